Source: an optimization exercise on an open RTL-to-GDS flow (aim: small area). Production flows keep margins and buffers that such runs may drop. The RTL was checked by simulation tests, not by an equivalence proof against the original design. Order is by start time. A run may have started before the one above it ended, and the first run may already hold edits. The series may have gaps, and a smaller design here may also do less where the tests do not look.

===== flow/run.sh =====
#!/bin/bash
# synth_recipe.tcl (not shown) runs the flow's synth.tcl, then flattens the netlist and writes it again
# the make line also repeats each setting of config.mk as NAME=value (left out here)
make -C /OpenROAD-flow-scripts/flow DESIGN_CONFIG=/design/flow/config.mk WORK_HOME=/design/flow/orfs CLKGATE_MAP_FILE= SYNTH_SCRIPT=/design/flow/synth_recipe.tcl finish

===== flow/design.v =====
module spi_eeprom_responder #(
    parameter int ADDR_W = 8
) (
    input  logic              ACLK,
    input  logic              ARESETn,
    input  logic              SPI_SCK,
    input  logic              SPI_MOSI,
    input  logic              SPI_CS,
    output logic              SPI_MISO,
    input  logic [ADDR_W-1:0] MEM_RADDR,
    output logic [7:0]        MEM_RDATA,
    output logic              WR_STROBE,
    output logic              WEL
);
    typedef enum logic [2:0] {IDLE, CMD, ADDR_H, ADDR_L, WR_DATA, RD_DATA, STATUS, IGNORE} state_t;
    typedef enum logic [1:0] {ARM_NONE, ARM_SET, ARM_CLR} arm_t;
    state_t            state_q, state_d;
    arm_t              arm_q, arm_d;
    logic [2:0]        sck_q, sck_d, cs_q, cs_d, bit_cnt_q, bit_cnt_d;
    logic [1:0]        mosi_q, mosi_d;
    logic [6:0]        shift_q, shift_d;
    logic [7:0]        tx_q, tx_d, mem_rdata_q, mem_rdata_d;
    logic [ADDR_W-1:0] addr_q, addr_d;
    logic              miso_q, miso_d, load_q, load_d, is_rd_q, is_rd_d;
    logic              wrote_q, wrote_d, wel_q, wel_d, wr_strobe_q, wr_strobe_d;
    logic              mem_we;
    logic [7:0]        mem [2**ADDR_W];
    wire       sck_rise  = sck_q[1] & ~sck_q[2];
    wire       sck_fall  = ~sck_q[1] & sck_q[2];
    wire       cs_low    = ~cs_q[1];
    wire       cs_rise   = cs_q[1] & ~cs_q[2];
    wire [7:0] rx_byte   = {shift_q, mosi_q[1]};
    wire       byte_done = cs_low & sck_rise & (bit_cnt_q == 3'd7);
    wire       shifting  = (state_q == RD_DATA) || (state_q == STATUS);
    wire [7:0] tx_src    = (state_q == STATUS) ? {6'b0, wel_q, 1'b0} : mem[addr_q];
    always_ff @(posedge ACLK) begin
        if (!ARESETn) state_q <= IDLE;
        else          state_q <= state_d;
    end
    always_comb begin
        state_d = state_q;
        case (state_q)
            IDLE:    state_d = cs_low ? CMD : IDLE;
            CMD:     if (byte_done) state_d = (rx_byte == 8'h05) ? STATUS :
                                              (rx_byte == 8'h03 || rx_byte == 8'h02) ? ADDR_H : IGNORE;
            ADDR_H:  if (byte_done) state_d = ADDR_L;
            ADDR_L:  if (byte_done) state_d = is_rd_q ? RD_DATA : WR_DATA;
            default: ;
        endcase
        if (cs_rise) state_d = IDLE;
    end
    always_comb begin
        sck_d       = {sck_q[1:0], SPI_SCK};
        cs_d        = {cs_q[1:0], SPI_CS};
        mosi_d      = {mosi_q[0], SPI_MOSI};
        shift_d     = shift_q;
        bit_cnt_d   = bit_cnt_q;
        addr_d      = addr_q;
        tx_d        = tx_q;
        miso_d      = miso_q;
        load_d      = load_q;
        is_rd_d     = is_rd_q;
        wrote_d     = wrote_q;
        arm_d       = arm_q;
        wel_d       = wel_q;
        wr_strobe_d = 1'b0;
        mem_we      = 1'b0;
        mem_rdata_d = mem[MEM_RADDR];
        if (cs_low && sck_rise) begin
            shift_d   = rx_byte[6:0];
            bit_cnt_d = bit_cnt_q + 3'd1;
            if (state_q == ADDR_H || state_q == ADDR_L) addr_d = ADDR_W'({addr_q, mosi_q[1]});
            if (state_q == IGNORE) arm_d = ARM_NONE;
        end
        if (byte_done) begin
            case (state_q)
                CMD: begin
                    arm_d   = (rx_byte == 8'h06) ? ARM_SET : (rx_byte == 8'h04) ? ARM_CLR : ARM_NONE;
                    is_rd_d = rx_byte == 8'h03;
                    load_d  = rx_byte == 8'h05;
                end
                ADDR_L:  load_d = is_rd_q;
                WR_DATA: if (wel_q) begin
                    mem_we      = ARESETn;
                    wr_strobe_d = 1'b1;
                    addr_d      = addr_q + 1'b1;
                    wrote_d     = 1'b1;
                end
                RD_DATA: begin
                    addr_d = addr_q + 1'b1;
                    load_d = 1'b1;
                end
                STATUS:  load_d = 1'b1;
                default: ;
            endcase
        end
        if (cs_low && sck_fall && shifting) begin
            miso_d = load_q ? tx_src[7] : tx_q[7];
            tx_d   = load_q ? {tx_src[6:0], 1'b0} : {tx_q[6:0], 1'b0};
            load_d = 1'b0;
        end
        if (cs_rise) begin
            bit_cnt_d = 3'd0;
            miso_d    = 1'b0;
            load_d    = 1'b0;
            arm_d     = ARM_NONE;
            wrote_d   = 1'b0;
            wel_d     = wrote_q ? 1'b0 : (arm_q == ARM_SET) ? 1'b1 : (arm_q == ARM_CLR) ? 1'b0 : wel_q;
        end
    end
    always_ff @(posedge ACLK) begin
        if (!ARESETn) begin
            sck_q       <= 3'b000;
            cs_q        <= 3'b111;
            mosi_q      <= 2'b00;
            shift_q     <= 7'd0;
            bit_cnt_q   <= 3'd0;
            addr_q      <= '0;
            tx_q        <= 8'd0;
            miso_q      <= 1'b0;
            load_q      <= 1'b0;
            is_rd_q     <= 1'b0;
            wrote_q     <= 1'b0;
            arm_q       <= ARM_NONE;
            wel_q       <= 1'b0;
            wr_strobe_q <= 1'b0;
            mem_rdata_q <= 8'd0;
        end else begin
            sck_q       <= sck_d;
            cs_q        <= cs_d;
            mosi_q      <= mosi_d;
            shift_q     <= shift_d;
            bit_cnt_q   <= bit_cnt_d;
            addr_q      <= addr_d;
            tx_q        <= tx_d;
            miso_q      <= miso_d;
            load_q      <= load_d;
            is_rd_q     <= is_rd_d;
            wrote_q     <= wrote_d;
            arm_q       <= arm_d;
            wel_q       <= wel_d;
            wr_strobe_q <= wr_strobe_d;
            mem_rdata_q <= mem_rdata_d;
        end
    end
    always_ff @(posedge ACLK) begin
        if (mem_we) mem[addr_q] <= rx_byte;
    end
    assign SPI_MISO  = miso_q;
    assign MEM_RDATA = mem_rdata_q;
    assign WR_STROBE = wr_strobe_q;
    assign WEL       = wel_q;
endmodule

===== flow/constraint.sdc =====
create_clock -name core_clock -period 7.0 [get_ports {ACLK}]
set_input_delay 1.4000 -clock core_clock [delete_from_list [all_inputs] [get_ports {ACLK}]]
set_output_delay 1.4000 -clock core_clock [all_outputs]
set_load 0.01 [all_outputs]

===== flow/config.mk =====
export PLATFORM = sky130hd
export DESIGN_NAME = spi_eeprom_responder
export DESIGN_NICKNAME = spi_eeprom_responder
export VERILOG_FILES = /design/flow/design.v
export SDC_FILE = /design/flow/constraint.sdc
export NUM_CORES = 4
export LEC_CHECK = 0
export CAP_MARGIN = 20
export CORE_MARGIN = 2
export CORE_UTILIZATION = 40
export SLEW_MARGIN = 20

==> results of run 1 <==
[state kept, by name, summed over array words and instances (netlist names), 2 cells and up]
register / flops
mem_rdata_q: 8
addr_q: 8
cs_q: 3
state_q: 3
bit_cnt_q: 3
shift_q: 7
arm_q: 2
mem: 2048
tx_q: 7
mosi_q: 2
sck_q: 3
[worst reg2reg max path: stages, from the launching register on]
cell and delay, ns:
sky130_fd_sc_hd__dfxtp_4 0.89, sky130_fd_sc_hd__buf_12 0.45, sky130_fd_sc_hd__mux4_2 0.63, sky130_fd_sc_hd__mux2_2 0.37, sky130_fd_sc_hd__a2111oi_0 0.53, sky130_fd_sc_hd__o31a_1 0.38, sky130_fd_sc_hd__nand3_1 0.40, sky130_fd_sc_hd__a31oi_1 0.60
sky130_fd_sc_hd__a221oi_1 0.19
[cell type report]
cell class              count  area [µm²]  area share [%]
diodes                      5        12.5          0.0114
clock buffers             273        5820            5.30
clock inverters           137        1420            1.29
inverters                  13        63.8          0.0582
multi-input cells        2584       33700            30.8
flip-flops and latches   2100       62600            57.1
well taps                3202        4010            3.65
repair buffers            213        1980            1.81
[layout by cell type (no fill, tap or decap), types with 12 or more instances in the layout]
master	count
sky130_fd_sc_hd__a211oi_1	17
sky130_fd_sc_hd__buf_4	164
sky130_fd_sc_hd__and3_1	20
sky130_fd_sc_hd__nand2_1	240
sky130_fd_sc_hd__a21oi_1	75
sky130_fd_sc_hd__clkinv_2	40
sky130_fd_sc_hd__o32ai_1	13
sky130_fd_sc_hd__clkinv_1	46
sky130_fd_sc_hd__nor3_1	25
sky130_fd_sc_hd__clkinvlp_4	12
sky130_fd_sc_hd__clkbuf_1	43
sky130_fd_sc_hd__a22o_1	17
sky130_fd_sc_hd__mux2i_1	198
sky130_fd_sc_hd__buf_12	25
sky130_fd_sc_hd__o21ai_0	64
sky130_fd_sc_hd__clkbuf_16	221
sky130_fd_sc_hd__nand4_1	20
sky130_fd_sc_hd__bufinv_16	24
sky130_fd_sc_hd__a22oi_1	93
sky130_fd_sc_hd__a221oi_1	31
sky130_fd_sc_hd__edfxtp_1	2048
sky130_fd_sc_hd__nand3_1	78
sky130_fd_sc_hd__o22ai_1	23
sky130_fd_sc_hd__a31oi_1	22
sky130_fd_sc_hd__nor2_1	306
sky130_fd_sc_hd__and2_1	16
sky130_fd_sc_hd__nor2_2	39
sky130_fd_sc_hd__nor2b_1	14
sky130_fd_sc_hd__nand2b_1	12
sky130_fd_sc_hd__clkdlybuf4s50_1	18
sky130_fd_sc_hd__mux4_2	1083
sky130_fd_sc_hd__dfxtp_1	36
sky130_fd_sc_hd__dfxtp_4	13
[cell families after synthesis]
logic type | Yosys count
flip-flops | 2100
AND/OR/NAND/NOR | 836
XOR/XNOR | 3
buffers and inverters | 432
AO/OA/AOI/OAI | 446
adder cells (fa/ha/maj) | 6
multiplexers | 1293
[per-stage QoR]
stage,hold slack (ns),cells,utilization (%),setup slack [ns]
final,0.443,8527,45.0,2.41
after global routing,0.461,8523,45.0,2.30
after CTS,0.446,8521,45.0,2.50
after detailed placement,0.419,8111,42.0,1.82
after global placement,0.424,8109,42.0,1.83
after floorplan,0.386,5116,-,2.03
[path summary, 6_finish.rpt]
path	startpoint	end	slack (ns)	cells after the start
worst max-delay path	addr_q[0]	tx_q[2]	2.41	8
worst min-delay path	mosi_q[0]	mosi_q[1]	0.44	1
worst max register to register	addr_q[0]	tx_q[2]	2.41	8
worst min register to register	mosi_q[0]	mosi_q[1]	0.44	1
[per-layer routing]
metal  GRT usage, %  part of all wire, %  wire, µm
met5              0                0.032       107
met3           7.36                   12     40300
met4           13.8                  6.0     20400
met1           36.3                   37    127000
met2           40.1                   45    152000
==> run notes, run 1 <==
- Ranked by instance count, the synthesized netlist is headed by sky130_fd_sc_hd__edfxtp_1 (2,048), sky130_fd_sc_hd__mux4_2 (1,083), sky130_fd_sc_hd__nor2_1 (346).
- After clock tree synthesis, the clock-pin slew on the worst setup and hold paths is 0.07 ns.
- The maximum level of the CTS H-tree is 4.
- Among all cell types in the netlist, the one instantiated most often is sky130_fd_sc_hd__edfxtp_1.
- Global routing finished with a remaining overflow of 0.
- The synthesis-to-layout area growth is 11.7%.
- The signal on the critical path passes through buf_12 > mux4_2 > mux2_2 > a2111oi_0 > o31a_1 > nand3_1 > a31oi_1 > a221oi_1.
- Routability-driven placement finished with a final weighted congestion of around 1.
- The slowest stage cell on the critical path is sky130_fd_sc_hd__dfxtp_4.
- The synthesized netlist devotes 3.18% of its cell area to compound gates.
- Measured against the total synthesized area, the mux share comes to 27.0%.
- The total number of vias is 57,600.
- The clock reaches the later pin of the worst-skew pair after 0.90 ns.
- The number of setup buffers added after CTS is 0.
- In the routed design, unresolved DRC markers number 0.
- The number of inserted filler cells in the final layout is 20,600.
- By area the synthesized netlist is led by sky130_fd_sc_hd__edfxtp_1 (63%), sky130_fd_sc_hd__mux4_2 (25%), sky130_fd_sc_hd__mux2i_1 (2.0%), sky130_fd_sc_hd__nor2_1 (1.3%), sky130_fd_sc_hd__dfxtp_1 (1.1%).
- Synthesis inferred 2,100 register bits.
- The number of gates resized after cts is 0.
- The classification of the worst setup path is reg2reg.
- The worst slew margin relative to its limit is 16.8%.
- STA puts the critical path data required time at 7.76 ns.
- The most used flip-flop cell after synthesis is sky130_fd_sc_hd__edfxtp_1.
- The number of CTS-inserted buffers is 217.
- Summing the areas of all fa, ha and maj instances in the mapped netlist gives 0.0765% of the synthesized area.
- Counting flops with an async set or reset pin after synthesis yields a share of 0%.
- The floorplan step set the die width to approximately 500 µm.
- The initialized floorplan defines 181 standard-cell rows.
- The number of antenna violations at the first check in global routing was 19.
- The effective utilization at floorplan is 40.3%.
- Setup repair after global routing left no endpoint under its margin.
- Across the run, the number of max-cap violations was 0.
- Of all nets on the critical path, the largest fanout is 50.
- The number of global-route vias before repair is 56,000.
- The number of iterations in the first detailed-routing pass is 8.
- For this run, the slowest stage of the critical path takes 0.89 ns.
- The number of setup violations in the final report is 0.
- The family with the most delay on the worst path is compound AO/OA/AOI/OAI gates.
- The total negative slack is 0 ns.
- At the end of the flow, the number of nets in the layout was 5,148.
- The wire length of the first global-routing pass is 466,000 µm.
- The total of hold buffers inserted after clock tree synthesis is 0.
- The core region is 244,000 µm².
- The routed design has 339,000 µm of wire.
- The clock root buffer is sky130_fd_sc_hd__clkbuf_16.
- The synthesized cell area is 98,200 µm².
- The share of synthesized cell area in and, or, nand and nor gates is 3.82%.
- The top achievable clock speed is 218 MHz.
- The total placed instance area is 102,000 µm².
- After synthesis, the largest family of logic cells by area is multiplexers.
- The worst hold path class is reg2reg.
- In this run the tool buffered the top-level ports with 23 buffer cells.
- For the final database, setup skew stands at about 0.041 ns.
- The average instance in the mapped netlist occupies 19.2 µm².
- Of the synthesized area, sequential elements account for 63.7%.
- Counting distinct cell types in the post-synthesis netlist gives 72.
- The number of hold-slack violations in the final timing report is 0.
- Data arrives at the worst endpoint at 5.34 ns.
- The gate count of the mapped netlist is 5,116.
- The TritonCTS clock tree is built.
- The top cell type by area accounts for about 63% of the synthesized area.
- STA classifies the critical path endpoint as a register.
- The run finished with no timing, DRC or antenna violations.
- The die area is approximately 250,000 µm².
- For this run, the total global-route usage over all layers was measured as 26.9%.
- The total number of clock tree sinks is 2,100.
- The count of pins on the block boundary is 24.
- Dividing the detail-routed wire length by the instance count gives 39.8 µm.
- The largest net degree at the start of global routing is 211.
- The proportion of layout cells with a drive suffix above 1 is between 30% and 40%.
- The number of warnings reported in the yosys synthesis log is 1.
- The maximum count of clock buffers along a single path is 3.
- The DRC violation total after the first TritonRoute iteration is 9,340.
- The time the worst path needs with I/O delays and setup is 4.59 ns.
- Counting every net in the synthesized netlist gives 5,135.
- The number of antenna-violating nets in the routed design is 0.
- The part of the cycle the worst path needs is 65.5%.
- The chip height is approximately 500 µm.
- The synthesized design contains approximately 2,000 enable-type register cells.
- The biggest area contributor in the post-synthesis netlist is sky130_fd_sc_hd__edfxtp_1.
- The count of final max-slew check failures came to 0.
- The xor/xnor share of the synthesized area is 0.0268%.
- After routing the design area is 110,000 µm².
- Detailed placement finished with a half-perimeter wire length of 224,000 µm.
- The vias per cell is 6.75.
- STA classifies the critical path startpoint as a register.
- The number of buffers and inverters on the critical path is 1.
- For the pin with the worst max-slew slack, the measured transition is 1.25 ns.
Power of run 1 is not shown: the default activity estimate is doubtful for this run.
==> inputs of run 2 (changes only) <==
--- a/flow/design.v
+++ b/flow/design.v
@@ -26,3 +26,7 @@
     logic              mem_we;
-    logic [7:0]        mem [2**ADDR_W];
+    logic [8*2**ADDR_W-1:0] arr_q;           
+    logic [15:0]       ahi, alo, lhi, llo;     
+    logic [255:0]      asel_n, lsel_n;         
+    logic [7:0]        wdat, tx_mem, rd_mem, tx_raw, rd_raw;
+    logic              pol_q;                  
     wire       sck_rise  = sck_q[1] & ~sck_q[2];
@@ -34,3 +38,3 @@
     wire       shifting  = (state_q == RD_DATA) || (state_q == STATUS);
-    wire [7:0] tx_src    = (state_q == STATUS) ? {6'b0, wel_q, 1'b0} : mem[addr_q];
+    wire [7:0] tx_src    = (state_q == STATUS) ? {6'b0, wel_q, 1'b0} : tx_mem;
     always_ff @(posedge ACLK) begin
@@ -67,3 +71,3 @@
         mem_we      = 1'b0;
-        mem_rdata_d = mem[MEM_RADDR];
+        mem_rdata_d = rd_mem;
         if (cs_low && sck_rise) begin
@@ -145,4 +149,34 @@
     end
-    always_ff @(posedge ACLK) begin
-        if (mem_we) mem[addr_q] <= rx_byte;
+    always_comb begin
+        for (int i = 0; i < 16; i++) begin
+            ahi[i] = addr_q[7:4] == 4'(i);
+            alo[i] = addr_q[3:0] == 4'(i);
+            lhi[i] = MEM_RADDR[7:4] == 4'(i);
+            llo[i] = MEM_RADDR[3:0] == 4'(i);
+        end
+        for (int r = 0; r < 256; r++) begin
+            asel_n[r] = ~(ahi[r / 16] & alo[r % 16]);
+            lsel_n[r] = ~(lhi[r / 16] & llo[r % 16]);
+        end
+        wdat = {8{~mem_we}} | (rx_byte ^ {8{pol_q}});
+        tx_mem = tx_raw ^ {8{pol_q}};
+        rd_mem = rd_raw ^ {8{pol_q}};
+    end
+    for (genvar b = 0; b < 8; b++) begin : g_rd
+        logic [255:0] col;
+        for (genvar r = 0; r < 256; r++) begin : g_col
+            assign col[r] = arr_q[8*r+b];
+        end
+        spi_eeprom_rdtree u_tx (.d(col), .s_n(asel_n), .y(tx_raw[b]));
+        spi_eeprom_rdtree u_rd (.d(col), .s_n(lsel_n), .y(rd_raw[b]));
+    end
+    always_ff @(posedge ACLK) pol_q <= ~pol_q;
+    for (genvar r = 0; r < 256; r++) begin : g_row
+        logic       wr;
+        logic [7:0] nxt;
+        spi_eeprom_nor2 u_wr (.a(asel_n[r]), .b(~mem_we), .y(wr));
+        for (genvar b = 0; b < 8; b++) begin : g_bit
+            spi_eeprom_hold u_hold (.q(arr_q[8*r+b]), .wr(wr), .sel_n(asel_n[r]), .d(wdat[b]), .y(nxt[b]));
+        end
+        always_ff @(posedge ACLK) arr_q[8*r +: 8] <= nxt;
     end
@@ -153 +187,53 @@
 endmodule
+module spi_eeprom_hold (
+    input  logic q, wr, sel_n, d,
+    output logic y
+);
+    assign y = ~((q | wr) & (sel_n | d));
+endmodule
+module spi_eeprom_nor2 (
+    input  logic a, b,
+    output logic y
+);
+    assign y = ~(a | b);
+endmodule
+module spi_eeprom_oai22 (
+    input  logic a0, s0, a1, s1,
+    output logic y
+);
+    assign y = ~((a0 | s0) & (a1 | s1));
+endmodule
+module spi_eeprom_nor4 (
+    input  logic [3:0] a,
+    output logic y
+);
+    assign y = ~|a;
+endmodule
+module spi_eeprom_nand4 (
+    input  logic [3:0] a,
+    output logic y
+);
+    assign y = ~&a;
+endmodule
+module spi_eeprom_rdtree (
+    input  logic [255:0] d, s_n,
+    output logic         y
+);
+    logic [127:0] l1;
+    logic [31:0]  l2;
+    logic [7:0]   l3;
+    logic [1:0]   l4;
+    for (genvar i = 0; i < 128; i++) begin : g_l1
+        spi_eeprom_oai22 u (.a0(d[2*i]), .s0(s_n[2*i]), .a1(d[2*i+1]), .s1(s_n[2*i+1]), .y(l1[i]));
+    end
+    for (genvar i = 0; i < 32; i++) begin : g_l2
+        spi_eeprom_nor4 u (.a(l1[4*i +: 4]), .y(l2[i]));
+    end
+    for (genvar i = 0; i < 8; i++) begin : g_l3
+        spi_eeprom_nand4 u (.a(l2[4*i +: 4]), .y(l3[i]));
+    end
+    for (genvar i = 0; i < 2; i++) begin : g_l4
+        spi_eeprom_nor4 u (.a(l3[4*i +: 4]), .y(l4[i]));
+    end
+    assign y = l4[0] & l4[1];
+endmodule
==> flow/flow/run.sh (new file) <==
#!/bin/bash
# Standard ORFS layout, except that ABC maps the logic for minimum area ("map -a")
# instead of the stock area script (which adds buffers and upsizes cells).
set -e
cp -r "$FLOW_HOME/scripts" scripts_mod
cp flow/abc_map_area.script scripts_mod/abc_area.script
export SCRIPTS_DIR=$PWD/scripts_mod
bash standard.sh synth > synth.log 2>&1
bash standard.sh > layout.log 2>&1
==> flow/flow/abc_map_area.script (new file) <==
strash
map -a
topo
==> flow/standard.sh (new file) <==
#!/bin/bash
# synth_recipe.tcl (not shown) runs the flow's synth.tcl, then flattens the netlist and writes it again
# the make line also repeats each setting of config.mk as NAME=value (left out here)
make -C /OpenROAD-flow-scripts/flow DESIGN_CONFIG=/design/flow/config.mk WORK_HOME=/design/flow/orfs CLKGATE_MAP_FILE= SYNTH_SCRIPT=/design/flow/synth_recipe.tcl "${@:-finish}"
--- a/flow/config.mk
+++ b/flow/config.mk
@@ -7,2 +7,3 @@
 export LEC_CHECK = 0
+export ABC_AREA = 1
 export CAP_MARGIN = 20
@@ -11 +12,3 @@
 export SLEW_MARGIN = 20
+export SYNTH_HIERARCHICAL = 1
+export SYNTH_MINIMUM_KEEP_SIZE = 0
removed: flow/run.sh
==> run 2 against run 1 <==
Clock skew decreased by 0.012 ns. Via count increased by 41%. Synthesized cell count increased by 59%. Largest cell class unchanged. Global-route usage increased by 7.2 points. Non-clock buffer count decreased by 69.
==> run notes, run 2 <==
- The number of setup buffers added after CTS is 0 (unchanged).
- The number of setup violations in the final report came to 0 (unchanged).
- The worst hold slack after final layout is 0.398 ns (-0.0450 ns).
- The wire length per cell after detailed routing was 31.7 µm (-20%).
- The count of final max-slew check failures was 0 (unchanged).
- In the synthesized netlist, the cells that appear most often are sky130_fd_sc_hd__o22ai_1 (4,096), sky130_fd_sc_hd__dfxtp_1 (2,101), sky130_fd_sc_hd__nand2_1 (646).
- The proportion of layout cells with a drive suffix above 1 came to 6.70% (-25 points).
- The number of inserted filler cells in the final layout is 18,300 (-11%).
- For this run, the leading register cell type out of synthesis is sky130_fd_sc_hd__dfxtp_1.
- The total wire length is 355,000 µm (+4.7%).
- The die area is 196,000 µm² (-21%).
- The final core area utilization was 46.7% (+1.7 points).
- The number of antenna violations at the first check in global routing came to 16 (-3).
- The total of hold buffers inserted after clock tree synthesis was 0 (unchanged).
- The reported max-cap violation count is 0 (unchanged).
- In the layout the commonest cells are sky130_fd_sc_hd__o22ai_1 (4,096), sky130_fd_sc_hd__dfxtp_1 (2,101), sky130_fd_sc_hd__nand2_1 (646).
- The number of iterations in the first detailed-routing pass is 6 (-2).
- Setup repair after global routing left no endpoint under its margin.
- The post-detailed-placement half-perimeter wirelength was 238,000 µm (+6.4%).
- The total negative slack was 0 ns (unchanged).
- The time the worst path needs with I/O delays and setup was 5.56 ns (+0.974 ns).
- The maximum count of clock buffers along a single path is 3 (unchanged).
- The largest net degree at the start of global routing was 116 (-45%).
- Leaving out fill and tap cells, the most frequent cell in the layout is sky130_fd_sc_hd__o22ai_1.
- The top achievable clock speed is 180 MHz (-18%).
- The area of the multi-input gates came to 35,200 µm² (+4.2%).
- The number of hold-slack violations in the final timing report is 0 (unchanged).
- The flip-flop count of the largest register after layout was 2,048 (unchanged).
- The synthesized cell area was 77,000 µm² (-22%).
- The cell sitting at the root of the clock tree is a sky130_fd_sc_hd__clkbuf_16.
- The flow ran to the end and the layout has no timing, DRC or antenna violations.
- The wire length of the first global-routing pass is 505,000 µm (+8.5%).
- The average cell area after synthesis is 9.49 µm² (-51%).
- The part of the cycle the worst path needs is 79.4% (+14 points).
- The area share of the largest cell type after synthesis was 54.6% (-8.1 points).
- The core outline area is 192,000 µm² (-21%).
- The transition time of the tightest slew-check pin is 1.19 ns (-0.0578 ns).
- The register with the most flip-flops is arr_q.
- The portion of the post-synthesis area used by sequential elements was 54.6% (-9.1 points).
- The number of gates resized after cts came to 0 (unchanged).
- The clock insertion delay at the later pin of the skew report is 0.87 ns (-0.03 ns).
- The weighted congestion at the end of routability-driven global placement is 1.01 (+3.9%).
- The number of antenna-violating nets in the routed design is 0 (unchanged).
- The share of synthesized flip-flops with an asynchronous set or reset is 0% (unchanged).
- The post-route clock skew is 0.0291 ns (-0.0117 ns).
- The number of flip-flops and latches in the synthesized netlist is 2,101 (+0.048%).
- The number of warnings reported in the yosys synthesis log is 7 (+6).
- The chip height is 443 µm (-11%).
- The count of pins on the block boundary is 24 (unchanged).
- The area growth from synthesis to layout is 16.2%.
- The worst slew margin relative to its limit is 20.5% (+3.7 points).
- The maximum level of the CTS H-tree was 4 (unchanged).
- The critical path is of the in2reg type.
- The total overflow reported by the global router is 0 (unchanged).
- The largest registers in the layout are arr_q: 2048 flops, addr_q: 8 flops, mem_rdata_q: 8 flops.
- The total placed instance area is 81,900 µm² (-20%).
- The critical path required time was 7.72 ns (-0.04 ns).
- The endpoint type of the worst setup path is a register.
- The number of nets in the layout is 8,498 (+65%).
- The die width came to 443 µm (-11%).
- The number of enable-type register cells in the synthesized netlist is 0 (-100%).
- The clock slew at the register clock pins of the worst setup and hold paths is 0.06 ns (about the same).
- The gate count of the mapped netlist is 8,116 (+59%).
- The maximum fanout encountered on the critical timing path came to 11 (-78%).
- The min-delay analysis places its worst path in the category reg2reg.
- The DRC violation total after the first TritonRoute iteration is 10,400 (+11%).
- The number of CTS-inserted buffers is 217 (unchanged).
- The storage element area is 42,100 µm² (-33%).
- The distinct cell type count after synthesis is 22 (-69%).
- The effective utilization at floorplan is 40.1% (-0.15 points).
- Sorting the synthesized cells by area gives the leading types as sky130_fd_sc_hd__dfxtp_1 (55%), sky130_fd_sc_hd__o22ai_1 (33%), sky130_fd_sc_hd__nor4_1 (4.4%), sky130_fd_sc_hd__nand2_1 (3.1%), sky130_fd_sc_hd__nor2_1 (1.7%).
- The vias per cell is 7.23 (+7.1%).
- The largest total area in the synthesized netlist belongs to sky130_fd_sc_hd__dfxtp_1.
- The net count of the mapped netlist was 8,135 (+58%).
- The data arrival time at the worst-slack endpoint is 6.28 ns (+0.94 ns).
- TritonCTS built the clock tree.
- The detailed-route DRC error count was 0 (unchanged).
- The total number of clock tree sinks is 2,101 (+0.048%).
- The startpoint class of the critical path is an input pin.
- The total number of vias came to 81,000 (+41%).
- The number of global-route vias before repair was 73,700 (+31%).
- In the post-synthesis netlist, the cell with the most instances is sky130_fd_sc_hd__o22ai_1.
- The cell area after layout was 89,600 µm² (-18%).
- The cell row count was 161 (-11%).
- The all-layer global routing usage is 34.1% (+7.2 points).
- The number of buffers added on ports is 23 (unchanged).
[run 2: cell count changes in the layout (fill, tap and decap cells not counted), moves of 41 or more]
cell	change
sky130_fd_sc_hd__a22oi_1	-93
sky130_fd_sc_hd__buf_4	-56
sky130_fd_sc_hd__clkbuf_8	+41
sky130_fd_sc_hd__dfxtp_1	+2065
sky130_fd_sc_hd__edfxtp_1	-2048
sky130_fd_sc_hd__mux2i_1	-198
sky130_fd_sc_hd__mux4_2	-1083
sky130_fd_sc_hd__nand2_1	+406
sky130_fd_sc_hd__nand3_1	-74
sky130_fd_sc_hd__nand4_1	+117
sky130_fd_sc_hd__nor4_1	+527
sky130_fd_sc_hd__o22ai_1	+4073
[run 2: kinds of logic (layout without fill, tap and decap cells)]
| logic type | count (synthesis) | count (layout) | synth area share [%] |
|---|---|---|---|
| AOI/OAI and AO/OA | 4199 | 4199 | 34.0 |
| DFF | 2101 | 2101 | 54.6 |
| and+or+nand+nor | 1739 | 1739 | 10.9 |
| buffers and inverters | 58 | 605 | 0.283 |
| xor gates and xnor gates | 13 | 13 | 0.148 |
| adders and majority gates | 6 | 6 | 0.0974 |
| other | 0 | 10 | 0 |
[run 2: through the flow]
step	setup slack, ns	instances
2_1_floorplan	-1.96	8116
3_3_place_gp	0.226	10800
3_5_place_dp	0.748	10800
4_1_cts	1.67	11200
5_1_grt	1.43	11200
6_report	1.44	11200
[run 2: cell type report]
| cell class | count | area share, % |
|---|---|---|
| Antenna cell | 10 | 0.0279 |
| Clock buffer | 312 | 7.23 |
| Clock inverter | 91 | 1.30 |
| Inverter | 58 | 0.251 |
| Multi-Input combinational cell | 5957 | 39.3 |
| Sequential cell | 2101 | 47.0 |
| Tap cell | 2526 | 3.53 |
| Timing Repair Buffer | 144 | 1.44 |
[run 2: worst paths after layout]
path | from | to | slack, ns | cells after the start
setup reg to reg | addr_q[2] | tx_q[2] | 1.46 | 17
hold reg to reg | mosi_q[0] | mosi_q[1] | 0.40 | 2
setup / recovery | MEM_RADDR[0] | mem_rdata_q[7] | 1.44 | 13
hold / removal | mosi_q[0] | mosi_q[1] | 0.40 | 2
[run 2: layer usage]
layer | wire [µm] | global-route usage (%) | vias up
met2 | 152000 | 51.0 | 4936
li1 | - | - | 35600
met4 | 27200 | 22.9 | 8
met1 | 142000 | 44.4 | 39300
met5 | 50 | 0 | -
met3 | 34400 | 7.04 | 1142
[run 2: per-module statistics from Yosys, one instance, submodules excluded]
module | cell area [µm²] | flops+latches | times used | cells
spi_eeprom_responder | 46100 | 2101 | 1 | 3076
spi_eeprom_rdtree | 7.51 | 0 | 16 | 1
spi_eeprom_hold | 6.26 | 0 | 2048 | 1
spi_eeprom_nand4 | 6.26 | 0 | 128 | 1
spi_eeprom_nor4 | 6.26 | 0 | 544 | 1
spi_eeprom_oai22 | 6.26 | 0 | 2048 | 1
spi_eeprom_nor2 | 3.75 | 0 | 256 | 1
[run 2: critical path: stages]
cell	delay, ns
sky130_fd_sc_hd__clkdlybuf4s50_1	0.59
sky130_fd_sc_hd__clkinv_1	0.12
sky130_fd_sc_hd__nand2_1	0.33
sky130_fd_sc_hd__nor2_4	0.23
sky130_fd_sc_hd__buf_4	0.34
sky130_fd_sc_hd__nand2_1	0.34
sky130_fd_sc_hd__o22ai_1	0.14
sky130_fd_sc_hd__nor4_1	0.59
sky130_fd_sc_hd__nand4_1	0.66
sky130_fd_sc_hd__nor4_2	1.02
sky130_fd_sc_hd__and2_2	0.31
sky130_fd_sc_hd__or2_2	0.11
sky130_fd_sc_hd__a21oi_1	0.05
Power of run 2 is not shown: the default activity estimate is doubtful for this run.
==> inputs of run 3 (changes only) <==
--- a/flow/design.v
+++ b/flow/design.v
@@ -18,15 +18,15 @@
     arm_t              arm_q, arm_d;
-    logic [2:0]        sck_q, sck_d, cs_q, cs_d, bit_cnt_q, bit_cnt_d;
-    logic [1:0]        mosi_q, mosi_d;
-    logic [6:0]        shift_q, shift_d;
-    logic [7:0]        tx_q, tx_d, mem_rdata_q, mem_rdata_d;
+    logic [2:0]        sck_q, cs_q, bit_cnt_q, bit_cnt_d;
+    logic [1:0]        mosi_q;
+    logic [6:0]        shift_q;
+    logic [7:0]        mem_rdata_d, mem_rdata_q;
     logic [ADDR_W-1:0] addr_q, addr_d;
-    logic              miso_q, miso_d, load_q, load_d, is_rd_q, is_rd_d;
+    logic              miso_q, miso_d, is_rd_q, is_rd_d;
     logic              wrote_q, wrote_d, wel_q, wel_d, wr_strobe_q, wr_strobe_d;
-    logic              mem_we;
-    logic [8*2**ADDR_W-1:0] arr_q;           
-    logic [15:0]       ahi, alo, lhi, llo;     
-    logic [255:0]      asel_n, lsel_n;         
-    logic [7:0]        wdat, tx_mem, rd_mem, tx_raw, rd_raw;
-    logic              pol_q;                  
+    logic              mem_we, tx_bit;
+    logic              pol_q;                    
+    logic [2047:0]     arr_q;                    
+    logic [15:0]       ahi, alo, lhi, llo;       
+    logic [255:0]      asel_n, lsel_n;           
+    logic [7:0]        wdat, tx_raw, rd_raw;
     wire       sck_rise  = sck_q[1] & ~sck_q[2];
@@ -38,7 +38,2 @@
     wire       shifting  = (state_q == RD_DATA) || (state_q == STATUS);
-    wire [7:0] tx_src    = (state_q == STATUS) ? {6'b0, wel_q, 1'b0} : tx_mem;
-    always_ff @(posedge ACLK) begin
-        if (!ARESETn) state_q <= IDLE;
-        else          state_q <= state_d;
-    end
     always_comb begin
@@ -56,11 +51,9 @@
     always_comb begin
-        sck_d       = {sck_q[1:0], SPI_SCK};
-        cs_d        = {cs_q[1:0], SPI_CS};
-        mosi_d      = {mosi_q[0], SPI_MOSI};
-        shift_d     = shift_q;
+        tx_bit = tx_raw[~bit_cnt_q] ^ pol_q;
+        if (state_q == STATUS) tx_bit = (bit_cnt_q == 3'd6) & wel_q;
+    end
+    always_comb begin
         bit_cnt_d   = bit_cnt_q;
         addr_d      = addr_q;
-        tx_d        = tx_q;
         miso_d      = miso_q;
-        load_d      = load_q;
         is_rd_d     = is_rd_q;
@@ -71,5 +64,3 @@
         mem_we      = 1'b0;
-        mem_rdata_d = rd_mem;
         if (cs_low && sck_rise) begin
-            shift_d   = rx_byte[6:0];
             bit_cnt_d = bit_cnt_q + 3'd1;
@@ -83,5 +74,3 @@
                     is_rd_d = rx_byte == 8'h03;
-                    load_d  = rx_byte == 8'h05;
                 end
-                ADDR_L:  load_d = is_rd_q;
                 WR_DATA: if (wel_q) begin
@@ -92,7 +81,3 @@
                 end
-                RD_DATA: begin
-                    addr_d = addr_q + 1'b1;
-                    load_d = 1'b1;
-                end
-                STATUS:  load_d = 1'b1;
+                RD_DATA: addr_d = addr_q + 1'b1;
                 default: ;
@@ -100,7 +85,3 @@
         end
-        if (cs_low && sck_fall && shifting) begin
-            miso_d = load_q ? tx_src[7] : tx_q[7];
-            tx_d   = load_q ? {tx_src[6:0], 1'b0} : {tx_q[6:0], 1'b0};
-            load_d = 1'b0;
-        end
+        if (cs_low && sck_fall && shifting) miso_d = tx_bit;
         if (cs_rise) begin
@@ -108,3 +89,2 @@
             miso_d    = 1'b0;
-            load_d    = 1'b0;
             arm_d     = ARM_NONE;
@@ -113,2 +93,3 @@
         end
+        mem_rdata_d = rd_raw ^ {8{pol_q}};
     end
@@ -116,12 +97,7 @@
         if (!ARESETn) begin
+            state_q     <= IDLE;
             sck_q       <= 3'b000;
             cs_q        <= 3'b111;
-            mosi_q      <= 2'b00;
-            shift_q     <= 7'd0;
             bit_cnt_q   <= 3'd0;
-            addr_q      <= '0;
-            tx_q        <= 8'd0;
             miso_q      <= 1'b0;
-            load_q      <= 1'b0;
-            is_rd_q     <= 1'b0;
             wrote_q     <= 1'b0;
@@ -132,12 +108,7 @@
         end else begin
-            sck_q       <= sck_d;
-            cs_q        <= cs_d;
-            mosi_q      <= mosi_d;
-            shift_q     <= shift_d;
+            state_q     <= state_d;
+            sck_q       <= {sck_q[1:0], SPI_SCK};
+            cs_q        <= {cs_q[1:0], SPI_CS};
             bit_cnt_q   <= bit_cnt_d;
-            addr_q      <= addr_d;
-            tx_q        <= tx_d;
             miso_q      <= miso_d;
-            load_q      <= load_d;
-            is_rd_q     <= is_rd_d;
             wrote_q     <= wrote_d;
@@ -149,2 +120,8 @@
     end
+    always_ff @(posedge ACLK) begin
+        mosi_q <= {mosi_q[0], SPI_MOSI};
+        if (cs_low && sck_rise) shift_q <= rx_byte[6:0];
+        addr_q  <= addr_d;
+        is_rd_q <= is_rd_d;
+    end
     always_comb begin
@@ -161,4 +138,2 @@
         wdat = {8{~mem_we}} | (rx_byte ^ {8{pol_q}});
-        tx_mem = tx_raw ^ {8{pol_q}};
-        rd_mem = rd_raw ^ {8{pol_q}};
     end
==> flow/flow/run.sh (replaced) <==
#!/bin/bash
# Standard ORFS layout with two changes:
#  - ABC maps the logic for minimum area ("map -a") instead of the stock area script
#    (which adds buffers and upsizes cells); registers are untouched by ABC.
#  - CTS uses larger sink clusters and no dummy loads, so fewer clock buffers.
set -e
cp -r "$FLOW_HOME/scripts" scripts_mod
cp flow/abc_map_area.script scripts_mod/abc_area.script
export SCRIPTS_DIR=$PWD/scripts_mod
export CTS_ARGS="-sink_clustering_enable -repair_clock_nets -dont_use_dummy_load -sink_clustering_size 24 -sink_clustering_max_diameter 60"
bash standard.sh synth > synth.log 2>&1
bash standard.sh > layout.log 2>&1
--- a/flow/config.mk
+++ b/flow/config.mk
@@ -10,3 +10,3 @@
 export CORE_MARGIN = 2
-export CORE_UTILIZATION = 40
+export CORE_UTILIZATION = 60
 export SLEW_MARGIN = 20
==> run 3 against run 2 <==
Final area is 6.2% lower. Via count increased by 1.5%. Setup slack worse by 1.2 ns. Die area down 33%. Critical path depth rose by 6. Register-to-register slack got worse by 1.2 ns. First-iteration DRC count is 35% higher. Sequential cell count is 8 lower. Clock-buffer cell count shrank 172. Area after synthesis is 0.56% lower. Utilization rose by 19 points. Synthesized cell count down 1.2%. Largest cell class unchanged.
==> run notes, run 3 <==
- The end point of the critical path is miso_q.
- The clock root buffer is sky130_fd_sc_hd__clkbuf_16.
- The portion of the post-synthesis area used by sequential elements was 54.8% (+0.20 points).
- The reported max-cap violation count came to 0 (unchanged).
- The startpoint of the worst hold path is mosi_q[0].
- The top achievable clock speed is 148 MHz (-18%).
- The maximum count of clock buffers along a single path is 3 (unchanged).
- The cell area after layout is 84,000 µm² (-6.2%).
- The post-synthesis compound-gate area fraction came to 34.0% (about the same).
- The gate count of the mapped netlist is 8,022 (-1.2%).
- Setup repair after global routing left no endpoint under its margin.
- The share of cell area taken by muxes after synthesis was 0.0523% (+0.052 points).
- The total placed instance area came to 80,300 µm² (-1.9%).
- The worst register-to-register path begins at addr_q[0].
- The average cell area after synthesis came to 9.55 µm² (+0.61%).
- The part of the cycle the worst path needs came to 96.5% (+17 points).
- The largest net degree at the start of global routing is 179 (+54%).
- The number of buffers added on ports is 23 (unchanged).
- The critical path goes through clkinv_1 > ha_1 > clkinv_1 > nor3_2 > buf_4 > nand2_1 > o22ai_1 > nor4_1 > nand4_1 > nor4_1 > and2_2 > nand2_1 > a21oi_1 > a21oi_1 > o21ai_0 > xor2_1 > o21a_1 > o21a_1 > nor2_1.
- The worst slew margin relative to its limit is 8.33% (-12 points).
- The number of cells on the worst reg-to-reg path is 19 (+2).
- The time the worst path needs with I/O delays and setup came to 6.75 ns (+1.20 ns).
- Compared with the post-synthesis result, the final layout area differs by 9.61%.
- The biggest cell delay along the critical path is 1.27 ns (+0.25 ns).
- The maximum fanout encountered on the critical timing path was 17 (+6).
- The synthesized cell area was 76,600 µm² (-0.56%).
- The core outline area came to 127,000 µm² (-34%).
- The startpoint class of the critical path is a register.
- The number of nets in the layout came to 8,334 (-1.9%).
- The net count of the mapped netlist was 8,042 (-1.1%).
- The count of pins on the block boundary is 24 (unchanged).
- sky130_fd_sc_hd__o22ai_1 is the most common cell in the netlist.
- The die area came to 131,000 µm² (-33%).
- The number of global-route vias before repair came to 72,600 (-1.4%).
- The total number of clock tree sinks is 2,093 (-0.38%).
- The all-layer global routing usage is 48.4% (+14 points).
- The largest registers in the layout are arr_q: 2048 flops, addr_q: 8 flops, mem_rdata_q: 8 flops.
- The start point of the critical path is addr_q[0].
- The transition time of the tightest slew-check pin came to 1.36 ns (+0.172 ns).
- Of all cell types, the one taking the most synthesized area is sky130_fd_sc_hd__dfxtp_1.
- The worst reg-to-reg setup slack is 0.25 ns (-1.21 ns).
- The wire length per cell after detailed routing is 33.3 µm (+5.1%).
- The total number of vias is 82,200 (+1.5%).
- The chip height is 361 µm (-18%).
- The maximum level of the CTS H-tree is 4 (unchanged).
- The clock insertion delay at the later pin of the skew report is 0.82 ns (-0.05 ns).
- The worst reg2reg path endpoint is miso_q.
- The slowest stage of the critical path is the sky130_fd_sc_hd__nor4_1 cell.
- The post-detailed-placement half-perimeter wirelength is 221,000 µm (-7.3%).
- The number of setup buffers added after CTS is 0 (unchanged).
- The effective utilization at floorplan is 60.2% (+20 points).
- The number of setup violations in the final report came to 0 (unchanged).
- The weighted congestion at the end of routability-driven global placement is 1.08 (+7.1%).
- After synthesis, the largest family of logic cells by area is compound AO/OA/AOI/OAI gates.
- The number of iterations in the first detailed-routing pass is 10 (+4).
- The share of synthesized cell area in and, or, nand and nor gates is 10.7% (-0.23 points).
- The number of CTS-inserted buffers is 140 (-35%).
- STA classifies the critical path endpoint as a register.
- The number of antenna-violating nets in the routed design is 0 (unchanged).
- The data arrival time at the worst-slack endpoint is 7.38 ns (+1.10 ns).
- The cell row count was 131 (-19%).
- The distinct cell type count after synthesis is 26 (+18%).
- The area share of the largest cell type after synthesis is 54.5% (-0.11 points).
- The share of synthesized flip-flops with an asynchronous set or reset is 0% (unchanged).
- The total overflow reported by the global router is 0 (unchanged).
- The register with the most flip-flops is arr_q.
- The post-route clock skew is 0.0479 ns (+0.0188 ns).
- The classification of the worst setup path is reg2reg.
- The number of warnings reported in the yosys synthesis log was 7 (unchanged).
- The number of gates resized after cts is 0 (unchanged).
- The commonest cells after synthesis are sky130_fd_sc_hd__o22ai_1 (4,096), sky130_fd_sc_hd__dfxtp_1 (2,085), sky130_fd_sc_hd__nand2_1 (605).
- The number of antenna violations at the first check in global routing is 14 (-2).
- The number of hold-slack violations in the final timing report is 0 (unchanged).
- The count of final max-slew check failures is 0 (unchanged).
- The number of flip-flops and latches in the synthesized netlist is 2,093 (-0.38%).
- The die width came to 361 µm (-18%).
- The arithmetic-cell share of the synthesized area counting full adders, half adders and majority gates is 0.114% (+0.017 points).
- The TritonCTS clock tree is built.
- The critical path required time is 7.63 ns (-0.09 ns).
- The xor/xnor share of the synthesized area is 0.126% (-0.022 points).
- In the layout the commonest cells are sky130_fd_sc_hd__o22ai_1 (4,096), sky130_fd_sc_hd__dfxtp_1 (2,085), sky130_fd_sc_hd__nand2_1 (601).
- The most used flip-flop cell after synthesis is sky130_fd_sc_hd__dfxtp_1.
- The DRC violation total after the first TritonRoute iteration came to 14,000 (+35%).
- The proportion of layout cells with a drive suffix above 1 is 4.23% (-2.5 points).
- The vias per cell was 8.23 (+14%).
- The clock slew at the register clock pins of the worst setup and hold paths is 0.07 ns (about the same).
- The total of hold buffers inserted after clock tree synthesis came to 0 (unchanged).
- Leaving out fill and tap cells, the most frequent cell in the layout is sky130_fd_sc_hd__o22ai_1.
- The number of enable-type register cells in the synthesized netlist is 8 (+8).
- The flip-flop count of the largest register after layout is 2,048 (unchanged).
- The run finished with no timing, DRC or antenna violations.
- The wire length of the first global-routing pass is 481,000 µm (-4.8%).
- Ranked by total cell area, the synthesized netlist is headed by sky130_fd_sc_hd__dfxtp_1 (54%), sky130_fd_sc_hd__o22ai_1 (33%), sky130_fd_sc_hd__nor4_1 (4.5%), sky130_fd_sc_hd__nand2_1 (3.0%), sky130_fd_sc_hd__nor2_1 (1.6%).
- The detailed-route DRC error count is 0 (unchanged).
- The total wire length is 333,000 µm (-6.3%).
- The path class of the tightest hold or removal check is reg2reg.
[run 3: cell types whose count changed after synthesis, sizes merged, moves of 8 or more]
cell    change
a221oi      +8
o221ai      -8
nand2      -41
dfxtp      -16
edfxtp      +8
a21oi      -30
[run 3: layer usage]
layer  share of wire, %  routed length (µm)  GRT usage (%)
met3                 15               50300           15.6
met2                 40              132000           66.5
met1                 37              123000           64.5
met4                8.3               27800           33.2
met5              0.055                 182              0
[run 3: worst min path at each step]
stage | endpoint | slack [ns] | depth (start not counted)
floorplan | mosi_q[1] | 0.31 | 0
global placement | mosi_q[1] | 0.41 | 0
detailed placement | mosi_q[1] | 0.41 | 0
CTS | mosi_q[1] | 0.41 | 0
global route | mosi_q[1] | 0.43 | 0
finish | mosi_q[1] | 0.43 | 0
[run 3: per-module statistics from Yosys (local to each module, per instance)]
module                times used  area (µm²)  cells
spi_eeprom_hold             2048        6.26      1
spi_eeprom_nor4              544        6.26      1
spi_eeprom_nor2              256        3.75      1
spi_eeprom_oai22            2048        6.26      1
spi_eeprom_rdtree             16        7.51      1
spi_eeprom_nand4             128        6.26      1
spi_eeprom_responder           1       45700   2982
[run 3: cell type report]
type / instances / area, µm²
fill: 10600 / 43200
antenna: 15 / 37.5
multi-input combinational: 5878 / 34800
inverter: 51 / 204
sequential: 2093 / 42000
timing repair buffer: 150 / 1370
clock buffer: 140 / 3500
tap: 1662 / 2080
[run 3: stage by stage]
step / hold WS, ns / TNS, ns / std cells / worst slack [ns] / util [%]
after floorplan: 0.310 / -60.18 / 8022 / -0.0784 / -
after global placement: 0.410 / 0 / 9827 / 0.785 / 63.1
after detailed placement: 0.412 / 0 / 9829 / 0.896 / 63.2
after CTS: 0.413 / 0 / 9969 / 0.912 / 65.9
after global routing: 0.433 / 0 / 9974 / 0.313 / 66.0
final: 0.425 / 0 / 9989 / 0.245 / 66.0
[run 3: logic make-up after synthesis]
logic type / count (synthesis)
compound gates: 4173
flops: 2093
simple gates: 1683
buf+inv: 51
xor+xnor: 11
fa+ha+maj: 7
mux: 4
[run 3: worst max-delay path: cells and delay by family (launching register included)]
kind | cells | cell delay (ns)
AND/OR/NAND/NOR | 8 | 3.71
AO/OA/AOI/OAI | 6 | 1.22
buffers and inverters | 3 | 0.73
XOR/XNOR | 1 | 0.25
flip-flops | 1 | 0.41
adder cells (fa/ha/maj) | 1 | 0.27
Power of run 3 is not shown: the default activity estimate is doubtful for this run.
==> inputs of run 4 (changes only) <==
==> flow/flow/run.sh (replaced) <==
#!/bin/bash
# Standard ORFS layout with two changes:
#  - ABC maps the logic for minimum area ("map -a") instead of the stock area script
#    (which adds buffers and upsizes cells); registers are untouched by ABC.
#  - CTS uses small clkbuf_4 leaf buffers and no dummy loads, so less clock-tree area.
set -e
cp -r "$FLOW_HOME/scripts" scripts_mod
cp flow/abc_map_area.script scripts_mod/abc_area.script
export SCRIPTS_DIR=$PWD/scripts_mod
export CTS_ARGS="-sink_clustering_enable -repair_clock_nets -dont_use_dummy_load -sink_clustering_size 8 -sink_clustering_max_diameter 40 -buf_list sky130_fd_sc_hd__clkbuf_4"
bash standard.sh synth > synth.log 2>&1
bash standard.sh > layout.log 2>&1
--- a/flow/config.mk
+++ b/flow/config.mk
@@ -8,6 +8,6 @@
 export ABC_AREA = 1
-export CAP_MARGIN = 20
+export CAP_MARGIN = 0
 export CORE_MARGIN = 2
 export CORE_UTILIZATION = 60
-export SLEW_MARGIN = 20
+export SLEW_MARGIN = 0
 export SYNTH_HIERARCHICAL = 1
==> run 4 against run 3 <==
The layout now fails its checks (capacitance limit, slew limit, setup timing). Routed wire length rose by 0.89%. Sequential cell count did not move. Maximum frequency fell by 3.7%. Die area did not move. First-iteration DRC count rose by 9.6%. Register-to-register slack got worse by 0.26 ns. Area after synthesis did not move. Global-route usage rose by 0.34 points.
==> run notes, run 4 <==
- In the final layout, the registers with the most flip-flops are arr_q: 2048 flops, addr_q: 8 flops, mem_rdata_q: 8 flops.
- Setup repair after global routing left no endpoint under its margin.
- The average cell area after synthesis is 9.55 µm² (unchanged).
- The detailed-route wire length on metal 1 was 123,000 µm (+0.24%).
- The worst slew margin relative to its limit is -0.914% (-9.2 points).
- The post-placement cell count is 9,827 (-0.020%).
- The flip-flop count of the largest register after layout is 2,048 (unchanged).
- The largest net degree at the start of global routing is 179 (unchanged).
- The detailed route wirelength on metal3 is 51,300 µm (+1.9%).
- The die width is 361 µm (unchanged).
- The vias per cell is 8.17 (-0.69%).
- The wire length per cell after detailed routing came to 33.0 µm (-1.1%).
- The number of setup violations in the final report was 1 (+1).
- The part of the cycle the worst path needs is 100% (+3.7 points).
- The family with the most delay on the worst path is simple AND/OR/NAND/NOR gates.
- The maximum fanout encountered on the critical timing path came to 17 (unchanged).
- The post-synthesis compound-gate area fraction was 34.0% (unchanged).
- The number of global-route vias before repair was 74,000 (+1.9%).
- The number of hold-slack violations in the final timing report came to 0 (unchanged).
- The number of gates resized after cts is 0 (unchanged).
- The setup slack after layout was -0.0150 ns (-0.260 ns).
- The register with the most flip-flops is arr_q.
- The post-route non-filler standard cell count is 10,200 (+2.0%).
- The critical path required time is 8.24 ns (+0.61 ns).
- The time the worst path needs with I/O delays and setup came to 7.02 ns (+0.260 ns).
- The number of antenna-violating nets in the routed design was 0 (unchanged).
- The synthesized cell area was 76,600 µm² (unchanged).
- The reported max-cap violation count came to 1 (+1).
- The wire length of the first global-routing pass is 484,000 µm (+0.61%).
- Leaving out fill and tap cells, the most frequent cell in the layout is sky130_fd_sc_hd__o22ai_1.
- The number of iterations in the first detailed-routing pass is 10 (unchanged).
- The reasons given for failing layout checks are capacitance limit, slew limit, setup timing.
- The commonest cells after synthesis are sky130_fd_sc_hd__o22ai_1 (4,096), sky130_fd_sc_hd__dfxtp_1 (2,085), sky130_fd_sc_hd__nand2_1 (605).
- The total number of clock tree sinks is 2,093 (unchanged).
- The top achievable clock speed is 143 MHz (-3.7%).
- Yosys attributes the largest share of cell area to sky130_fd_sc_hd__dfxtp_1 (54%), sky130_fd_sc_hd__o22ai_1 (33%), sky130_fd_sc_hd__nor4_1 (4.5%), sky130_fd_sc_hd__nand2_1 (3.0%), sky130_fd_sc_hd__nor2_1 (1.6%).
- The number of CTS-inserted buffers was 335 (+140%).
- Traced cell by cell, the critical path runs through clkinv_1 > ha_1 > clkinv_1 > nor3_2 > buf_4 > nand2_1 > o22ai_1 > nor4_1 > nand4_1 > nor4_1 > and2_2 > nand2_1 > nand2_1 > a21oi_1 > o21ai_0 > xor2_1 > o21a_1 > o21a_1 > nor2_1.
- The total of hold buffers inserted after clock tree synthesis is 0 (unchanged).
- In this run the top signal layer used is met5.
- The maximum count of clock buffers along a single path is 4 (+1).
- The total overflow reported by the global router is 0 (unchanged).
- The chip height is 361 µm (unchanged).
- The share of cell area taken by muxes after synthesis came to 0.0523% (unchanged).
- The number of flip-flops and latches in the synthesized netlist is 2,093 (unchanged).
- The net count of the mapped netlist is 8,042 (unchanged).
- The effective utilization at floorplan is 60.2% (unchanged).
- The data arrival time at the worst-slack endpoint came to 8.25 ns (+0.87 ns).
- The share of synthesized flip-flops with an asynchronous set or reset is 0% (unchanged).
- The maximum level of the CTS H-tree is 5 (+1).
- The total number of vias was 83,300 (+1.3%).
- The detailed-route DRC error count was 0 (unchanged).
- The cell row count was 131 (unchanged).
- The all-layer global routing usage came to 48.8% (+0.34 points).
- The DRC violation total after the first TritonRoute iteration is 15,400 (+9.6%).
- The count of pins on the block boundary is 24 (unchanged).
- The proportion of layout cells with a drive suffix above 1 came to 6.35% (+2.1 points).
- The xor/xnor share of the synthesized area is 0.126% (unchanged).
- The clock root buffer is sky130_fd_sc_hd__clkbuf_4.
- By area, the combinational part of the netlist is dominated by compound AO/OA/AOI/OAI gates.
- The run finished, with violations left.
- The sum of met2 wire segment lengths after detailed routing is 133,000 µm (+0.85%).
- The share of synthesized cell area in and, or, nand and nor gates was 10.7% (unchanged).
- In the layout the commonest cells are sky130_fd_sc_hd__o22ai_1 (4,096), sky130_fd_sc_hd__dfxtp_1 (2,085), sky130_fd_sc_hd__nand2_1 (601).
- The post-detailed-placement half-perimeter wirelength is 220,000 µm (-0.32%).
- The tightest min-delay check is of the reg2reg type.
- By startpoint and endpoint, the worst setup path is classified as reg2reg.
- The cell with the most instances after synthesis is sky130_fd_sc_hd__o22ai_1.
- The number of antenna violations at the first check in global routing is 16 (+2).
- The core outline area is 127,000 µm² (unchanged).
- The weighted congestion at the end of routability-driven global placement is 1.08 (unchanged).
- The cell type with the highest aggregate area in the netlist is sky130_fd_sc_hd__dfxtp_1.
- The number of setup buffers added after CTS is 0 (unchanged).
- The clock slew at the register clock pins of the worst setup and hold paths is 0.10 ns (+0.03 ns).
- The number of enable-type register cells in the synthesized netlist is 8 (unchanged).
- The count of final max-slew check failures is 17 (+17).
- The count of buffering cells on the critical path with inverters included was 3 (unchanged).
- The number of buffers added on ports is 23 (unchanged).
- Among the stages of the critical path, the cell type that occurs most often is sky130_fd_sc_hd__nand2_1.
- The gate count of the mapped netlist was 8,022 (unchanged).
- The post-route clock skew is 0.101 ns (+0.0532 ns).
- The portion of the post-synthesis area used by sequential elements was 54.8% (unchanged).
- For this run, the leading register cell type out of synthesis is sky130_fd_sc_hd__dfxtp_1.
- The distinct cell type count after synthesis is 26 (unchanged).
- Compared with the post-synthesis result, the final layout area differs by 8.18%.
- The biggest cell delay along the critical path is 1.35 ns (+0.08 ns).
- TritonCTS built the clock tree.
- The clock insertion delay at the later pin of the skew report is 1.39 ns (+0.57 ns).
- The worst setup path is captured at a register.
- The total wire length is 336,000 µm (+0.89%).
- The transition time of the tightest slew-check pin is 1.51 ns (+0.148 ns).
- The number of warnings reported in the yosys synthesis log was 7 (unchanged).
- The arithmetic-cell share of the synthesized area counting full adders, half adders and majority gates is 0.114% (unchanged).
- STA classifies the critical path startpoint as a register.
- The die area is 131,000 µm² (unchanged).
- The area share of the largest cell type after synthesis is 54.5% (unchanged).
- The number of nets in the layout is 8,523 (+2.3%).
- The slowest stage cell on the critical path is sky130_fd_sc_hd__nor4_1.
-- run 4: worst paths after layout --
check	endpoint	cells after the start	slack [ns]	from
max	miso_q	19	-0.02	addr_q[0]
min	mosi_q[1]	0	0.40	mosi_q[0]
max reg2reg	miso_q	19	-0.02	addr_q[0]
min reg2reg	mosi_q[1]	0	0.40	mosi_q[0]
-- run 4: final cells by class --
type	count	area [µm²]
flip-flops and latches	2093	42000
diodes	29	72.6
fillers	10800	44300
inverters	51	204
well taps	1662	2080
multi-input cells	5878	34800
repair buffers	144	1240
clock buffers	335	2510
-- run 4: per-module statistics from Yosys, one instance, submodules excluded, a selection --
module,area [µm²],flip-flops and latches
spi_eeprom_hold,6.26,0
spi_eeprom_nand4,6.26,0
spi_eeprom_nor4,6.26,0
spi_eeprom_oai22,6.26,0
spi_eeprom_rdtree,7.51,0
spi_eeprom_responder,45700,2093
-- run 4: per-layer routing --
layer  vias to the layer above  GRT usage (%)
met2                      7175           67.3
met5                         -              0
met1                     39100           64.3
li1                      35400              -
met4                        16           33.0
met3                      1606           16.5
-- run 4: stage by stage --
| step | utilization [%] | hold WS (ns) | instance area, µm² | setup TNS [ns] | worst slack [ns] |
|---|---|---|---|---|---|
| floorplan | - | 0.310 | 76700 | -60.18 | -0.0784 |
| global placement | 63.1 | 0.410 | 80300 | 0 | 0.785 |
| detailed placement | 63.1 | 0.395 | 80300 | 0 | 0.785 |
| CTS | 65.1 | 0.398 | 82800 | 0 | 0.860 |
| global route | 65.1 | 0.445 | 82800 | 0 | 0.162 |
| finish | 65.2 | 0.404 | 82900 | -0.0150 | -0.0150 |
-- run 4: cell families (layout without fill, tap and decap cells) --
group,count (synthesis),after routing
mux,4,4
other cells,0,29
fa+ha+maj,7,7
xor+xnor,11,11
compound gates,4173,4173
buf+inv,51,530
simple gates,1683,1683
flops,2093,2093
Power of run 4 is not shown: the default activity estimate is doubtful for this run.
==> inputs of run 5 (changes only) <==
--- a/flow/config.mk
+++ b/flow/config.mk
@@ -8,6 +8,6 @@
 export ABC_AREA = 1
-export CAP_MARGIN = 0
+export CAP_MARGIN = 20
 export CORE_MARGIN = 2
-export CORE_UTILIZATION = 60
-export SLEW_MARGIN = 0
+export CORE_UTILIZATION = 70
+export SLEW_MARGIN = 20
 export SYNTH_HIERARCHICAL = 1
==> run 5 against run 4 <==
Now clean on timing, DRC and antenna. Critical path depth stayed put. Sequential cell count stayed put. Clock skew is 0.0063 ns higher. Via count is 1.9% higher. Die area is 14% lower. Final area is 0.30% lower. Clock-buffer cell count is 17 lower.
==> run notes, run 5 <==
- The number of buffers added on ports is 23 (unchanged).
- The path class of the tightest hold or removal check is reg2reg.
- The distinct cell type count after synthesis was 26 (unchanged).
- The cell type with the highest aggregate area in the netlist is sky130_fd_sc_hd__dfxtp_1.
- The synthesized cell area came to 76,600 µm² (unchanged).
- The part of the cycle the worst path needs is 87.6% (-13 points).
- The transition time of the tightest slew-check pin was 1.30 ns (-0.206 ns).
- The number of nets in the layout came to 8,493 (-0.35%).
- The worst slew margin relative to its limit is 13.1% (+14 points).
- The number of global-route vias before repair is 75,200 (+1.6%).
- The clock insertion delay at the later pin of the skew report was 1.31 ns (-0.08 ns).
- The all-layer global routing usage came to 54.4% (+5.7 points).
- The gate count of the mapped netlist is 8,022 (unchanged).
- The number of gates resized after cts is 0 (unchanged).
- The family with the most delay on the worst path is simple AND/OR/NAND/NOR gates.
- The proportion of layout cells with a drive suffix above 1 came to 6.13% (-0.23 points).
- The core outline area is 109,000 µm² (-15%).
- The clock root buffer is sky130_fd_sc_hd__clkbuf_4.
- The total number of clock tree sinks is 2,093 (unchanged).
- The DRC violation total after the first TritonRoute iteration is 16,200 (+5.6%).
- The biggest cell delay along the critical path is 1.11 ns (-0.24 ns).
- The number of flip-flops and latches in the synthesized netlist is 2,093 (unchanged).
- The clock slew at the register clock pins of the worst setup and hold paths was 0.09 ns (about the same).
- The total number of vias is 84,800 (+1.9%).
- The run finished with no timing, DRC or antenna violations.
- The critical path in this run is classified as reg2reg.
- The largest registers in the layout are arr_q: 2048 flops, addr_q: 8 flops, mem_rdata_q: 8 flops.
- The total of hold buffers inserted after clock tree synthesis is 0 (unchanged).
- The count of buffering cells on the critical path with inverters included is 3 (unchanged).
- The data arrival time at the worst-slack endpoint is 7.37 ns (-0.88 ns).
- The number of enable-type register cells in the synthesized netlist was 8 (unchanged).
- In the layout the commonest cells are sky130_fd_sc_hd__o22ai_1 (4,096), sky130_fd_sc_hd__dfxtp_1 (2,085), sky130_fd_sc_hd__nand2_1 (601).
- The largest net degree at the start of global routing is 169 (-5.6%).
- The detailed-route DRC error count is 0 (unchanged).
- The maximum fanout encountered on the critical timing path is 17 (unchanged).
- The number of antenna-violating nets in the routed design was 0 (unchanged).
- The number of iterations in the first detailed-routing pass is 15 (+5).
- TritonCTS built the clock tree.
- The portion of the post-synthesis area used by sequential elements is 54.8% (unchanged).
- The maximum level of the CTS H-tree came to 5 (unchanged).
- The effective utilization at floorplan is 70.5% (+10 points).
- The weighted congestion at the end of routability-driven global placement is 1.13 (+4.6%).
- The wire length per cell after detailed routing is 32.4 µm (-1.6%).
- The time the worst path needs with I/O delays and setup is 6.13 ns (-0.885 ns).
- The die width is 335 µm (-7.3%).
- The share of synthesized flip-flops with an asynchronous set or reset is 0% (unchanged).
- The cell row count is 121 (-7.6%).
- By area the synthesized netlist is led by sky130_fd_sc_hd__dfxtp_1 (54%), sky130_fd_sc_hd__o22ai_1 (33%), sky130_fd_sc_hd__nor4_1 (4.5%), sky130_fd_sc_hd__nand2_1 (3.0%), sky130_fd_sc_hd__nor2_1 (1.6%).
- The signal on the critical path passes through clkinv_1 > ha_1 > clkinv_1 > nor3_2 > buf_4 > nand2_1 > o22ai_1 > nor4_1 > nand4_1 > nor4_1 > and2_2 > nand2_1 > a21oi_1 > o21ai_0 > o21ai_0 > xor2_1 > o21a_1 > o21a_1 > nor2_1.
- The count of pins on the block boundary is 24 (unchanged).
- For this design, the slowest cell found on the critical path is sky130_fd_sc_hd__nor4_1.
- The net count of the mapped netlist is 8,042 (unchanged).
- The number of antenna violations at the first check in global routing was 29 (+13).
- The flip-flop count of the largest register after layout is 2,048 (unchanged).
- The wire length of the first global-routing pass is 469,000 µm (-3.2%).
- The area share of the largest cell type after synthesis is 54.5% (unchanged).
- The leading cell type in the layout, fill and taps excluded is sky130_fd_sc_hd__o22ai_1.
- The startpoint class of the critical path is a register.
- Among all cell types in the netlist, the one instantiated most often is sky130_fd_sc_hd__o22ai_1.
- The post-detailed-placement half-perimeter wirelength was 210,000 µm (-4.9%).
- The top achievable clock speed is 163 MHz (+14%).
- The endpoint type of the worst setup path is a register.
- The maximum count of clock buffers along a single path was 4 (unchanged).
- The number of setup violations in the final report is 0 (-1).
- The reported max-cap violation count is 0 (-1).
- The number of setup buffers added after CTS came to 0 (unchanged).
- The post-route clock skew came to 0.107 ns (+0.00632 ns).
- In the synthesized netlist, the cells that appear most often are sky130_fd_sc_hd__o22ai_1 (4,096), sky130_fd_sc_hd__dfxtp_1 (2,085), sky130_fd_sc_hd__nand2_1 (605).
- The total overflow reported by the global router is 0 (unchanged).
- The vias per cell is 8.56 (+4.7%).
- The total negative slack is 0 ns (+0.0150 ns).
- The number of hold-slack violations in the final timing report is 0 (unchanged).
- The chip height was 335 µm (-7.3%).
- The die area is 112,000 µm² (-14%).
- Setup repair after global routing left no endpoint under its margin.
- The register with the most flip-flops is arr_q.
- The total wire length is 321,000 µm (-4.3%).
- The critical path required time is 8.24 ns (about the same).
- The synthesis-to-layout area growth is 7.86%.
- The number of warnings reported in the yosys synthesis log is 7 (unchanged).
- The average cell area after synthesis is 9.55 µm² (unchanged).
- The count of final max-slew check failures is 0 (-17).
- The most used flip-flop cell after synthesis is sky130_fd_sc_hd__dfxtp_1.
- The number of CTS-inserted buffers came to 318 (-5.1%).
run 5: cell counts after synthesis:
No cell type changed its count.
run 5: layer usage:
metal	vias up	track usage, %	wire length, µm
li1	35300	-	-
met1	39000	68.1	108000
met2	8217	74.8	126000
met3	2273	21.7	54400
met4	34	41.7	32100
met5	-	0	263
run 5: per-module statistics from Yosys, one instance, submodules excluded:
| module | cells | times used | flops+latches |
|---|---|---|---|
| spi_eeprom_rdtree | 1 | 16 | 0 |
| spi_eeprom_oai22 | 1 | 2048 | 0 |
| spi_eeprom_nor2 | 1 | 256 | 0 |
| spi_eeprom_hold | 1 | 2048 | 0 |
| spi_eeprom_responder | 2982 | 1 | 2093 |
| spi_eeprom_nand4 | 1 | 128 | 0 |
| spi_eeprom_nor4 | 1 | 544 | 0 |
run 5: through the flow:
stage          instances  area, µm²  util (%)  hold slack [ns]  worst slack [ns]
4_1_cts             9877      82300      75.7            0.341              1.47
2_1_floorplan       8022      76700         -            0.310           -0.0784
3_5_place_dp        9559      80000      73.6            0.332              1.04
3_3_place_gp        9555      79900      73.5            0.312              1.11
6_report            9914      82600      76.0            0.340             0.870
5_1_grt             9895      82600      76.0            0.351             0.956
run 5: cells by family (layout without fill, tap and decap cells):
group           after synthesis  after routing  synth area share, %
xor+xnor                     11             11                0.126
mux                           4              4               0.0523
flops                      2093           2093                 54.8
fa+ha+maj                     7              7                0.114
other cells                   0             29                    0
simple gates               1683           1683                 10.7
buf+inv                      51            500                0.250
compound gates             4173           4173                 34.0
run 5: final timing paths:
path	from	to	slack (ns)	cells past startpoint
max	addr_q[0]	miso_q	0.87	19
min	mosi_q[0]	mosi_q[1]	0.34	0
max reg2reg	addr_q[0]	miso_q	0.87	19
min reg2reg	mosi_q[0]	mosi_q[1]	0.34	0
run 5: final cells by class:
type                    instances  area [µm²]
diodes                         29        72.6
well taps                    1414        1770
clock buffers                 318        2390
flip-flops and latches       2093       42000
repair buffers                131        1380
inverters                      51         204
multi-input cells            5878       34800
fillers                      7750       26100
Power of run 5 is not shown: the default activity estimate is doubtful for this run.
==> inputs of run 6 (changes only) <==
--- a/flow/config.mk
+++ b/flow/config.mk
@@ -10,3 +10,3 @@
 export CORE_MARGIN = 2
-export CORE_UTILIZATION = 70
+export CORE_UTILIZATION = 60
 export SLEW_MARGIN = 20
==> run 6 against run 5 <==
Still clean on timing, DRC and antenna. First-iteration DRC count fell by 14%. Utilization decreased by 11 points. Sequential share of layout area decreased by 0.22 points. Worst hold slack better by 0.093 ns. Die area rose by 16%. Final area up 0.44%. Area after synthesis stayed put. Maximum frequency decreased by 8.9%. Clock skew down 0.011 ns. Synthesized cell count did not move. Setup slack worse by 0.60 ns. Global-route usage fell by 5.6 points.
==> run notes, run 6 <==
- The clock slew at the register clock pins of the worst setup and hold paths is 0.09 ns (about the same).
- The total of hold buffers inserted after clock tree synthesis is 0 (unchanged).
- The distinct cell type count after synthesis is 26 (unchanged).
- The post-detailed-placement half-perimeter wirelength is 221,000 µm (+5.5%).
- The total number of vias is 83,300 (-1.9%).
- The largest net degree at the start of global routing was 179 (+5.9%).
- The all-layer global routing usage came to 48.9% (-5.6 points).
- The classification of the worst setup path is reg2reg.
- The number of antenna violations at the first check in global routing was 16 (-45%).
- The leading cell type in the layout, fill and taps excluded is sky130_fd_sc_hd__o22ai_1.
- Setup repair after global routing left no endpoint under its margin.
- The critical path required time is 8.16 ns (-0.08 ns).
- The total overflow reported by the global router is 0 (unchanged).
- The worst hold path class is reg2reg.
- The synthesized cell area is 76,600 µm² (unchanged).
- The transition time of the tightest slew-check pin is 1.39 ns (+0.0852 ns).
- The worst reg-to-reg setup slack came to 0.27 ns (-0.60 ns).
- The number of global-route vias before repair came to 74,300 (-1.2%).
- The instance count along the most critical hold path is 2 (+2).
- The total number of clock tree sinks is 2,093 (unchanged).
- The number of buffers added on ports came to 23 (unchanged).
- The number of setup buffers added after CTS is 0 (unchanged).
- The die area is 131,000 µm² (+16%).
- The startpoint class of the critical path is a register.
- The number of hold-slack violations in the final timing report is 0 (unchanged).
- The register with the most flip-flops is arr_q.
- The reported max-cap violation count is 0 (unchanged).
- The gate count of the mapped netlist is 8,022 (unchanged).
- The number of setup violations in the final report is 0 (unchanged).
- The count of final max-slew check failures is 0 (unchanged).
- The commonest cells after synthesis are sky130_fd_sc_hd__o22ai_1 (4,096), sky130_fd_sc_hd__dfxtp_1 (2,085), sky130_fd_sc_hd__nand2_1 (605).
- The number of warnings reported in the yosys synthesis log was 7 (unchanged).
- The number of flip-flops and latches in the synthesized netlist is 2,093 (unchanged).
- The signal on the critical path passes through clkinv_1 > ha_1 > clkinv_1 > nor3_2 > buf_4 > nand2_1 > o22ai_1 > nor4_1 > nand4_1 > nor4_1 > and2_2 > nand2_1 > a21oi_1 > a21oi_1 > o21ai_0 > xor2_1 > o21a_1 > o21a_1 > nor2_1.
- The maximum level of the CTS H-tree is 5 (unchanged).
- The share of synthesized flip-flops with an asynchronous set or reset is 0% (unchanged).
- The core outline area is 127,000 µm² (+17%).
- The cell with the most instances after synthesis is sky130_fd_sc_hd__o22ai_1.
- The cell family contributing the most delay on the critical path is simple AND/OR/NAND/NOR gates.
- The share of synthesized cell area in and, or, nand and nor gates is 10.7% (unchanged).
- The cell type with the highest aggregate area in the netlist is sky130_fd_sc_hd__dfxtp_1.
- The worst setup path is captured at a register.
- The total wire length came to 336,000 µm (+4.4%).
- The area share of the largest cell type after synthesis is 54.5% (unchanged).
- The time the worst path needs with I/O delays and setup is 6.73 ns (+0.597 ns).
- The vias per cell came to 8.17 (-4.6%).
- From synthesis to final layout, the design area changed by 8.34%.
- The worst reg2reg path endpoint is miso_q.
- The maximum count of clock buffers along a single path is 4 (unchanged).
- The count of buffering cells on the critical path with inverters included was 3 (unchanged).
- The startpoint of the worst hold path is sck_q[0].
- The arithmetic-cell share of the synthesized area counting full adders, half adders and majority gates is 0.114% (unchanged).
- The die width is 361 µm (+7.9%).
- The library cells used most frequently in the layout, excluding fill and tap cells, are sky130_fd_sc_hd__o22ai_1 (4,096), sky130_fd_sc_hd__dfxtp_1 (2,085), sky130_fd_sc_hd__nand2_1 (601).
- The data arrival time at the worst-slack endpoint is 7.88 ns (+0.51 ns).
- The number of inserted filler cells in the final layout is 10,800 (+40%).
- The number of antenna-violating nets in the routed design came to 0 (unchanged).
- The flip-flop count of the largest register after layout is 2,048 (unchanged).
- By area, the combinational part of the netlist is dominated by compound AO/OA/AOI/OAI gates.
- The largest registers in the layout are arr_q: 2048 flops, addr_q: 8 flops, mem_rdata_q: 8 flops.
- The number of iterations in the first detailed-routing pass is 11 (-4).
- The xor/xnor share of the synthesized area is 0.126% (unchanged).
- The count of pins on the block boundary is 24 (unchanged).
- The net count of the mapped netlist is 8,042 (unchanged).
- The weighted congestion at the end of routability-driven global placement was 1.08 (-4.4%).
- The top achievable clock speed came to 149 MHz (-8.9%).
- The number of enable-type register cells in the synthesized netlist came to 8 (unchanged).
- The cell row count is 131 (+8.3%).
- The worst hold slack after final layout is 0.433 ns (+0.0933 ns).
- The number of cells on the worst reg-to-reg path is 19 (unchanged).
- The clock insertion delay at the later pin of the skew report is 1.35 ns (+0.04 ns).
- The number of nets in the layout was 8,525 (+0.38%).
- The part of the cycle the worst path needs is 96.1% (+8.5 points).
- The detailed-route DRC error count was 0 (unchanged).
- The post-synthesis compound-gate area fraction is 34.0% (unchanged).
- The average cell area after synthesis is 9.55 µm² (unchanged).
- The post-route clock skew is 0.0960 ns (-0.0114 ns).
- The number of CTS-inserted buffers is 330 (+3.8%).
- The portion of the post-synthesis area used by sequential elements is 54.8% (unchanged).
- The effective utilization at floorplan came to 60.2% (-10 points).
- The DRC violation total after the first TritonRoute iteration is 14,000 (-14%).
- The most used flip-flop cell after synthesis is sky130_fd_sc_hd__dfxtp_1.
- On the critical path, the stage with the largest delay is an instance of sky130_fd_sc_hd__nor4_1.
- The wire length of the first global-routing pass was 486,000 µm (+3.7%).
- The chip height is 361 µm (+7.9%).
- The worst register-to-register path begins at addr_q[0].
- The worst slew margin relative to its limit was 7.17% (-5.9 points).
- The wire length per cell after detailed routing is 32.9 µm (+1.5%).
- The root buffer cell chosen for the clock tree is sky130_fd_sc_hd__clkbuf_4.
- The share of cell area taken by muxes after synthesis is 0.0523% (unchanged).
- TritonCTS built the clock tree.
- The maximum fanout encountered on the critical timing path came to 17 (unchanged).
- The biggest cell delay along the critical path came to 1.20 ns (+0.09 ns).
- Ranked by total cell area, the synthesized netlist is headed by sky130_fd_sc_hd__dfxtp_1 (54%), sky130_fd_sc_hd__o22ai_1 (33%), sky130_fd_sc_hd__nor4_1 (4.5%), sky130_fd_sc_hd__nand2_1 (3.0%), sky130_fd_sc_hd__nor2_1 (1.6%).
- The proportion of layout cells with a drive suffix above 1 was 6.40% (+0.27 points).
- The number of gates resized after cts is 0 (unchanged).
- The run finished with no timing, DRC or antenna violations.
- The endpoint of the worst hold-timing path is sck_q[1].
==> run 6: cell count changes in the layout (fill, tap and decap cells not counted), sizes merged <==
cell	delta
diode	+1
clkbuf	+12
buf	+20
==> run 6: how the worst max path moves through the flow <==
stage                     depth (start not counted)             end          from
after floorplan                                   6     arr_q[1007]      sck_q[1]
after global placement                           13  mem_rdata_q[1]  MEM_RADDR[6]
after detailed placement                         13  mem_rdata_q[7]  MEM_RADDR[2]
after CTS                                        19          miso_q     addr_q[0]
after global routing                             19          miso_q     addr_q[0]
final                                            19          miso_q     addr_q[0]
==> run 6: kinds of logic (layout without fill, tap and decap cells) <==
family / count (synthesis) / after routing
compound gates: 4173 / 4173
xor+xnor: 11 / 11
buf+inv: 51 / 532
simple gates: 1683 / 1683
mux: 4 / 4
flops: 2093 / 2093
fa+ha+maj: 7 / 7
other cells: 0 / 30
==> run 6: cell type report <==
class                      instances  area [µm²]  area share [%]
sequential                      2093       42000            50.6
clock buffer                     330        2480            2.98
antenna                           30        75.1          0.0904
multi-input combinational       5878       34800            41.9
tap                             1662        2080            2.51
inverter                          51         204           0.246
timing repair buffer             151        1380            1.66
==> run 6: stage by stage <==
step                      area [µm²]  std cells  util [%]  worst slack [ns]  TNS [ns]
after global placement         80300       9827      63.1             0.785         0
after global routing           83000      10200      65.2             0.326         0
after detailed placement       80300       9829      63.2             0.896         0
final                          83000      10200      65.3             0.273         0
after floorplan                76700       8022         -           -0.0784    -60.18
after CTS                      82800      10200      65.1             0.887         0
==> run 6: worst register-to-register path, cell delays in order (launching register included) <==
cell and delay (ns):
sky130_fd_sc_hd__dfxtp_1 0.42, sky130_fd_sc_hd__clkinv_1 0.24, sky130_fd_sc_hd__ha_1 0.27, sky130_fd_sc_hd__clkinv_1 0.14, sky130_fd_sc_hd__nor3_2 0.05, sky130_fd_sc_hd__buf_4 0.38
sky130_fd_sc_hd__nand2_1 0.57, sky130_fd_sc_hd__o22ai_1 0.17, sky130_fd_sc_hd__nor4_1 1.07, sky130_fd_sc_hd__nand4_1 0.43, sky130_fd_sc_hd__nor4_1 1.20, sky130_fd_sc_hd__and2_2 0.32
sky130_fd_sc_hd__nand2_1 0.06, sky130_fd_sc_hd__a21oi_1 0.21, sky130_fd_sc_hd__a21oi_1 0.10, sky130_fd_sc_hd__o21ai_0 0.39, sky130_fd_sc_hd__xor2_1 0.25, sky130_fd_sc_hd__o21a_1 0.16
sky130_fd_sc_hd__o21a_1 0.11, sky130_fd_sc_hd__nor2_1 0.04
==> run 6: layer usage <==
metal	routed length [µm]	GRT usage (%)	vias up	part of all wire [%]
met5	88	1.52	-	0.026
met4	27600	32.7	12	8.2
met3	51000	16.6	1611	15
met2	133000	67.3	7035	40
met1	124000	64.6	39300	37
li1	-	-	35300	-
==> run 6: Yosys stat by module, one instance, submodules excluded, excerpt <==
module | copies in the design | cell area [µm²]
spi_eeprom_hold | 2048 | 6.26
spi_eeprom_nand4 | 128 | 6.26
spi_eeprom_nor2 | 256 | 3.75
spi_eeprom_nor4 | 544 | 6.26
spi_eeprom_rdtree | 16 | 7.51
spi_eeprom_responder | 1 | 45700
Power of run 6 is not shown: the default activity estimate is doubtful for this run.
==> inputs of run 7 (changes only) <==
--- a/flow/flow/run.sh
+++ b/flow/flow/run.sh
@@ -9,3 +9,3 @@
 export SCRIPTS_DIR=$PWD/scripts_mod
-export CTS_ARGS="-sink_clustering_enable -repair_clock_nets -dont_use_dummy_load -sink_clustering_size 8 -sink_clustering_max_diameter 40 -buf_list sky130_fd_sc_hd__clkbuf_4"
+export CTS_ARGS="-sink_clustering_enable -repair_clock_nets -dont_use_dummy_load -sink_clustering_size 10 -sink_clustering_max_diameter 40 -buf_list sky130_fd_sc_hd__clkbuf_4"
 bash standard.sh synth > synth.log 2>&1
==> run 7 against run 6 <==
Still clean. Clock skew down 0.013 ns. Die area unchanged. Setup slack worse by 0.070 ns. Worst hold slack worse by 0.0027 ns.
==> run notes, run 7 <==
- The number of warnings reported in the yosys synthesis log was 7 (unchanged).
- The worst slack at placement came to 0.896 ns (unchanged).
- The total number of clock tree sinks came to 2,093 (unchanged).
- Leaving out fill and tap cells, the most frequent cell in the layout is sky130_fd_sc_hd__o22ai_1.
- The count of final max-slew check failures is 0 (unchanged).
- The reported max-cap violation count is 0 (unchanged).
- The detailed-route wire length on metal 1 is 123,000 µm (-0.57%).
- The maximum level of the CTS H-tree is 5 (unchanged).
- The post-detailed-placement half-perimeter wirelength is 221,000 µm (unchanged).
- The synthesis-to-layout area growth is 7.94%.
- The number of flip-flops and latches in the synthesized netlist is 2,093 (unchanged).
- The core outline area is 127,000 µm² (unchanged).
- The cell type with the highest aggregate area in the netlist is sky130_fd_sc_hd__dfxtp_1.
- The number of iterations in the first detailed-routing pass was 10 (-1).
- The die area is 131,000 µm² (unchanged).
- The part of the cycle the worst path needs was 97.1% (+1.0 points).
- The number of antenna-violating nets in the routed design was 0 (unchanged).
- The clock insertion delay at the later pin of the skew report came to 1.32 ns (-0.03 ns).
- The flow ran to the end and the layout has no timing, DRC or antenna violations.
- The number of antenna violations at the first check in global routing is 20 (+4).
- The detailed route wirelength on metal3 is 51,200 µm (+0.40%).
- The number of CTS-inserted buffers is 290 (-12%).
- The worst hold path begins at sck_q[0].
- The count of pins on the block boundary is 24 (unchanged).
- Traced cell by cell, the critical path runs through clkinv_1 > ha_1 > clkinv_1 > nor3_2 > buf_4 > nand2_1 > o22ai_1 > nor4_1 > nand4_1 > nor4_1 > and2_2 > nand2_1 > a21boi_0 > o21ai_0 > o21ai_0 > xor2_1 > o21a_1 > o21a_1 > nor2_1.
- The library cells used most frequently in the layout, excluding fill and tap cells, are sky130_fd_sc_hd__o22ai_1 (4,096), sky130_fd_sc_hd__dfxtp_1 (2,085), sky130_fd_sc_hd__nand2_1 (601).
- After synthesis, the cell types taking the most area are sky130_fd_sc_hd__dfxtp_1 (54%), sky130_fd_sc_hd__o22ai_1 (33%), sky130_fd_sc_hd__nor4_1 (4.5%), sky130_fd_sc_hd__nand2_1 (3.0%), sky130_fd_sc_hd__nor2_1 (1.6%).
- The worst hold path belongs to the class reg2reg.
- The critical path required time is 8.14 ns (-0.02 ns).
- The transition time of the tightest slew-check pin is 1.34 ns (-0.0520 ns).
- The average cell area after synthesis is 9.55 µm² (unchanged).
- The wire length per cell after detailed routing is 33.0 µm (+0.26%).
- The worst slew margin relative to its limit is 10.0% (+2.9 points).
- The portion of the post-synthesis area used by sequential elements was 54.8% (unchanged).
- The DRC violation total after the first TritonRoute iteration was 14,400 (+2.7%).
- The startpoint of the most critical register-to-register path is addr_q[0].
- The cell row count is 131 (unchanged).
- The distinct cell type count after synthesis is 26 (unchanged).
- The worst reg-to-reg setup slack came to 0.20 ns (-0.07 ns).
- STA classifies the critical path startpoint as a register.
- The number of inserted filler cells in the final layout is 10,800 (+0.12%).
- The time the worst path needs with I/O delays and setup is 6.80 ns (+0.0697 ns).
- The die width was 361 µm (unchanged).
- The slowest stage cell on the critical path is sky130_fd_sc_hd__nor4_1.
- The worst setup path is captured at a register.
- The proportion of layout cells with a drive suffix above 1 is 5.98% (-0.42 points).
- The maximum fanout encountered on the critical timing path is 17 (unchanged).
- The top achievable clock speed is 147 MHz (-1.0%).
- The vias per cell is 8.19 (+0.31%).
- The largest net degree at the start of global routing is 179 (unchanged).
- The share of synthesized flip-flops with an asynchronous set or reset is 0% (unchanged).
- Ranked by instance count, the synthesized netlist is headed by sky130_fd_sc_hd__o22ai_1 (4,096), sky130_fd_sc_hd__dfxtp_1 (2,085), sky130_fd_sc_hd__nand2_1 (605).
- The synthesized cell area is 76,600 µm² (unchanged).
- The cell sitting at the root of the clock tree is a sky130_fd_sc_hd__clkbuf_4.
- The total overflow reported by the global router came to 0 (unchanged).
- The flip-flop count of the largest register after layout is 2,048 (unchanged).
- The classification of the worst setup path is reg2reg.
- Setup repair after global routing left no endpoint under its margin.
- The setup slack after layout is 0.204 ns (-0.0697 ns).
- The chip height is 361 µm (unchanged).
- The instance count along the most critical hold path is 2 (unchanged).
- The sum of met2 wire segment lengths after detailed routing came to 131,000 µm (-1.2%).
- The number of hold-slack violations in the final timing report was 0 (unchanged).
- The data arrival time at the worst-slack endpoint is 7.94 ns (+0.06 ns).
- The biggest cell delay along the critical path is 1.06 ns (-0.14 ns).
- The number of nets in the layout is 8,485 (-0.47%).
- The number of cells on the worst reg-to-reg path is 19 (unchanged).
- The clock slew at the register clock pins of the worst setup and hold paths is 0.10 ns (about the same).
- The total number of vias was 83,100 (-0.24%).
- The all-layer global routing usage is 48.7% (-0.13 points).
- The weighted congestion at the end of routability-driven global placement is 1.08 (unchanged).
- The number of setup buffers added after CTS is 0 (unchanged).
- The post-route clock skew came to 0.0826 ns (-0.0134 ns).
- The detailed-route DRC error count is 0 (unchanged).
- The effective utilization at floorplan came to 60.2% (unchanged).
- The net count of the mapped netlist was 8,042 (unchanged).
- arr_q holds more flip-flops than any other register.
- The gate count of the mapped netlist is 8,022 (unchanged).
- The endpoint identified for the worst register-to-register timing path is miso_q.
- The total of hold buffers inserted after clock tree synthesis is 0 (unchanged).
- The wire length of the first global-routing pass is 485,000 µm (-0.33%).
- The uppermost layer routed is met5.
- The number of gates resized after cts is 0 (unchanged).
- The TritonCTS clock tree is built.
- The number of setup violations in the final report is 0 (unchanged).
- The area share of the largest cell type after synthesis is 54.5% (unchanged).
- The number of buffers added on ports is 23 (unchanged).
- The most used flip-flop cell after synthesis is sky130_fd_sc_hd__dfxtp_1.
- For hold timing, the worst endpoint is sck_q[1].
- The number of enable-type register cells in the synthesized netlist is 8 (unchanged).
- In the final layout, the registers with the most flip-flops are arr_q: 2048 flops, addr_q: 8 flops, mem_rdata_q: 8 flops.
- The number of global-route vias before repair is 73,700 (-0.80%).
- The total wire length is 335,000 µm (-0.29%).
- The maximum count of clock buffers along a single path was 4 (unchanged).
- The cell with the most instances after synthesis is sky130_fd_sc_hd__o22ai_1.
==> run 7: per-stage QoR <==
stage                     util (%)  hold WS, ns  TNS (ns)  cells  cell area, µm²
after global placement        63.1        0.410         0   9827           80300
after global routing          65.0        0.443         0  10100           82700
final                         65.0        0.431         0  10100           82700
after floorplan                  -        0.310    -60.18   8022           76700
after detailed placement      63.2        0.412         0   9829           80300
after CTS                     64.9        0.454         0  10100           82500
==> run 7: layer usage <==
layer  track usage (%)  vias up
met3              16.1     1648
met2              66.6     7071
li1                  -    35200
met5                 0        -
met4              33.3       32
met1              65.0    39100
==> run 7: final cells by class <==
class	count	area (µm²)	area share, %
tap	1662	2080	2.51
antenna	14	35.0	0.0424
multi-input combinational	5878	34800	42.1
timing repair buffer	151	1400	1.69
inverter	51	204	0.247
sequential	2093	42000	50.8
clock buffer	290	2180	2.63
==> run 7: worst max-delay path, delay by kind of cell, from the launching register on <==
| family | cells | cell delay, ns |
|---|---|---|
| simple gates | 8 | 3.84 |
| buf+inv | 3 | 0.78 |
| flops | 1 | 0.42 |
| fa+ha+maj | 1 | 0.27 |
| xor+xnor | 1 | 0.24 |
| compound gates | 6 | 1.05 |
==> run 7: cell families (layout without fill, tap and decap cells) <==
| logic type | count (synthesis) | after routing | synth area share, % |
|---|---|---|---|
| other | 0 | 14 | 0 |
| adders and majority gates | 7 | 7 | 0.114 |
| xor gates and xnor gates | 11 | 11 | 0.126 |
| and+or+nand+nor | 1683 | 1683 | 10.7 |
| muxes | 4 | 4 | 0.0523 |
| buffers and inverters | 51 | 492 | 0.250 |
| DFF | 2093 | 2093 | 54.8 |
| AOI/OAI and AO/OA | 4173 | 4173 | 34.0 |
==> run 7: per-module statistics from Yosys, one instance, submodules excluded <==
module	area, µm²	times used
spi_eeprom_responder	45700	1
spi_eeprom_rdtree	7.51	16
spi_eeprom_hold	6.26	2048
spi_eeprom_nand4	6.26	128
spi_eeprom_nor4	6.26	544
spi_eeprom_oai22	6.26	2048
spi_eeprom_nor2	3.75	256
==> run 7: worst max path at each step <==
stage	from	to	slack, ns	depth (start not counted)
2_1_floorplan	sck_q[1]	arr_q[1007]	-0.08	6
5_1_grt	addr_q[0]	miso_q	0.31	19
3_3_place_gp	MEM_RADDR[6]	mem_rdata_q[1]	0.78	13
6_report	addr_q[0]	miso_q	0.20	19
4_1_cts	addr_q[0]	miso_q	0.87	19
3_5_place_dp	MEM_RADDR[2]	mem_rdata_q[7]	0.90	13
Power of run 7 is not shown: the default activity estimate is doubtful for this run.
==> inputs of run 8 (changes only) <==
==> flow/flow/run.sh (replaced) <==
#!/bin/bash
# Standard ORFS layout with three changes:
#  - ABC maps the logic for minimum area ("map -a") instead of the stock area script
#    (which adds buffers and upsizes cells); registers are untouched by ABC.
#  - CTS uses small clkbuf_4 leaf buffers and no dummy loads, so less clock-tree area.
#  - every input and output port still gets a buffer, but the smallest one (buf_1).
set -e
cp -r "$FLOW_HOME/scripts" scripts_mod
cp flow/abc_map_area.script scripts_mod/abc_area.script
export SCRIPTS_DIR=$PWD/scripts_mod
export CTS_ARGS="-sink_clustering_enable -repair_clock_nets -dont_use_dummy_load -sink_clustering_size 8 -sink_clustering_max_diameter 40 -buf_list sky130_fd_sc_hd__clkbuf_4"
export BUFFER_PORTS_ARGS="-buffer_cell sky130_fd_sc_hd__buf_1"
bash standard.sh synth > synth.log 2>&1
bash standard.sh > layout.log 2>&1
==> run 8 against run 7 <==
Maximum frequency is 10% higher. First-iteration DRC count down 2.8%. Worst hold slack got worse by 0.14 ns. Routed wire length down 1.1%. Utilization is 0.24 points higher. Clock-buffer cell count increased by 39. Register-to-register slack better by 0.64 ns. Clock skew rose by 0.030 ns. Non-clock buffer count rose by 2. Setup slack improved by 0.64 ns. Critical path type unchanged. Critical endpoint unchanged. Largest cell class unchanged.
==> run notes, run 8 <==
- The run finished with no timing, DRC or antenna violations.
- The clock slew at the register clock pins of the worst setup and hold paths came to 0.10 ns (about the same).
- The number of antenna-violating nets in the routed design was 0 (unchanged).
- The proportion of layout cells with a drive suffix above 1 came to 6.48% (+0.50 points).
- The number of setup violations in the final report is 0 (unchanged).
- The number of setup buffers added after CTS is 0 (unchanged).
- The number of flip-flops and latches in the synthesized netlist is 2,093 (unchanged).
- The classification of the worst setup path is reg2reg.
- The effective utilization at floorplan is 60.2% (unchanged).
- The distinct cell type count after synthesis is 26 (unchanged).
- The top cell types in the final layout, fill and taps aside, are sky130_fd_sc_hd__o22ai_1 (4,096), sky130_fd_sc_hd__dfxtp_1 (2,085), sky130_fd_sc_hd__nand2_1 (601).
- The wire length of the first global-routing pass is 477,000 µm (-1.6%).
- The worst hold path class is in2reg.
- STA classifies the critical path endpoint as a register.
- The leading cell type in the layout, fill and taps excluded is sky130_fd_sc_hd__o22ai_1.
- The die width is 361 µm (unchanged).
- The vias per cell is 8.16 (-0.43%).
- The share of synthesized flip-flops with an asynchronous set or reset is 0% (unchanged).
- The wire length per cell after detailed routing is 32.5 µm (-1.7%).
- The part of the cycle the worst path needs is 88.0% (-9.1 points).
- The number of antenna violations at the first check in global routing came to 24 (+20%).
- The time the worst path needs with I/O delays and setup came to 6.16 ns (-0.637 ns).
- The count of final max-slew check failures came to 0 (unchanged).
- The worst reg-to-reg setup slack is 0.84 ns (+0.64 ns).
- The number of buffers added on ports is 23 (unchanged).
- The transition time of the tightest slew-check pin is 1.32 ns (-0.0181 ns).
- The die area is 131,000 µm² (unchanged).
- The clock root buffer is sky130_fd_sc_hd__clkbuf_4.
- The average cell area after synthesis was 9.55 µm² (unchanged).
- The maximum count of clock buffers along a single path was 4 (unchanged).
- The maximum fanout encountered on the critical timing path is 17 (unchanged).
- The largest net degree at the start of global routing came to 168 (-6.1%).
- The synthesized cell area is 76,600 µm² (unchanged).
- The number of CTS-inserted buffers is 329 (+13%).
- The reported max-cap violation count is 0 (unchanged).
- The flip-flop count of the largest register after layout was 2,048 (unchanged).
- Summed over all instances, the cell type with the most area after synthesis is sky130_fd_sc_hd__dfxtp_1.
- The post-placement cell count is 9,829 (unchanged).
- The total number of clock tree sinks is 2,093 (unchanged).
- The gate count of the mapped netlist is 8,022 (unchanged).
- Counting instances in the post-synthesis netlist gives the leading cell types as sky130_fd_sc_hd__o22ai_1 (4,096), sky130_fd_sc_hd__dfxtp_1 (2,085), sky130_fd_sc_hd__nand2_1 (605).
- The maximum level of the CTS H-tree was 5 (unchanged).
- The all-layer global routing usage came to 48.0% (-0.75 points).
- The total wire length was 331,000 µm (-1.1%).
- The portion of the post-synthesis area used by sequential elements is 54.8% (unchanged).
- The number of gates resized after cts came to 0 (unchanged).
- The detailed-route DRC error count was 0 (unchanged).
- STA classifies the critical path startpoint as a register.
- The worst slew margin relative to its limit is 11.3% (+1.2 points).
- The synthesis-to-layout area growth is 8.33%.
- The total of hold buffers inserted after clock tree synthesis is 0 (unchanged).
- The post-route clock skew is 0.112 ns (+0.0296 ns).
- Setup repair after global routing left no endpoint under its margin.
- The number of enable-type register cells in the synthesized netlist is 8 (unchanged).
- The TritonCTS clock tree is built.
- The number of nets in the layout is 8,526 (+0.48%).
- The number of global-route vias before repair came to 73,500 (-0.21%).
- The count of pins on the block boundary came to 24 (unchanged).
- The cell with the most instances after synthesis is sky130_fd_sc_hd__o22ai_1.
- The cell row count is 131 (unchanged).
- The net count of the mapped netlist is 8,042 (unchanged).
- The core outline area is 127,000 µm² (unchanged).
- The critical path required time was 8.22 ns (+0.08 ns).
- The data arrival time at the worst-slack endpoint is 7.38 ns (-0.56 ns).
- The weighted congestion at the end of routability-driven global placement is 1.10 (+1.4%).
- The clock insertion delay at the later pin of the skew report is 1.36 ns (+0.04 ns).
- The most used flip-flop cell after synthesis is sky130_fd_sc_hd__dfxtp_1.
- The total number of vias is 83,200 (+0.15%).
- The total overflow reported by the global router is 0 (unchanged).
- The number of iterations in the first detailed-routing pass came to 10 (unchanged).
- The number of warnings reported in the yosys synthesis log is 7 (unchanged).
- The largest registers in the layout are arr_q: 2048 flops, addr_q: 8 flops, mem_rdata_q: 8 flops.
- The DRC violation total after the first TritonRoute iteration is 14,000 (-2.8%).
- After synthesis, the cell types taking the most area are sky130_fd_sc_hd__dfxtp_1 (54%), sky130_fd_sc_hd__o22ai_1 (33%), sky130_fd_sc_hd__nor4_1 (4.5%), sky130_fd_sc_hd__nand2_1 (3.0%), sky130_fd_sc_hd__nor2_1 (1.6%).
- The chip height is 361 µm (unchanged).
- The register with the most flip-flops in the final layout is arr_q.
- The top achievable clock speed is 162 MHz (+10%).
- The number of hold-slack violations in the final timing report is 0 (unchanged).
- The area share of the largest cell type after synthesis is 54.5% (unchanged).
- The post-detailed-placement half-perimeter wirelength is 217,000 µm (-1.9%).
- The post-route non-filler standard cell count was 10,200 (+0.58%).
[run 8: area by class of cell]
class	instances	area, µm²
inverters	51	204
clock buffers	329	2470
flip-flops and latches	2093	42000
well taps	1662	2080
fillers	10700	44200
diodes	32	80.1
repair buffers	153	1330
multi-input cells	5878	34900
[run 8: per-stage QoR]
| stage | hold WS [ns] | area (µm²) | worst slack [ns] | TNS (ns) | utilization (%) |
|---|---|---|---|---|---|
| 4_1_cts | 0.223 | 82800 | 1.26 | 0 | 65.1 |
| 3_5_place_dp | 0.370 | 80300 | 1.31 | 0 | 63.1 |
| 2_1_floorplan | 0.310 | 76700 | -0.0784 | -60.18 | - |
| 5_1_grt | 0.259 | 82900 | 0.782 | 0 | 65.2 |
| 3_3_place_gp | 0.353 | 80100 | 0.814 | 0 | 63.0 |
| 6_report | 0.291 | 83000 | 0.841 | 0 | 65.3 |
[run 8: modules after synthesis (local to each module, per instance)]
module / flops+latches / cell area, µm² / times used / cells
spi_eeprom_responder: 2093 / 45700 / 1 / 2982
spi_eeprom_hold: 0 / 6.26 / 2048 / 1
spi_eeprom_nor4: 0 / 6.26 / 544 / 1
spi_eeprom_oai22: 0 / 6.26 / 2048 / 1
spi_eeprom_rdtree: 0 / 7.51 / 16 / 1
spi_eeprom_nand4: 0 / 6.26 / 128 / 1
spi_eeprom_nor2: 0 / 3.75 / 256 / 1
[run 8: cell families after synthesis]
family / count (synthesis) / share of synthesized area, %
multiplexers: 4 / 0.0523
flip-flops: 2093 / 54.8
XOR/XNOR: 11 / 0.126
AO/OA/AOI/OAI: 4173 / 34.0
AND/OR/NAND/NOR: 1683 / 10.7
buffers and inverters: 51 / 0.250
adder cells (fa/ha/maj): 7 / 0.114
[run 8: worst max-delay path: stages (launching register included)]
cell and delay [ns]:
sky130_fd_sc_hd__dfxtp_1 0.80, sky130_fd_sc_hd__clkinv_1 0.44, sky130_fd_sc_hd__nor2_1 0.23, sky130_fd_sc_hd__clkinv_1 0.30, sky130_fd_sc_hd__nor2_4 1.04, sky130_fd_sc_hd__nand2_1 0.76
sky130_fd_sc_hd__o22ai_1 0.45, sky130_fd_sc_hd__nor4_1 0.12, sky130_fd_sc_hd__nand4_1 0.47, sky130_fd_sc_hd__nor4_1 0.24, sky130_fd_sc_hd__and2_2 0.23, sky130_fd_sc_hd__nand2_1 0.06
sky130_fd_sc_hd__a21oi_1 0.06, sky130_fd_sc_hd__o21ai_0 0.15, sky130_fd_sc_hd__o21ai_0 0.11, sky130_fd_sc_hd__xor2_1 0.16, sky130_fd_sc_hd__o21a_1 0.20, sky130_fd_sc_hd__o21a_1 0.17
sky130_fd_sc_hd__nor2_1 0.07
[run 8: path summary, 6_finish.rpt]
check	from	cells past startpoint	to
worst max-delay path	addr_q[3]	18	miso_q
worst max register to register	addr_q[3]	18	miso_q
worst min-delay path	SPI_MOSI	1	mosi_q[0]
worst min register to register	sck_q[0]	2	sck_q[1]
[run 8: per-layer routing]
layer,up-vias,track usage [%],routed length [µm]
li1,35400,-,-
met1,38900,63.5,122000
met2,7404,65.2,131000
met3,1483,17.8,52100
met4,14,31.7,25600
met5,-,0,135
Power of run 8 is not shown: the default activity estimate is doubtful for this run.
==> inputs of run 9 (changes only) <==
==> flow/flow/run.sh (replaced) <==
#!/bin/bash
# Standard ORFS layout with two changes:
#  - ABC maps the logic for minimum area ("map -a") instead of the stock area script
#    (which adds buffers and upsizes cells); registers are untouched by ABC.
#  - CTS uses small clkbuf_4 leaf buffers and no dummy loads, so less clock-tree area.
set -e
cp -r "$FLOW_HOME/scripts" scripts_mod
cp flow/abc_map_area.script scripts_mod/abc_area.script
export SCRIPTS_DIR=$PWD/scripts_mod
export CTS_ARGS="-sink_clustering_enable -repair_clock_nets -dont_use_dummy_load -sink_clustering_size 8 -sink_clustering_max_diameter 40 -buf_list sky130_fd_sc_hd__clkbuf_4"
bash standard.sh synth > synth.log 2>&1
bash standard.sh > layout.log 2>&1
--- a/flow/config.mk
+++ b/flow/config.mk
@@ -11,2 +11,3 @@
 export CORE_UTILIZATION = 60
+export GPL_TIMING_DRIVEN = 0
 export SLEW_MARGIN = 20
==> run 9 against run 8 <==
Still clean. Final area up 2.3%. Utilization is 1.5 points higher. Setup slack lost 0.061 ns. Synthesized cell count is the same. Via count down 0.93%. Area after synthesis unchanged. Clock skew shrank 0.028 ns. Largest cell class unchanged. Non-clock buffer count grew 41. First-iteration DRC count decreased by 3.0%. Clock-buffer cell count is the same. Sequential share of layout area shrank 1.1 points.
==> run notes, run 9 <==
- The all-layer global routing usage came to 47.6% (-0.44 points).
- The number of antenna violations at the first check in global routing came to 20 (-17%).
- The post-route clock skew is 0.0846 ns (-0.0276 ns).
- The clock root buffer is sky130_fd_sc_hd__clkbuf_4.
- The data arrival time at the worst-slack endpoint came to 7.42 ns (+0.04 ns).
- arr_q holds more flip-flops than any other register.
- The chip height is 361 µm (unchanged).
- The average cell area after synthesis was 9.55 µm² (unchanged).
- The detailed-route DRC error count is 0 (unchanged).
- The cell row count is 131 (unchanged).
- The area share of the largest cell type after synthesis is 54.5% (unchanged).
- The proportion of layout cells with a drive suffix above 1 is 7.26% (+0.78 points).
- In the final layout, the registers with the most flip-flops are arr_q: 2048 flops, addr_q: 8 flops, mem_rdata_q: 8 flops.
- The count of pins on the block boundary is 24 (unchanged).
- The total negative slack came to 0 ns (unchanged).
- The top achievable clock speed is 161 MHz (-0.98%).
- The detailed route wirelength on metal3 was 48,500 µm (-6.9%).
- The number of global-route vias before repair came to 73,600 (+0.058%).
- The clock insertion delay at the later pin of the skew report came to 1.35 ns (about the same).
- The cell type with the highest aggregate area in the netlist is sky130_fd_sc_hd__dfxtp_1.
- The synthesized cell area is 76,600 µm² (unchanged).
- The number of setup buffers added after CTS is 0 (unchanged).
- The number of setup violations in the final report is 0 (unchanged).
- The cell with the most instances after synthesis is sky130_fd_sc_hd__o22ai_1.
- The number of CTS-inserted buffers is 329 (unchanged).
- The biggest cell delay along the critical path is 1.07 ns (+0.03 ns).
- The time the worst path needs with I/O delays and setup is 6.22 ns (+0.0611 ns).
- The wire length per cell after detailed routing came to 31.9 µm (-1.9%).
- The number of hold-slack violations in the final timing report was 0 (unchanged).
- The maximum level of the CTS H-tree came to 5 (unchanged).
- The share of synthesized flip-flops with an asynchronous set or reset was 0% (unchanged).
- The synthesis-to-layout area growth is 10.8%.
- The critical path required time is 8.20 ns (-0.02 ns).
- The clock slew at the register clock pins of the worst setup and hold paths was 0.09 ns (about the same).
- The TritonCTS clock tree is built.
- For this design, the slowest cell found on the critical path is sky130_fd_sc_hd__nor4_1.
- The detailed-route wire length on metal 1 is 119,000 µm (-2.8%).
- The worst slew margin relative to its limit was 13.1% (+1.8 points).
- Counting stages on the worst path, the most repeated cell is sky130_fd_sc_hd__nand2_1.
- The number of nets in the layout is 8,567 (+0.48%).
- The count of final max-slew check failures is 0 (unchanged).
- Ranked by total cell area, the synthesized netlist is headed by sky130_fd_sc_hd__dfxtp_1 (54%), sky130_fd_sc_hd__o22ai_1 (33%), sky130_fd_sc_hd__nor4_1 (4.5%), sky130_fd_sc_hd__nand2_1 (3.0%), sky130_fd_sc_hd__nor2_1 (1.6%).
- The library cell used most frequently in the layout, excluding fill and tap cells, is sky130_fd_sc_hd__o22ai_1.
- The classification of the worst setup path is reg2reg.
- The die width is 361 µm (unchanged).
- The net count of the mapped netlist is 8,042 (unchanged).
- The number of warnings reported in the yosys synthesis log is 7 (unchanged).
- The number of enable-type register cells in the synthesized netlist is 8 (unchanged).
- The number of inserted filler cells in the final layout is 10,400 (-2.9%).
- Sorting the synthesized cells by how often they occur yields sky130_fd_sc_hd__o22ai_1 (4,096), sky130_fd_sc_hd__dfxtp_1 (2,085), sky130_fd_sc_hd__nand2_1 (605).
- The core outline area is 127,000 µm² (unchanged).
- The number of flip-flops and latches in the synthesized netlist came to 2,093 (unchanged).
- The maximum count of clock buffers along a single path is 4 (unchanged).
- The vias per cell was 8.06 (-1.3%).
- The weighted congestion at the end of routability-driven global placement is 1.01 (-8.3%).
- The gate count of the mapped netlist is 8,022 (unchanged).
- The total number of vias is 82,400 (-0.93%).
- The flip-flop count of the largest register after layout is 2,048 (unchanged).
- The die area is 131,000 µm² (unchanged).
- The count of buffering cells on the critical path with inverters included came to 5 (+3).
- The flow ran to the end and the layout has no timing, DRC or antenna violations.
- The transition time of the tightest slew-check pin is 1.29 ns (-0.0269 ns).
- The DRC violation total after the first TritonRoute iteration is 13,600 (-3.0%).
- The most used flip-flop cell after synthesis is sky130_fd_sc_hd__dfxtp_1.
- The number of buffers added on ports is 23 (unchanged).
- The sum of met2 wire segment lengths after detailed routing is 131,000 µm (-0.52%).
- The reported max-cap violation count is 0 (unchanged).
- The number of gates resized after cts is 0 (unchanged).
- The endpoint type of the worst setup path is a register.
- The wire length of the first global-routing pass is 473,000 µm (-0.73%).
- Setup repair after global routing left no endpoint under its margin.
- The effective utilization at floorplan is 60.2% (unchanged).
- The part of the cycle the worst path needs is 88.9% (+0.87 points).
- The library cells used most frequently in the layout, excluding fill and tap cells, are sky130_fd_sc_hd__o22ai_1 (4,096), sky130_fd_sc_hd__dfxtp_1 (2,085), sky130_fd_sc_hd__nand2_1 (601).
- The distinct cell type count after synthesis was 26 (unchanged).
- The largest net degree at the start of global routing is 116 (-31%).
- The number of antenna-violating nets in the routed design is 0 (unchanged).
- The portion of the post-synthesis area used by sequential elements is 54.8% (unchanged).
- The total overflow reported by the global router is 0 (unchanged).
- The total number of clock tree sinks is 2,093 (unchanged).
- The number of iterations in the first detailed-routing pass is 8 (-2).
- The maximum fanout encountered on the critical timing path is 17 (unchanged).
- Signal routing reaches up to met5.
- STA classifies the critical path startpoint as a register.
- The post-detailed-placement half-perimeter wirelength came to 227,000 µm (+4.8%).
- The path class of the tightest hold or removal check is reg2reg.
- The family with the most delay on the worst path is simple AND/OR/NAND/NOR gates.
- The total wire length is 326,000 µm (-1.5%).
- The total of hold buffers inserted after clock tree synthesis is 0 (unchanged).
- The signal on the critical path passes through clkinv_1 > ha_1 > clkinv_1 > nor3_2 > buf_6 > buf_4 > buf_4 > nand2_1 > o22ai_1 > nor4_1 > nand4_1 > nor4_1 > and2_2 > nand2_1 > nand2_1 > a21oi_1 > o21ai_0 > xor2_1 > o21a_1 > o21a_1 > nor2_1.
-- run 9: cell count changes in the layout (fill, tap and decap cells not counted), sizes merged --
| cell | delta |
|---|---|
| clkdlybuf4s50 | +23 |
| buf | +16 |
| diode | -8 |
| clkbuf | +2 |
-- run 9: worst paths after layout --
kind,startpoint,endpoint,slack (ns),cells after the start
setup / recovery,addr_q[0],miso_q,0.78,21
hold / removal,mosi_q[0],mosi_q[1],0.40,0
setup reg to reg,addr_q[0],miso_q,0.78,21
hold reg to reg,mosi_q[0],mosi_q[1],0.40,0
-- run 9: cell families after synthesis --
| logic type | Yosys count | synth area share [%] |
|---|---|---|
| compound gates | 4173 | 34.0 |
| simple gates | 1683 | 10.7 |
| xor+xnor | 11 | 0.126 |
| flops | 2093 | 54.8 |
| fa+ha+maj | 7 | 0.114 |
| buf+inv | 51 | 0.250 |
| mux | 4 | 0.0523 |
-- run 9: modules after synthesis, one instance, submodules excluded --
| module | times used | cell area, µm² | cells inside |
|---|---|---|---|
| spi_eeprom_nor4 | 544 | 6.26 | 1 |
| spi_eeprom_rdtree | 16 | 7.51 | 1 |
| spi_eeprom_responder | 1 | 45700 | 2982 |
| spi_eeprom_oai22 | 2048 | 6.26 | 1 |
| spi_eeprom_nor2 | 256 | 3.75 | 1 |
| spi_eeprom_nand4 | 128 | 6.26 | 1 |
| spi_eeprom_hold | 2048 | 6.26 | 1 |
-- run 9: layout make-up --
cell class	instances	area, µm²	share of cell area [%]
flip-flops and latches	2093	42000	49.5
multi-input cells	5878	34900	41.2
repair buffers	194	3160	3.73
clock buffers	329	2470	2.91
well taps	1662	2080	2.45
inverters	51	204	0.240
diodes	24	60.1	0.0707
-- run 9: per-layer routing --
layer / vias up / track usage, %
met3: 1570 / 15.8
met1: 38700 / 61.7
met2: 6664 / 66.4
met4: 8 / 33.6
met5: - / 0.222
li1: 35500 / -
-- run 9: through the flow --
stage	setup WS (ns)	utilization, %	std cells	area (µm²)	hold slack, ns
after floorplan	-0.0784	-	8022	76700	0.310
after global placement	-6.42	62.1	9707	79000	0.396
after detailed placement	0.516	64.7	9876	82300	0.400
after CTS	1.12	66.7	10200	84800	0.397
after global routing	0.810	66.7	10200	84900	0.406
final	0.780	66.7	10200	84900	0.402
Power of run 9 is not shown: the default activity estimate is doubtful for this run.

-- port drivers added, routing unchanged --
How much do the figures lean on ideal ports? The routed layouts below were timed once more, with nothing changed but the port constraints. Step 1, drivers: a clkbuf_16 drives ACLK and a buf_2 each remaining input, both assumed. Step 2, shift: input delay + t, output delay - t, t = (earliest + latest rising clock arrival at the registers) / 2. This alone moves slack from input paths to output paths. Slacks: ideal ports / drivers / drivers and shift; pairs: ideal ports / drivers.
| run | t, ns | setup WS [ns] | hold slack, ns | latest minus earliest clock arrival (ns) |
|---|---|---|---|---|
| run 1 | 0.972 | 2.415 / 2.415 / 1.637 | 0.443 / 0.443 / 0.443 | 0.042 / 0.041 |
| run 2 | 0.946 | 1.440 / 1.459 / 0.556 | 0.398 / 0.398 / 0.398 | 0.030 / 0.030 |
| run 3 | 0.868 | 0.245 / 0.245 / 0.245 | 0.425 / 0.425 / 0.425 | 0.051 / 0.050 |
| run 4 | 1.412 | -0.015 / -0.015 / -0.015 | 0.404 / 0.404 / 0.404 | 0.122 / 0.122 |
| run 5 | 1.357 | 0.870 / 0.870 / 0.131 | 0.340 / 0.340 / 0.340 | 0.125 / 0.125 |
| run 6 | 1.387 | 0.273 / 0.273 / 0.273 | 0.433 / 0.433 / 0.433 | 0.110 / 0.109 |
| run 7 | 1.356 | 0.204 / 0.204 / 0.200 | 0.431 / 0.431 / 0.431 | 0.099 / 0.099 |
| run 8 | 1.383 | 0.841 / 0.841 / 0.818 | 0.291 / 0.242 / 0.405 | 0.113 / 0.112 |
| run 9 | 1.385 | 0.780 / 0.780 / -0.124 | 0.402 / 0.402 / 0.402 | 0.084 / 0.085 |
Met with ideal ports but missed after step 2: setup timing in run 9. The setup slack of run 9, which loses most, moves by 0.000 ns with the drivers and by -0.904 ns with both steps.
